This design comes from an exercise in tuning for small area on the open sky130 flow, not from production work.
The RTL was checked by simulation tests, not by an equivalence proof against the original design.
Order is by start time. A run may have started before the one above it ended, and the first run may already hold edits.
Some runs may be left out. An edit can pass the tests and still lose a function that they never use.
No activity file was given, so power comes from the tool's default toggle rates.

==> design.v <==
module rename_stage #(
    parameter int ARCH_REGS = 32,
    parameter int PHYS_REGS = 128,
    parameter int FL_DEPTH  = 128
) (
    input  logic          clk,
    input  logic          reset,
    input  logic          valid_in,
    output logic          ready_in,
    input  logic [$clog2(ARCH_REGS)-1:0] rs1,
    input  logic [$clog2(ARCH_REGS)-1:0] rs2,
    input  logic [$clog2(ARCH_REGS)-1:0] rd,
    input  logic          rd_write,
    input  logic [1:0]    fu_in,
    input  logic          is_branch,
    output logic          valid_out,
    input  logic          ready_out,
    output logic [$clog2(PHYS_REGS)-1:0] ps1,
    output logic [$clog2(PHYS_REGS)-1:0] ps2,
    output logic [$clog2(PHYS_REGS)-1:0] pd_new,
    output logic [$clog2(PHYS_REGS)-1:0] pd_old,
    output logic [1:0]    fu_out,
    input  logic          retire_valid,
    input  logic [$clog2(PHYS_REGS)-1:0] retire_pd,
    input  logic          br_resolve,
    input  logic          mispredict
);
    localparam int PW    = $clog2(PHYS_REGS);
    localparam int FW    = $clog2(FL_DEPTH);
    localparam int PTR_W = FW + 1;
    localparam int NFREE = PHYS_REGS - ARCH_REGS;
    logic [PW-1:0]    map_q      [ARCH_REGS];
    logic [PW-1:0]    map_d      [ARCH_REGS];
    logic [PW-1:0]    ckpt_map_q [ARCH_REGS];
    logic [PW-1:0]    fl_q       [FL_DEPTH];
    logic [PTR_W-1:0] rd_ptr_q, rd_ptr_d;
    logic [PTR_W-1:0] wr_ptr_q;
    logic [PTR_W-1:0] ckpt_rd_ptr_q;
    logic             ckpt_valid_q;
    logic             valid_out_q;
    logic [PW-1:0]    ps1_q, ps2_q, pd_new_q, pd_old_q;
    logic [1:0]       fu_out_q;
    logic             alloc, fl_empty, restore, ready, accept, do_retire;
    logic [PW-1:0]    pd_alloc;
    assign alloc     = rd_write && (rd != '0);
    assign fl_empty  = (wr_ptr_q == rd_ptr_q);
    assign restore   = br_resolve && mispredict;
    assign ready     = (!valid_out_q || ready_out) && !(alloc && fl_empty) &&
                       !(is_branch && ckpt_valid_q) && !restore;
    assign accept    = valid_in && ready;
    assign do_retire = retire_valid && (retire_pd != '0);
    assign pd_alloc  = alloc ? fl_q[rd_ptr_q[FW-1:0]] : '0;
    assign ready_in  = ready;
    assign valid_out = valid_out_q;
    assign ps1       = ps1_q;
    assign ps2       = ps2_q;
    assign pd_new    = pd_new_q;
    assign pd_old    = pd_old_q;
    assign fu_out    = fu_out_q;
    always_comb begin
        for (int i = 0; i < ARCH_REGS; i++) map_d[i] = map_q[i];
        rd_ptr_d = rd_ptr_q;
        if (accept && alloc) begin
            map_d[rd] = pd_alloc;
            rd_ptr_d     = rd_ptr_q + PTR_W'(1);
        end
    end
    always_ff @(posedge clk or posedge reset) begin
        if (reset) begin
            for (int i = 0; i < ARCH_REGS; i++) map_q[i] <= PW'(i);
            rd_ptr_q <= '0;
        end else if (restore) begin
            for (int i = 0; i < ARCH_REGS; i++) map_q[i] <= ckpt_map_q[i];
            rd_ptr_q <= ckpt_rd_ptr_q;
        end else begin
            for (int i = 0; i < ARCH_REGS; i++) map_q[i] <= map_d[i];
            rd_ptr_q <= rd_ptr_d;
        end
    end
    always_ff @(posedge clk or posedge reset) begin
        if (reset) begin
            for (int i = 0; i < ARCH_REGS; i++) ckpt_map_q[i] <= PW'(i);
            ckpt_rd_ptr_q <= '0;
            ckpt_valid_q  <= 1'b0;
        end else if (accept && is_branch) begin
            for (int i = 0; i < ARCH_REGS; i++) ckpt_map_q[i] <= map_d[i];
            ckpt_rd_ptr_q <= rd_ptr_d;
            ckpt_valid_q  <= 1'b1;
        end else if (br_resolve) begin
            ckpt_valid_q  <= 1'b0;
        end
    end
    always_ff @(posedge clk or posedge reset) begin
        if (reset) begin
            for (int i = 0; i < FL_DEPTH; i++)
                fl_q[i] <= (i < NFREE) ? PW'(i + ARCH_REGS) : '0;
            wr_ptr_q <= PTR_W'(NFREE);
        end else if (do_retire) begin
            fl_q[wr_ptr_q[FW-1:0]] <= retire_pd;
            wr_ptr_q               <= wr_ptr_q + PTR_W'(1);
        end
    end
    always_ff @(posedge clk or posedge reset) begin
        if (reset) begin
            valid_out_q <= 1'b0;
            ps1_q       <= '0;
            ps2_q       <= '0;
            pd_new_q    <= '0;
            pd_old_q    <= '0;
            fu_out_q    <= '0;
        end else if (restore) begin
            valid_out_q <= 1'b0;
        end else if (accept) begin
            valid_out_q <= 1'b1;
            ps1_q       <= map_q[rs1];
            ps2_q       <= map_q[rs2];
            pd_new_q    <= pd_alloc;
            pd_old_q    <= map_q[rd];
            fu_out_q    <= fu_in;
        end else if (ready_out) begin
            valid_out_q <= 1'b0;
        end
    end
endmodule
==> run.sh <==
#!/bin/bash
# synth_recipe.tcl (not shown) runs the flow's synth.tcl, then flattens the netlist and writes it again
# the make line also repeats each setting of config.mk as NAME=value (left out here)
make -C /OpenROAD-flow-scripts/flow DESIGN_CONFIG=/design/flow/config.mk WORK_HOME=/design/flow/orfs CLKGATE_MAP_FILE= SYNTH_SCRIPT=/design/flow/synth_recipe.tcl finish
==> config.mk <==
export PLATFORM = sky130hd
export DESIGN_NAME = rename_stage
export DESIGN_NICKNAME = rename_stage
export VERILOG_FILES = /design/flow/design.v
export SDC_FILE = /design/flow/constraint.sdc
export NUM_CORES = 4
export LEC_CHECK = 0
export CAP_MARGIN = 20
export CORE_MARGIN = 2
export CORE_UTILIZATION = 40
export SLEW_MARGIN = 20
==> constraint.sdc <==
create_clock -name core_clock -period 6.5 [get_ports {clk}]
set_input_delay 1.3000 -clock core_clock [delete_from_list [all_inputs] [get_ports {clk}]]
set_output_delay 1.3000 -clock core_clock [all_outputs]
set_load 0.01 [all_outputs]
==> results.json, run 1 <==
{
  "grt_overflow": 0,
  "synth_ff_type": "dfrtp_1",
  "synth_top_area_cell": "dfrtp_1",
  "cp_max_fo": 26,
  "ant_nets": 0,
  "setup_violations": 0,
  "rr_startpoint": "rd_ptr_q[4]$_DFF_PP0_",
  "drc": 0,
  "cp_data_arrival_time_ns": 6.60,
  "core_sq_um": 174000,
  "vias": 64700,
  "hold_end": "map_q[0][3]$_DFF_PP0_",
  "min_path_type": "reg2reg",
  "synth_edf_count": 0,
  "synth.yosys.warnings": 5,
  "gp_congestion": 1.09,
  "cts_post_setup_buffers_inserted": 0,
  "port-buffer-count": 64,
  "r2r-end": "map_q[4][5]$_DFF_PP0_",
  "dp.cells": 8844,
  "antenna_found_initial": 34,
  "tns_ns": 0,
  "ios": 65,
  "first_iter_violations": 9899,
  "synth_top_cells_by_count": "mux2_2 (918), dfrtp_1 (870), nand3_1 (785), dfstp_2 (530), clkbuf_1 (484)",
  "die_h_um": 423,
  "nNetsFinal": 6725,
  "layout-drive-gt1-share_pct": 32.9,
  "min_period_over_period_pct": 90.8,
  "powerDensity_nw_per_um2": 453,
  "placedInstanceArea_sq_um": 75300,
  "viasPerCell": 7.06,
  "clk_pin_slew_ns": 0.06,
  "endpoint_kind": "flip-flop",
  "track_usage_pct": 43.5,
  "die_w_um": 423,
  "rrSetupSlack_ns": 0.60,
  "fillers": 16100,
  "syn_avg_cell_area_sq_um": 10.5,
  "cap_violations": 0,
  "insertion_delay_ns": 0.87,
  "syn_area_sq_um": 70100,
  "path_cells": "nor2b_4, buf_12, buf_4, nand3_1, nand4_1, nor4_1, and3_1, nand4_1, buf_4, nor2_1, buf_4, a211oi_1",
  "rsz0062_at_grt": "false",
  "critPathMaxStageDelay_ns": 1.04,
  "syn_to_final_growth_pct": 15.3,
  "ys_top_cells_by_area": "dfrtp_1 (31%), dfstp_2 (20%), mux2_2 (15%), nand3_1 (5.6%), a21oi_1 (3.2%)",
  "grt_max_degree": 187,
  "start_util_pct": 40.3,
  "ir_worst_vdd_mv": 0.713,
  "post_cts_resized": 0,
  "slew_viol_final": 0,
  "cp_common_cell": "buf_4",
  "instances_no_fill": 9157,
  "ctsRootBufferMaster": "clkbuf_16",
  "grt_pass1_vias": 61900,
  "synth_top_area_share_pct": 31.1,
  "post-route-min-period_ns": 5.90,
  "cts_tree": "done",
  "dp_hpwl_mm": 270,
  "syn_nets": 6711,
  "netlist_instances": 6670,
  "wl_per_cell_um": 43.2,
  "synth_seq_cells": 1400,
  "cts_buffers": 156,
  "cts_buffer_depth": 3,
  "die_area_sq_um": 179000,
  "tightest_slew_ns": 1.24,
  "ys_seq_area_share_pct": 50.9,
  "synthArstFlopShare_pct": 100,
  "maxSlewHeadroom_pct": 15.2,
  "critical_path_class": "reg2reg",
  "holdCritStartpoint": "ckpt_map_q[0][3]$_DFFE_PP0P_",
  "reg2reg_depth": 12,
  "rows": 153,
  "required_ns": 7.20,
  "critPathSlowestCell": "dfrtp_2",
  "status": "finished clean",
  "postCtsHoldBufs": 0,
  "synth_most_common_cell": "mux2_2",
  "fin_area_sq_um": 80800,
  "hold_viol": 0,
  "hold_path_depth": 2,
  "timing.fmax_ghz": 0.170,
  "htreeDepth": 4,
  "cts_sinks": 1400,
  "totalWireLength_mm": 395,
  "skew_ns": 0.0725,
  "crit_start": "rd_ptr_q[4]$_DFF_PP0_",
  "leakage_nw": 34.3,
  "synth.distinct_cells": 73,
  "start_kind": "flip-flop",
  "dr.pass1.iters": 8,
  "grt_pass1_wl_mm": 538
}
-- critical path, delay by kind of cell, from the launching register on --
family	cells	cell delay [ns]
DFF	1	1.04
buffers and inverters	4	1.18
and+or+nand+nor	7	3.32
AOI/OAI and AO/OA	1	0.10
-- worst max-delay path by stage --
stage                              endpoint  cells past startpoint  slack [ns]
4_1_cts               map_q[4][5]$_DFF_PP0_                     13        1.03
3_5_place_dp                       ready_in                      6        1.07
5_1_grt              map_q[13][5]$_DFF_PP0_                     12        0.88
2_1_floorplan  ckpt_map_q[0][0]$_DFFE_PP0P_                      1      -13.74
6_report              map_q[4][5]$_DFF_PP0_                     12        0.60
3_3_place_gp         map_q[12][5]$_DFF_PP0_                     13        0.57
-- layer usage --
metal / vias to the layer above / routed length [um] / track usage [%]
met3: 1514 / 41100 / 11.6
met4: 14 / 42900 / 38.1
li1: 25100 / - / -
met2: 4887 / 172000 / 65.2
met1: 33100 / 139000 / 51.4
met5: - / 96 / 0
-- area by class of cell --
type,instances,area [sq um],area share [%]
diodes,13,32.5,0.0403
clock buffers,261,4730,5.86
clock inverters,32,566,0.700
inverters,16,63.8,0.0790
multi-input cells,4654,32700,40.4
flip-flops and latches,1400,35700,44.2
well taps,2325,2910,3.60
repair buffers,456,4110,5.08
-- where the power goes --
part           total (mW)  switching, mW  internal, mW
registers            14.2           2.76          11.5
logic                13.2           9.76          3.40
clock network        9.20           3.98          5.21
-- kinds of logic after synthesis --
group	after synthesis	synth area share (%)
flops	1400	50.9
buf+inv	616	3.45
xor+xnor	23	0.287
simple gates	2245	16.7
fa+ha+maj	8	0.143
compound gates	1452	13.6
mux	926	14.9
-- through the flow --
step           util [%]  hold slack [ns]  power, mW  setup slack (ns)
4_1_cts            46.3            0.476       35.9              1.03
6_report           46.4            0.457       36.6             0.600
3_3_place_gp       43.2            0.450       26.6             0.572
2_1_floorplan         -            0.439       19.1            -13.74
5_1_grt            46.4            0.484       37.1             0.880
3_5_place_dp       43.3            0.461       26.8              1.07
-- cells in the final DEF (no fill, tap or decap), drive strengths merged, types with 38 or more instances in the layout --
master and instances:
mux2 918, dfrtp 870, nand3 785, dfstp 530, a21oi 452, buf 399, nand2 371, clkbuf 261
nand4 253, nor2 248, and3 233, a22oi 169, o21ai 162, o22ai 141, o31ai 128, a22o 92
a221oi 90, nor3 87, clkdlybuf4s50 57, nor4 52, o211ai 41, a211oi 38
-- registers in the layout, summed over array words and instances (netlist names), 2 cells and up --
name and count:
fl_q 896, map_q 224, ckpt_map_q 224, ps2_q 7, rd_ptr_q 8, ckpt_rd_ptr_q 8, fu_out_q 2, ps1_q 7
wr_ptr_q 8, pd_new_q 7, pd_old_q 7
==> inputs of run 2 (changes only) <==
==> design.v (replaced) <==
module rename_stage #(
    parameter int ARCH_REGS = 32,
    parameter int PHYS_REGS = 128,
    parameter int FL_DEPTH  = 128
) (
    input  logic          clk,
    input  logic          reset,
    input  logic          valid_in,
    output logic          ready_in,
    input  logic [$clog2(ARCH_REGS)-1:0] rs1,
    input  logic [$clog2(ARCH_REGS)-1:0] rs2,
    input  logic [$clog2(ARCH_REGS)-1:0] rd,
    input  logic          rd_write,
    input  logic [1:0]    fu_in,
    input  logic          is_branch,
    output logic          valid_out,
    input  logic          ready_out,
    output logic [$clog2(PHYS_REGS)-1:0] ps1,
    output logic [$clog2(PHYS_REGS)-1:0] ps2,
    output logic [$clog2(PHYS_REGS)-1:0] pd_new,
    output logic [$clog2(PHYS_REGS)-1:0] pd_old,
    output logic [1:0]    fu_out,
    input  logic          retire_valid,
    input  logic [$clog2(PHYS_REGS)-1:0] retire_pd,
    input  logic          br_resolve,
    input  logic          mispredict
);
    localparam int PW    = $clog2(PHYS_REGS);
    localparam int NFREE = PHYS_REGS - ARCH_REGS;       
    localparam int SW    = $clog2(NFREE);                
    function automatic logic [SW:0] ptr_inc(input logic [SW:0] p);
        logic [SW:0] r;
        r = p + 1'b1;
        if (p[SW-1:0] == SW'(NFREE - 1)) r = {~p[SW], {SW{1'b0}}};
        ptr_inc = r;
    endfunction
    logic [PW-1:0] map_q      [1:ARCH_REGS-1];
    logic [PW-1:0] map_d      [1:ARCH_REGS-1];
    logic [PW-1:0] ckpt_map_q [1:ARCH_REGS-1];
    logic [PW-1:0] fl_q       [NFREE];
    logic [SW:0]   rd_ptr_q, rd_ptr_d, wr_ptr_q, ckpt_rd_ptr_q;
    logic          fl_wrapped_q;    
    logic          ckpt_valid_q;
    logic          valid_out_q;
    logic [PW-1:0] ps1_q, ps2_q, pd_new_q, pd_old_q;
    logic [1:0]    fu_out_q;
    logic          alloc, fl_empty, restore, ready, accept, do_retire;
    logic          head_written;
    logic [PW-1:0] head, pd_alloc;
    function automatic logic [PW-1:0] map_rd(input logic [$clog2(ARCH_REGS)-1:0] a);
        logic [PW-1:0] v;
        v = '0;
        for (int i = 1; i < ARCH_REGS; i++)
            if (a == i) v = map_q[i];
        map_rd = v;
    endfunction
    assign alloc     = rd_write && (rd != '0);
    assign fl_empty  = (wr_ptr_q == rd_ptr_q);
    assign restore   = br_resolve && mispredict;
    assign ready     = (!valid_out_q || ready_out) && !(alloc && fl_empty) &&
                       !(is_branch && ckpt_valid_q) && !restore;
    assign accept    = valid_in && ready;
    assign do_retire = retire_valid && (retire_pd != '0);
    assign head_written = fl_wrapped_q || (rd_ptr_q[SW-1:0] < wr_ptr_q[SW-1:0]);
    assign head      = head_written ? fl_q[rd_ptr_q[SW-1:0]]
                                    : PW'(rd_ptr_q[SW-1:0]) + PW'(ARCH_REGS);
    assign pd_alloc  = alloc ? head : '0;
    assign ready_in  = ready;
    assign valid_out = valid_out_q;
    assign ps1       = ps1_q;
    assign ps2       = ps2_q;
    assign pd_new    = pd_new_q;
    assign pd_old    = pd_old_q;
    assign fu_out    = fu_out_q;
    always_comb begin
        for (int i = 1; i < ARCH_REGS; i++)
            map_d[i] = (accept && alloc && rd == i) ? head : map_q[i];
        rd_ptr_d = (accept && alloc) ? ptr_inc(rd_ptr_q) : rd_ptr_q;
    end
    always_ff @(posedge clk or posedge reset) begin
        if (reset) begin
            for (int i = 1; i < ARCH_REGS; i++) map_q[i] <= PW'(i);
            rd_ptr_q <= '0;
        end else if (restore) begin
            for (int i = 1; i < ARCH_REGS; i++) map_q[i] <= ckpt_map_q[i];
            rd_ptr_q <= ckpt_rd_ptr_q;
        end else begin
            for (int i = 1; i < ARCH_REGS; i++) map_q[i] <= map_d[i];
            rd_ptr_q <= rd_ptr_d;
        end
    end
    always_ff @(posedge clk or posedge reset) begin
        if (reset) begin
            ckpt_valid_q <= 1'b0;
        end else if (accept && is_branch) begin
            ckpt_valid_q <= 1'b1;
        end else if (br_resolve) begin
            ckpt_valid_q <= 1'b0;
        end
    end
    always_ff @(posedge clk) begin
        if (accept && is_branch) begin
            for (int i = 1; i < ARCH_REGS; i++) ckpt_map_q[i] <= map_d[i];
            ckpt_rd_ptr_q <= rd_ptr_d;
        end
    end
    always_ff @(posedge clk or posedge reset) begin
        if (reset) begin
            wr_ptr_q     <= {1'b1, {SW{1'b0}}};
            fl_wrapped_q <= 1'b0;
        end else if (do_retire) begin
            wr_ptr_q <= ptr_inc(wr_ptr_q);
            if (wr_ptr_q[SW-1:0] == SW'(NFREE - 1)) fl_wrapped_q <= 1'b1;
        end
    end
    always_ff @(posedge clk) begin
        for (int i = 0; i < NFREE; i++)
            if (do_retire && wr_ptr_q[SW-1:0] == SW'(i)) fl_q[i] <= retire_pd;
    end
    always_ff @(posedge clk or posedge reset) begin
        if (reset) begin
            valid_out_q <= 1'b0;
        end else if (restore) begin
            valid_out_q <= 1'b0;
        end else if (accept) begin
            valid_out_q <= 1'b1;
        end else if (ready_out) begin
            valid_out_q <= 1'b0;
        end
    end
    always_ff @(posedge clk) begin
        if (accept) begin
            ps1_q    <= map_rd(rs1);
            ps2_q    <= map_rd(rs2);
            pd_new_q <= pd_alloc;
            pd_old_q <= map_rd(rd);
            fu_out_q <= fu_in;
        end
    end
endmodule
==> results.json, run 2 <==
{
  "status": "finished clean",
  "synthAdderAreaFrac_pct": 0.355,
  "tns_ns": 0,
  "layout-drive-gt1-share_pct": 14.5,
  "skew_ns": 0.152,
  "start_kind": "flip-flop",
  "cts_post_setup_buffers_inserted": 0,
  "powerDensity_nw_per_um2": 328,
  "syn_avg_cell_area_sq_um": 11.2,
  "instances_no_fill": 7043,
  "postCtsHoldBufs": 0,
  "grt_max_degree": 170,
  "rsz0062_at_grt": "false",
  "synth_comb_area_leader": "compound AO/OA/AOI/OAI gates",
  "setup_violations": 0,
  "required_ns": 7.11,
  "insertion_delay_ns": 0.87,
  "final_common_cell": "edfxtp_1",
  "largest_register_ff_count": 672,
  "dr.pass1.iters": 8,
  "synth.yosys.warnings": 5,
  "synthXorXnorAreaFrac_pct": 0.171,
  "dp_hpwl_mm": 168,
  "synth.distinct_cells": 94,
  "cp_common_cell": "buf_4",
  "synthSimpleGateAreaFrac_pct": 16.4,
  "critPathMaxStageDelay_ns": 0.96,
  "die_w_um": 380,
  "post_cts_resized": 0,
  "cp_data_arrival_time_ns": 6.50,
  "synthArstFlopShare_pct": 20.3,
  "holdCritStartpoint": "ckpt_rd_ptr_q[3]$_DFFE_PP_",
  "first_iter_violations": 7219,
  "die_h_um": 380,
  "top_register": "fl_q",
  "nNetsFinal": 5102,
  "vias": 47400,
  "syn_to_final_growth_pct": 13.2,
  "cts_sinks": 1163,
  "cap_violations": 0,
  "grt_pass1_vias": 44600,
  "hold_viol": 0,
  "track_usage_pct": 33.8,
  "leakage_nw": 23.3,
  "synth_ff_type": "edfxtp_1",
  "fin_area_sq_um": 63900,
  "finalPower_mw": 21.0,
  "ys_seq_area_share_pct": 60.0,
  "rr_startpoint": "rd_ptr_q[3]$_DFF_PP0_",
  "tightest_slew_ns": 1.29,
  "final_cell_mix": "edfxtp_1 (927), nand2_1 (524), nor2_1 (439)",
  "grt_overflow": 0,
  "drc": 0,
  "dp.cells": 6807,
  "netlist_instances": 5052,
  "synth_top_cells_by_count": "edfxtp_1 (927), nand2_1 (529), nor2_1 (457), nand3_1 (375), clkbuf_1 (301)",
  "endpoint_kind": "flip-flop",
  "critPathSlowestCell": "dfrtp_2",
  "synth_top_area_cell": "edfxtp_1",
  "cp_max_fo": 36,
  "path_cells": "nor2b_4, buf_4, and2_0, a2111oi_0, nor4bb_1, nand4_1, o32ai_4, buf_4, o21ai_2, mux2_2",
  "synth_seq_cells": 1163,
  "critical_path_class": "reg2reg",
  "crit_start": "rd_ptr_q[3]$_DFF_PP0_",
  "wl_per_cell_um": 35.6,
  "ctsRootBufferMaster": "clkbuf_16",
  "ys_top_cells_by_area": "edfxtp_1 (49%), dfrtp_1 (6.9%), dfstp_2 (3.8%), nand2_1 (3.5%), nand3_1 (3.3%)",
  "totalWireLength_mm": 251,
  "placedInstanceArea_sq_um": 59800,
  "port-buffer-count": 64,
  "syn_nets": 5101,
  "maxSlewHeadroom_pct": 13.5,
  "fin_hold_ws_ns": 0.439,
  "viasPerCell": 6.73,
  "cts_tree": "done",
  "reg_top3": "fl_q: 672 flops, ckpt_map_q: 217 flops, map_q: 217 flops",
  "min_period_over_period_pct": 90.5,
  "synthMuxAreaShare_pct": 3.05,
  "post-route-min-period_ns": 5.89,
  "syn_area_sq_um": 56400,
  "synth_compound_area_share_pct": 16.5,
  "synth_top_area_share_pct": 49.3,
  "fillers": 12800,
  "ant_nets": 0,
  "grt_pass1_wl_mm": 349,
  "core_sq_um": 140000,
  "slew_viol_final": 0,
  "htreeDepth": 3,
  "gp_congestion": 1.03,
  "timing.fmax_ghz": 0.170,
  "rows": 137,
  "rrSetupSlack_ns": 0.61,
  "die_area_sq_um": 144000,
  "clk_pin_slew_ns": 0.06,
  "min_path_type": "reg2reg",
  "cts_buffer_depth": 3,
  "ios": 65,
  "start_util_pct": 40.4,
  "ir_worst_vdd_mv": 0.259,
  "synth_most_common_cell": "edfxtp_1",
  "synth_edf_count": 927,
  "cts_buffers": 120,
  "antenna_found_initial": 11
}
[run 2: changes by cell type in the layout (fill, tap and decap cells not counted), moves of 161 or more]
cell	previous run	this run
edfxtp_1	0	927
nor2_1	190	439
nand3_1	784	374
dfstp_2	530	81
dfrtp_1	865	150
nand4_1	253	92
a21oi_1	452	202
mux2_2	918	66
[run 2: final timing paths]
kind | to | depth (start not counted)
min | rd_ptr_q[3]$_DFF_PP0_ | 2
min in group asynchronous | map_q[9][2]$_DFF_PP0_ | 2
min reg2reg | rd_ptr_q[3]$_DFF_PP0_ | 2
max | map_q[13][1]$_DFF_PP0_ | 10
max reg2reg | map_q[13][1]$_DFF_PP0_ | 10
max in group asynchronous | rd_ptr_q[6]$_DFF_PP0_ | 3
[run 2: layout make-up]
class	count	area, sq um	area share (%)
Multi-Input combinational cell	3420	20900	32.7
Tap cell	1876	2350	3.67
Sequential cell	1163	33900	53.0
Clock buffer	155	3180	4.99
Antenna cell	7	17.5	0.0274
Inverter	39	150	0.235
Clock inverter	74	835	1.31
Timing Repair Buffer	309	2580	4.04
[run 2: kinds of logic (layout without fill, tap and decap cells)]
logic type               Yosys count  in the layout
AND/OR/NAND/NOR                 1908           1908
AO/OA/AOI/OAI                   1339           1339
flip-flops                      1163           1163
buffers and inverters            469            577
multiplexers                     146            146
adder cells (fa/ha/maj)           16             16
XOR/XNOR                          11             11
other                              0              7
[run 2: per-stage QoR]
step                util [%]  setup WS (ns)
finish                  45.7          0.615
CTS                     45.7          0.855
global route            45.7          0.791
floorplan                  -           1.12
global placement        42.8          0.953
detailed placement      42.8          0.835
[run 2: power breakdown]
part           switching (mW)  internal, mW
clock                    3.16          3.96
combinational            3.51          1.16
sequential              0.595          8.58
[run 2: routing by layer]
layer / routed length, um / share of wire [%] / GRT usage [%] / vias to the layer above
li1: - / - / - / 19300
met5: 97 / 0.039 / 0 / -
met1: 93100 / 37 / 43.8 / 23600
met4: 19600 / 7.8 / 22.1 / 16
met2: 109000 / 44 / 50.9 / 3540
met3: 28300 / 11 / 7.40 / 886
[run 2: critical path, delay by kind of cell (launching register included)]
kind	cells	cell delay, ns
AND/OR/NAND/NOR	4	2.24
multiplexers	1	0.29
AO/OA/AOI/OAI	3	1.42
buffers and inverters	2	0.76
flip-flops	1	0.96
==> inputs of run 3 (changes only) <==
--- a/design.v
+++ b/design.v
@@ -40,7 +40,7 @@
     logic [PW-1:0] fl_q       [NFREE];
     logic [SW:0]   rd_ptr_q, rd_ptr_d, wr_ptr_q, ckpt_rd_ptr_q;
     logic          fl_wrapped_q;    
-    logic          ckpt_valid_q;
+    logic          ckpt_valid_q, ckpt_take_q;
     logic          valid_out_q;
     logic [PW-1:0] ps1_q, ps2_q, pd_new_q, pd_old_q;
     logic [1:0]    fu_out_q;
@@ -98,10 +98,14 @@
             ckpt_valid_q <= 1'b0;
         end
     end
+    always_ff @(posedge clk or posedge reset) begin
+        if (reset) ckpt_take_q <= 1'b0;
+        else       ckpt_take_q <= accept && is_branch;
+    end
     always_ff @(posedge clk) begin
-        if (accept && is_branch) begin
-            for (int i = 1; i < ARCH_REGS; i++) ckpt_map_q[i] <= map_d[i];
-            ckpt_rd_ptr_q <= rd_ptr_d;
+        if (ckpt_take_q) begin
+            for (int i = 1; i < ARCH_REGS; i++) ckpt_map_q[i] <= map_q[i];
+            ckpt_rd_ptr_q <= rd_ptr_q;
         end
     end
     always_ff @(posedge clk or posedge reset) begin
--- a/config.mk
+++ b/config.mk
@@ -5,7 +5,11 @@
 export SDC_FILE = /design/flow/constraint.sdc
 export NUM_CORES = 4
 export LEC_CHECK = 0
+export ABC_AREA = 1
 export CAP_MARGIN = 20
 export CORE_MARGIN = 2
-export CORE_UTILIZATION = 40
+export CORE_UTILIZATION = 65
+export CTS_BUF_LIST = sky130_fd_sc_hd__clkbuf_2 sky130_fd_sc_hd__clkbuf_4
+export CTS_CLUSTER_DIAMETER = 40
+export CTS_CLUSTER_SIZE = 10
 export SLEW_MARGIN = 20
==> results.json, run 3 <==
{
  "reg_top3": "fl_q: 672 flops, ckpt_map_q: 217 flops, map_q: 217 flops",
  "clk_pin_slew_ns": 0.09,
  "grt_max_degree": 142,
  "layout-drive-gt1-share_pct": 9.67,
  "seqPwrFrac_pct": 54.7,
  "wl_per_cell_um": 24.9,
  "core_sq_um": 77100,
  "fin_hold_ws_ns": 0.459,
  "final_cell_mix": "nand2_1 (1,092), edfxtp_1 (927), nor2_1 (530)",
  "p_sw_share_pct": 37.0,
  "final_common_cell": "nand2_1",
  "p_int_mw": 12.4,
  "synth_ff_type": "edfxtp_1",
  "critical_path_class": "in2out",
  "setup_violations": 0,
  "synth.yosys.warnings": 5,
  "syn_avg_cell_area_sq_um": 10.8,
  "powerDensity_nw_per_um2": 364,
  "synthArstFlopShare_pct": 20.4,
  "syn_area_sq_um": 50300,
  "syn_nets": 4690,
  "grt_overflow": 0,
  "finalPower_mw": 19.7,
  "htreeDepth": 4,
  "port-buffer-count": 64,
  "fillers": 5780,
  "status": "finished clean",
  "pwr-share-clk_pct": 21.7,
  "required_ns": 5.20,
  "dr.pass1.iters": 6,
  "antenna_found_initial": 4,
  "ctsRootBufferMaster": "clkbuf_4",
  "nNetsFinal": 4843,
  "rsz0062_at_grt": "false",
  "min_path_type": "reg2reg",
  "tightest_slew_ns": 1.23,
  "synth_most_common_cell": "nand2_1",
  "min_period_over_period_pct": 82.8,
  "synth.distinct_cells": 53,
  "endpoint_kind": "output pin",
  "worst_slack_ns": 1.12,
  "top_register": "fl_q",
  "die_w_um": 282,
  "pre_cts_slack_ns": 1.09,
  "track_usage_pct": 37.4,
  "ys_seq_area_share_pct": 67.3,
  "cp_data_arrival_time_ns": 4.08,
  "ant_nets": 0,
  "synth_edf_count": 927,
  "start_util_pct": 65.3,
  "largest_register_ff_count": 672,
  "cts_tree": "done",
  "ios": 65,
  "power_frac_comb_pct": 23.6,
  "skew_ns": 0.120,
  "viasPerCell": 6.28,
  "netlist_instances": 4641,
  "multi_input_area_sq_um": 14300,
  "insertion_delay_ns": 1.11,
  "syn_to_final_growth_pct": 7.65,
  "timing.fmax_ghz": 0.186,
  "tns_ns": 0,
  "cts_post_setup_buffers_inserted": 0,
  "post_cts_resized": 0,
  "cts_buffers": 151,
  "cts_buffer_depth": 3,
  "synth_top_area_share_pct": 55.3,
  "synth_seq_cells": 1164,
  "start_kind": "input port",
  "ir_worst_vdd_mv": 0.417,
  "die_area_sq_um": 79700,
  "cp_max_fo": 13,
  "drc": 0,
  "postCtsHoldBufs": 0,
  "synth_top_area_cell": "edfxtp_1",
  "leakage_nw": 20.3,
  "hold_viol": 0,
  "first_iter_violations": 4473,
  "post-route-min-period_ns": 5.38,
  "grt_pass1_wl_mm": 220,
  "rows": 102,
  "vias": 37200,
  "die_h_um": 282,
  "cts_sinks": 1164,
  "regArea_sq_um": 33900,
  "totalWireLength_mm": 148,
  "grt_pass1_vias": 35600,
  "switchingPower_mw": 7.29,
  "ys_top_cells_by_area": "edfxtp_1 (55%), nand2_1 (8.2%), dfrtp_1 (7.8%), dfstp_2 (4.2%), a21oi_1 (4.2%)",
  "dp_hpwl_mm": 101,
  "maxSlewHeadroom_pct": 17.6,
  "cap_violations": 0,
  "gp_congestion": 1.06,
  "slew_viol_final": 0,
  "synth_top_cells_by_count": "nand2_1 (1,097), edfxtp_1 (927), nor2_1 (530), a21oi_1 (424), inv_1 (412)"
}
## run 3: cell types whose count changed in the layout (fill, tap and decap cells not counted), moves of 88 or more
cell,before,now
nand4_1,92,254
clkbuf_16,120,0
a21o_1,119,0
buf_4,247,50
clkbuf_4,0,191
nor2_1,439,530
nand3_1,374,130
inv_1,35,411
a32oi_1,88,0
and3_1,141,0
nand2_1,524,1092
o21ai_0,283,83
a21oi_1,202,424
## run 3: power groups by stage
stage	logic [mW]	registers (mW)	clock network (mW)
floorplan	2.76	10.3	0
global placement	4.29	10.9	0
detailed placement	4.49	10.9	0
CTS	4.51	10.7	4.31
global route	4.90	10.9	4.62
finish	4.65	10.8	4.27
## run 3: area by class of cell
cell class | instances | area share [%]
diodes | 2 | 0.00923
clock buffers | 191 | 2.65
flip-flops and latches | 1164 | 62.5
clock inverters | 57 | 1.02
well taps | 1040 | 2.40
repair buffers | 114 | 2.03
inverters | 431 | 3.00
multi-input cells | 2932 | 26.4
## run 3: logic make-up (layout without fill, tap and decap cells)
group | after synthesis | in the layout | synth area share (%)
adder cells (fa/ha/maj) | 16 | 16 | 0.398
AO/OA/AOI/OAI | 786 | 786 | 9.80
XOR/XNOR | 3 | 3 | 0.0522
other | 0 | 2 | 0
buffers and inverters | 545 | 793 | 4.38
AND/OR/NAND/NOR | 2127 | 2127 | 18.1
flip-flops | 1164 | 1164 | 67.3
## run 3: through the flow
| step | std cells | area, sq um | utilization, % |
|---|---|---|---|
| 2_1_floorplan | 4641 | 50400 | - |
| 3_5_place_dp | 5680 | 52200 | 67.7 |
| 6_report | 5931 | 54200 | 70.3 |
| 5_1_grt | 5931 | 54200 | 70.3 |
| 4_1_cts | 5928 | 54200 | 70.3 |
| 3_3_place_gp | 5678 | 52100 | 67.6 |
## run 3: critical path, cell delays in order
cell	delay, ns
clkdlybuf4s50_1	0.51
nor2_1	0.75
nand2_1	0.23
o21ai_0	0.23
buf_4	0.20
o21ai_0	0.10
inv_1	0.19
clkdlybuf4s50_1	0.56
## run 3: per-layer routing
layer,part of all wire (%),GRT usage (%)
met2,47,59.3
met3,8.8,6.15
met1,38,49.2
met4,6.3,22.4
met5,0.014,0
## run 3: final timing paths
check,from,to,slack [ns],cells after the start
min in group asynchronous,reset,map_q[3][5]$_DFFE_PP0P_,0.74,3
max in group asynchronous,reset,ckpt_take_q$_DFF_PP0_,4.82,3
hold / removal,map_q[3][5]$_DFFE_PP0P_,ckpt_map_q[3][5]$_DFFE_PP_,0.46,0
setup / recovery,rd[2],ready_in,1.12,8
setup reg to reg,rd_ptr_q[0]$_DFFE_PP0P_,map_q[1][4]$_DFFE_PP0P_,1.22,16
hold reg to reg,map_q[3][5]$_DFFE_PP0P_,ckpt_map_q[3][5]$_DFFE_PP_,0.46,0
==> inputs of run 4 (changes only) <==
==> flow/run.sh (new file) <==
#!/bin/bash
set -euo pipefail
here=$PWD
cfg() { sed -n "s/^export $1 = //p" config.mk; }
args="-sink_clustering_enable -repair_clock_nets -dont_use_dummy_load"
[[ -n "$(cfg CTS_BUF_LIST)" ]] && args="$args -buf_list {$(cfg CTS_BUF_LIST)}"
[[ -n "$(cfg CTS_CLUSTER_SIZE)" ]] && args="$args -sink_clustering_size $(cfg CTS_CLUSTER_SIZE)"
[[ -n "$(cfg CTS_CLUSTER_DIAMETER)" ]] && args="$args -sink_clustering_max_diameter $(cfg CTS_CLUSTER_DIAMETER)"
export CTS_ARGS="$args"
export FLOW_ABC_SCRIPT=$here/flow/area.abc
export FLOW_SYNTH_TCL=$here/synth_recipe.tcl
# Port buffers: the smallest buffer; repair_design sizes or buffers behind it as needed.
export BUFFER_PORTS_ARGS="-buffer_cell sky130_fd_sc_hd__buf_1"
echo "CTS_ARGS=$CTS_ARGS" > cts_args.log
bash standard.sh SYNTH_SCRIPT=$here/flow/synth.tcl finish > standard_flow.log 2>&1
==> flow/area.abc (new file) <==
strash
&get -n
&deepsyn -T 60
&dch -f
&nf -R 1000
&put
topo
stime -c
==> flow/synth.tcl (new file) <==
# The standard synthesis (synth_recipe.tcl, unchanged), except that ABC maps
# the combinational logic with flow/area.abc: deeper area-oriented logic
# optimisation and mapping, and no buffering or sizing (placement repairs
# those). Flip-flops are mapped by dfflibmap before ABC runs, as usual.
proc abc {args} {
  set i [lsearch -exact $args -script]
  if {$i >= 0} {
    set args [lreplace $args [expr {$i + 1}] [expr {$i + 1}] $::env(FLOW_ABC_SCRIPT)]
  }
  yosys abc {*}$args
}
source $::env(FLOW_SYNTH_TCL)
==> standard.sh (new file) <==
#!/bin/bash
# synth_recipe.tcl (not shown) runs the flow's synth.tcl, then flattens the netlist and writes it again
# the make line also repeats each setting of config.mk as NAME=value (left out here)
make -C /OpenROAD-flow-scripts/flow DESIGN_CONFIG=/design/flow/config.mk WORK_HOME=/design/flow/orfs CLKGATE_MAP_FILE= SYNTH_SCRIPT=/design/flow/synth_recipe.tcl "${@:-finish}"
--- a/config.mk
+++ b/config.mk
@@ -6,10 +6,11 @@
 export NUM_CORES = 4
 export LEC_CHECK = 0
 export ABC_AREA = 1
-export CAP_MARGIN = 20
+export CAP_MARGIN = 5
 export CORE_MARGIN = 2
-export CORE_UTILIZATION = 65
+export CORE_UTILIZATION = 50
 export CTS_BUF_LIST = sky130_fd_sc_hd__clkbuf_2 sky130_fd_sc_hd__clkbuf_4
 export CTS_CLUSTER_DIAMETER = 40
 export CTS_CLUSTER_SIZE = 10
-export SLEW_MARGIN = 20
+export GPL_TIMING_DRIVEN = 0
+export SLEW_MARGIN = 5
removed: run.sh
==> results.json, run 4 <==
{
  "status": "failed layout checks",
  "instances_no_fill": 4553,
  "die_w_um": 306,
  "multi_input_area_sq_um": 12000,
  "worst-path-buf-inv": 1,
  "final_common_cell": "edfxtp_1",
  "cp_max_fo": 17,
  "totalWireLength_mm": 209,
  "cts_buffers": 156,
  "fillers": 7257,
  "powerDensity_nw_per_um2": 308,
  "slew_viol_final": 53,
  "setup_violations": 16,
  "path_cells": "nor2b_1, nand2b_1, nor2_1, a222oi_1, nand4_1, nor4_1, nand4_1, o22ai_1, nand2b_2, buf_12, o21ai_0",
  "htreeDepth": 4,
  "synth_ff_type": "edfxtp_1",
  "ios": 65,
  "cts_post_setup_buffers_inserted": 0,
  "layout-drive-gt1-share_pct": 11.9,
  "insertion_delay_ns": 1.19,
  "nNetsFinal": 3411,
  "ys_top_cells_by_area": "edfxtp_1 (61%), dfrtp_1 (8.5%), a22oi_1 (7.1%), dfstp_2 (4.7%), a222oi_1 (3.2%)",
  "so_faults": "max-capacitance violations, max-slew violations, negative setup slack",
  "clk_pin_slew_ns": 0.09,
  "worst_slack_ns": -0.127,
  "grt_pass1_wl_mm": 282,
  "vias": 35300,
  "crit_family": "simple AND/OR/NAND/NOR gates",
  "die_area_sq_um": 93800,
  "postCtsHoldBufs": 0,
  "endpoint_kind": "flip-flop",
  "tightest_slew_ns": 1.61,
  "tns_ns": -0.613,
  "synth_top_area_cell": "edfxtp_1",
  "fin_hold_ws_ns": 0.238,
  "rsz0062_at_grt": "false",
  "placedInstanceArea_sq_um": 48700,
  "start_util_pct": 50.6,
  "hold_viol": 0,
  "maxSlewHeadroom_pct": -7.55,
  "gp_congestion": 1.04,
  "syn_to_final_growth_pct": 9.81,
  "leakage_nw": 16.0,
  "synth_seq_cells": 1164,
  "wl_per_cell_um": 46.0,
  "critical_path_class": "reg2reg",
  "cts_buffer_depth": 3,
  "min_period_over_period_pct": 102,
  "largest_register_ff_count": 672,
  "reg_top3": "fl_q: 672 flops, ckpt_map_q: 217 flops, map_q: 217 flops",
  "timing.fmax_ghz": 0.151,
  "final_cell_mix": "edfxtp_1 (927), a22oi_1 (428), nor2_1 (257)",
  "min_path_type": "in2async",
  "synth.distinct_cells": 45,
  "ir_worst_vdd_mv": 0.233,
  "synth_most_common_cell": "edfxtp_1",
  "post-route-min-period_ns": 6.63,
  "top_register": "fl_q",
  "ctsRootBufferMaster": "clkbuf_4",
  "regArea_sq_um": 33900,
  "syn_nets": 3109,
  "reg2reg_depth": 11,
  "grt_pass1_vias": 33300,
  "grt_overflow": 0,
  "cap_violations": 8,
  "ys_seq_area_share_pct": 74.2,
  "syn_area_sq_um": 45700,
  "start_kind": "flip-flop",
  "drc": 0,
  "finalCoreUtilization_pct": 55.5,
  "dp_hpwl_mm": 147,
  "cp_common_cell": "nand4_1",
  "rows": 110,
  "synth.yosys.warnings": 5,
  "synthArstFlopShare_pct": 20.4,
  "cts_tree": "done",
  "cp_data_arrival_time_ns": 7.54,
  "rr_startpoint": "rd_ptr_q[4]$_DFFE_PP0P_",
  "dp.cells": 4365,
  "rrSetupSlack_ns": -0.13,
  "syn_avg_cell_area_sq_um": 14.9,
  "antenna_found_initial": 9,
  "die_h_um": 306,
  "critPathSlowestCell": "nor4_1",
  "track_usage_pct": 44.7,
  "netlist_instances": 3060,
  "grt_max_degree": 100,
  "viasPerCell": 7.75,
  "synth_top_area_share_pct": 61.0,
  "core_sq_um": 90300,
  "required_ns": 7.41,
  "synth_edf_count": 927,
  "first_iter_violations": 7274,
  "dr.pass1.iters": 10,
  "r2r-end": "map_q[12][4]$_DFFE_PP0P_",
  "fin_area_sq_um": 50100,
  "cts_sinks": 1164,
  "critPathMaxStageDelay_ns": 1.23,
  "post_cts_resized": 0,
  "port-buffer-count": 64,
  "ant_nets": 0,
  "skew_ns": 0.146,
  "synth_top_cells_by_count": "edfxtp_1 (927), a22oi_1 (429), nor2_1 (316), o21ai_0 (237), nand2_1 (184)"
}
## run 4: final cells by class
type | instances | share of cell area, %
inverter | 13 | 0.107
antenna | 17 | 0.0848
tap | 1176 | 2.93
multi-input combinational | 1883 | 23.8
clock buffer | 156 | 2.34
timing repair buffer | 144 | 3.16
sequential | 1164 | 67.5
## run 4: where the power goes
| part | internal, mW | switching (mW) |
|---|---|---|
| Combinational | 0.661 | 2.08 |
| Sequential | 8.60 | 0.657 |
| Clock | 1.10 | 2.34 |
## run 4: per-layer routing
layer / up-vias / part of all wire, % / track usage (%)
li1: 13500 / - / -
met1: 17600 / 33 / 53.5
met2: 3302 / 45 / 68.9
met3: 905 / 12 / 11.1
met4: 2 / 10 / 36.3
met5: - / 0.0043 / 0
## run 4: cells by family after synthesis
family                     after synthesis  synth area share [%]
DFF                                   1164                  74.2
AOI/OAI and AO/OA                     1086                  17.5
and+or+nand+nor                        776                  7.72
adders and majority gates               16                 0.438
buffers and inverters                   13                 0.107
xor gates and xnor gates                 5                0.0959
## run 4: worst max path at each step
stage / start / endpoint / slack (ns) / cells after the start
after floorplan: rd[0] / map_q[10][6]$_DFFE_PP0P_ / 0.24 / 9
after global placement: rd[1] / map_q[16][2]$_DFFE_PP0P_ / -4.14 / 10
after detailed placement: rd_ptr_q[4]$_DFFE_PP0P_ / map_q[5][4]$_DFFE_PP0P_ / 0.25 / 11
after CTS: rd_ptr_q[4]$_DFFE_PP0P_ / map_q[12][4]$_DFFE_PP0P_ / 0.13 / 11
after global routing: rd_ptr_q[4]$_DFFE_PP0P_ / map_q[12][4]$_DFFE_PP0P_ / 0.08 / 11
final: rd_ptr_q[4]$_DFFE_PP0P_ / map_q[12][4]$_DFFE_PP0P_ / -0.13 / 11
## run 4: metrics by stage
stage	power, mW	setup WS [ns]
CTS	15.3	0.130
global placement	11.7	-4.14
finish	15.4	-0.127
floorplan	10.1	0.237
detailed placement	12.0	0.248
global route	15.8	0.0827
==> inputs of run 5 (changes only) <==
--- a/design.v
+++ b/design.v
@@ -41,6 +41,11 @@
     logic [SW:0]   rd_ptr_q, rd_ptr_d, wr_ptr_q, ckpt_rd_ptr_q;
     logic          fl_wrapped_q;    
     logic          ckpt_valid_q, ckpt_take_q;
+    logic          pw_valid_q;      
+    logic [$clog2(ARCH_REGS)-1:0] pw_idx_q;
+    logic          ckpt_pw_valid_q;
+    logic [$clog2(ARCH_REGS)-1:0] ckpt_pw_idx_q;
+    logic [PW-1:0] ckpt_pw_val_q;
     logic          valid_out_q;
     logic [PW-1:0] ps1_q, ps2_q, pd_new_q, pd_old_q;
     logic [1:0]    fu_out_q;
@@ -52,6 +57,7 @@
         v = '0;
         for (int i = 1; i < ARCH_REGS; i++)
             if (a == i) v = map_q[i];
+        if (pw_valid_q && a == pw_idx_q) v = pd_new_q;
         map_rd = v;
     endfunction
     assign alloc     = rd_write && (rd != '0);
@@ -74,7 +80,7 @@
     assign fu_out    = fu_out_q;
     always_comb begin
         for (int i = 1; i < ARCH_REGS; i++)
-            map_d[i] = (accept && alloc && rd == i) ? head : map_q[i];
+            map_d[i] = (pw_valid_q && pw_idx_q == i) ? pd_new_q : map_q[i];
         rd_ptr_d = (accept && alloc) ? ptr_inc(rd_ptr_q) : rd_ptr_q;
     end
     always_ff @(posedge clk or posedge reset) begin
@@ -99,12 +105,21 @@
         end
     end
     always_ff @(posedge clk or posedge reset) begin
-        if (reset) ckpt_take_q <= 1'b0;
-        else       ckpt_take_q <= accept && is_branch;
+        if (reset) begin
+            ckpt_take_q <= 1'b0;
+            pw_valid_q  <= 1'b0;
+        end else begin
+            ckpt_take_q <= accept && is_branch;
+            pw_valid_q  <= restore ? ckpt_pw_valid_q : accept && alloc;
+        end
     end
+    always_ff @(posedge clk) pw_idx_q <= restore ? ckpt_pw_idx_q : rd;
     always_ff @(posedge clk) begin
         if (ckpt_take_q) begin
             for (int i = 1; i < ARCH_REGS; i++) ckpt_map_q[i] <= map_q[i];
+            ckpt_pw_valid_q <= pw_valid_q;
+            ckpt_pw_idx_q   <= pw_idx_q;
+            ckpt_pw_val_q   <= pd_new_q;
             ckpt_rd_ptr_q <= rd_ptr_q;
         end
     end
@@ -136,9 +151,10 @@
         if (accept) begin
             ps1_q    <= map_rd(rs1);
             ps2_q    <= map_rd(rs2);
-            pd_new_q <= pd_alloc;
             pd_old_q <= map_rd(rd);
             fu_out_q <= fu_in;
         end
+        if (restore)     pd_new_q <= ckpt_pw_val_q;
+        else if (accept) pd_new_q <= pd_alloc;
     end
 endmodule
--- a/config.mk
+++ b/config.mk
@@ -6,11 +6,12 @@
 export NUM_CORES = 4
 export LEC_CHECK = 0
 export ABC_AREA = 1
-export CAP_MARGIN = 5
+export CAP_MARGIN = 20
 export CORE_MARGIN = 2
 export CORE_UTILIZATION = 50
 export CTS_BUF_LIST = sky130_fd_sc_hd__clkbuf_2 sky130_fd_sc_hd__clkbuf_4
-export CTS_CLUSTER_DIAMETER = 40
-export CTS_CLUSTER_SIZE = 10
+export CTS_CLUSTER_DIAMETER = 35
+export CTS_CLUSTER_SIZE = 8
 export GPL_TIMING_DRIVEN = 0
-export SLEW_MARGIN = 5
+export SETUP_SLACK_MARGIN = 0.3
+export SLEW_MARGIN = 20
==> results.json, run 5 <==
{
  "path_cells": "buf_1, or2_0, o21ai_1, nor4_2, buf_4, a2111oi_0, buf_1",
  "ir_worst_vdd_mv": 0.202,
  "netlist_instances": 3245,
  "finalPower_mw": 15.2,
  "gp_congestion": 1.03,
  "ys_top_cells_by_area": "edfxtp_1 (60%), dfrtp_1 (8.3%), dfstp_2 (4.5%), a22oi_1 (4.4%), a221o_1 (3.6%)",
  "cts_sinks": 1183,
  "rows": 112,
  "htreeDepth": 4,
  "dp_hpwl_mm": 144,
  "vias": 36100,
  "fin_area_sq_um": 51600,
  "synth_edf_count": 940,
  "slew_viol_final": 0,
  "cts_tree": "done",
  "timing.fmax_ghz": 0.175,
  "min_period_over_period_pct": 88.0,
  "drc": 0,
  "ctsRootBufferMaster": "clkbuf_4",
  "syn_area_sq_um": 47100,
  "postCtsHoldBufs": 0,
  "insertion_delay_ns": 1.23,
  "cp_max_fo": 14,
  "cts_post_setup_buffers_inserted": 0,
  "synthArstFlopShare_pct": 20.1,
  "first_iter_violations": 6968,
  "post_cts_resized": 0,
  "totalWireLength_mm": 204,
  "synth_most_common_cell": "edfxtp_1",
  "die_area_sq_um": 96700,
  "core_sq_um": 93300,
  "hold_viol": 0,
  "die_w_um": 311,
  "cts_buffers": 185,
  "ant_nets": 0,
  "powerDensity_nw_per_um2": 295,
  "required_ns": 5.20,
  "pre_cts_slack_ns": 0.343,
  "track_usage_pct": 41.7,
  "endpoint_kind": "output pin",
  "synth_seq_cells": 1183,
  "grt_pass1_vias": 34600,
  "crit_family": "compound AO/OA/AOI/OAI gates",
  "syn_nets": 3294,
  "syn_to_final_growth_pct": 9.38,
  "die_h_um": 311,
  "clk_pin_slew_ns": 0.08,
  "rsz0062_at_grt": "false",
  "skew_ns": 0.116,
  "critical_path_class": "in2out",
  "grt_overflow": 0,
  "fillers": 7601,
  "cap_violations": 0,
  "top_register": "fl_q",
  "setup_violations": 0,
  "worst-path-buf-inv": 3,
  "grt_pass1_wl_mm": 279,
  "status": "finished clean",
  "reg_top3": "fl_q: 672 flops, ckpt_map_q: 217 flops, map_q: 217 flops",
  "cp_common_cell": "buf_1",
  "start_util_pct": 50.5,
  "wl_per_cell_um": 42.3,
  "grt_max_degree": 79,
  "tightest_slew_ns": 1.39,
  "placedInstanceArea_sq_um": 50100,
  "finalCoreUtilization_pct": 55.2,
  "largest_register_ff_count": 672,
  "cts_buffer_depth": 3,
  "dr.pass1.iters": 10,
  "leakage_nw": 16.8,
  "syn_avg_cell_area_sq_um": 14.5,
  "nNetsFinal": 3597,
  "synth.distinct_cells": 53,
  "worst_slack_ns": 0.783,
  "synth_top_area_share_pct": 59.9,
  "synth_top_area_cell": "edfxtp_1",
  "synth.yosys.warnings": 5,
  "ys_seq_area_share_pct": 72.9,
  "synth_top_cells_by_count": "edfxtp_1 (940), nor2_1 (447), nand2_1 (308), a22oi_1 (277), a221o_1 (171)",
  "critPathMaxStageDelay_ns": 0.79,
  "maxSlewHeadroom_pct": 6.74,
  "cp_data_arrival_time_ns": 4.42,
  "port-buffer-count": 64,
  "critPathSlowestCell": "o21ai_1",
  "start_kind": "input port",
  "min_path_type": "in2async",
  "post-route-min-period_ns": 5.72,
  "synth_ff_type": "edfxtp_1",
  "layout-drive-gt1-share_pct": 11.3,
  "final_common_cell": "edfxtp_1",
  "viasPerCell": 7.50,
  "final_cell_mix": "edfxtp_1 (940), nor2_1 (403), nand2_1 (298)",
  "ios": 65,
  "antenna_found_initial": 5
}
-- run 5: path summary, 6_finish.rpt --
path	from	end	slack [ns]	cells past startpoint
max in group asynchronous	reset	map_q[11][1]$_DFFE_PP1P_	5.17	4
min reg2reg	ckpt_pw_idx_q[2]$_DFFE_PP_	pw_idx_q[2]$_DFF_P_	0.38	2
max	rd[1]	ready_in	0.78	7
min	reset	map_q[31][6]$_DFFE_PP0P_	0.1	2
min in group core_clock	fu_in[0]	fu_out_q[0]$_DFFE_PP_	0.33	1
max reg2reg	rd_ptr_q[0]$_DFFE_PP0P_	pd_new_q[0]$_DFFE_PP_	0.81	11
-- run 5: through the flow --
step,std cells,TNS (ns),hold WS [ns]
floorplan,3245,0,0.408
global placement,4563,-1557.23,0.424
detailed placement,4614,0,0.422
CTS,4799,0,0.0562
global route,4806,0,0.0411
finish,4811,0,0.0975
-- run 5: cells by family (layout without fill, tap and decap cells) --
group,count (synthesis),count (layout),share of synthesized area (%)
DFF,1183,1183,72.9
and+or+nand+nor,1103,1103,10.3
AOI/OAI and AO/OA,901,901,15.8
buffers and inverters,25,326,0.199
adders and majority gates,16,16,0.425
xor gates and xnor gates,12,12,0.223
muxes,5,5,0.159
other,0,11,0
-- run 5: routing by layer --
| layer | wire length, um | up-vias | global-route usage, % |
|---|---|---|---|
| met4 | 15700 | 3 | 27.0 |
| met5 | 52 | - | 0 |
| met1 | 71300 | 18200 | 52.9 |
| li1 | - | 14100 | - |
| met3 | 23200 | 686 | 9.25 |
| met2 | 93300 | 3052 | 64.9 |
-- run 5: cell type report --
type / count / area [sq um] / area share [%]
inverters: 25 / 98.8 / 0.192
multi-input cells: 2037 / 12900 / 24.9
diodes: 11 / 27.5 / 0.0534
well taps: 1254 / 1570 / 3.04
repair buffers: 116 / 1230 / 2.38
clock buffers: 185 / 1390 / 2.69
flip-flops and latches: 1183 / 34400 / 66.7
-- run 5: report_power, final --
part,internal [mW],leakage [nW],switching [mW]
clock network,1.30,0.851,2.45
registers,8.73,11.4,0.731
logic,0.533,4.55,1.45
total,10.6,16.8,4.64
-- run 5: worst reg2reg max path: stages, from the launching register on --
cell,delay [ns]
dfrtp_1,0.53
clkinv_1,0.20
ha_1,0.27
nand2_1,0.49
nor2_1,0.41
a22o_1,0.33
a221oi_1,0.60
nand4_1,0.54
a2111oi_0,0.92
nand4_1,0.41
o21ai_0,0.55
nand2_1,0.09
==> inputs of run 6 (changes only) <==
--- a/design.v
+++ b/design.v
@@ -41,11 +41,6 @@
     logic [SW:0]   rd_ptr_q, rd_ptr_d, wr_ptr_q, ckpt_rd_ptr_q;
     logic          fl_wrapped_q;    
     logic          ckpt_valid_q, ckpt_take_q;
-    logic          pw_valid_q;      
-    logic [$clog2(ARCH_REGS)-1:0] pw_idx_q;
-    logic          ckpt_pw_valid_q;
-    logic [$clog2(ARCH_REGS)-1:0] ckpt_pw_idx_q;
-    logic [PW-1:0] ckpt_pw_val_q;
     logic          valid_out_q;
     logic [PW-1:0] ps1_q, ps2_q, pd_new_q, pd_old_q;
     logic [1:0]    fu_out_q;
@@ -57,7 +52,6 @@
         v = '0;
         for (int i = 1; i < ARCH_REGS; i++)
             if (a == i) v = map_q[i];
-        if (pw_valid_q && a == pw_idx_q) v = pd_new_q;
         map_rd = v;
     endfunction
     assign alloc     = rd_write && (rd != '0);
@@ -80,7 +74,7 @@
     assign fu_out    = fu_out_q;
     always_comb begin
         for (int i = 1; i < ARCH_REGS; i++)
-            map_d[i] = (pw_valid_q && pw_idx_q == i) ? pd_new_q : map_q[i];
+            map_d[i] = (accept && alloc && rd == i) ? head : map_q[i];
         rd_ptr_d = (accept && alloc) ? ptr_inc(rd_ptr_q) : rd_ptr_q;
     end
     always_ff @(posedge clk or posedge reset) begin
@@ -105,21 +99,12 @@
         end
     end
     always_ff @(posedge clk or posedge reset) begin
-        if (reset) begin
-            ckpt_take_q <= 1'b0;
-            pw_valid_q  <= 1'b0;
-        end else begin
-            ckpt_take_q <= accept && is_branch;
-            pw_valid_q  <= restore ? ckpt_pw_valid_q : accept && alloc;
-        end
+        if (reset) ckpt_take_q <= 1'b0;
+        else       ckpt_take_q <= accept && is_branch;
     end
-    always_ff @(posedge clk) pw_idx_q <= restore ? ckpt_pw_idx_q : rd;
     always_ff @(posedge clk) begin
         if (ckpt_take_q) begin
             for (int i = 1; i < ARCH_REGS; i++) ckpt_map_q[i] <= map_q[i];
-            ckpt_pw_valid_q <= pw_valid_q;
-            ckpt_pw_idx_q   <= pw_idx_q;
-            ckpt_pw_val_q   <= pd_new_q;
             ckpt_rd_ptr_q <= rd_ptr_q;
         end
     end
@@ -151,10 +136,9 @@
         if (accept) begin
             ps1_q    <= map_rd(rs1);
             ps2_q    <= map_rd(rs2);
+            pd_new_q <= pd_alloc;
             pd_old_q <= map_rd(rd);
             fu_out_q <= fu_in;
         end
-        if (restore)     pd_new_q <= ckpt_pw_val_q;
-        else if (accept) pd_new_q <= pd_alloc;
     end
 endmodule
--- a/config.mk
+++ b/config.mk
@@ -13,5 +13,5 @@
 export CTS_CLUSTER_DIAMETER = 35
 export CTS_CLUSTER_SIZE = 8
 export GPL_TIMING_DRIVEN = 0
-export SETUP_SLACK_MARGIN = 0.3
+export SETUP_SLACK_MARGIN = 0.6
 export SLEW_MARGIN = 20
==> results.json, run 6 <==
{
  "synth.distinct_cells": 45,
  "status": "finished clean",
  "r2r-end": "map_q[17][6]$_DFFE_PP0P_",
  "final_cell_mix": "edfxtp_1 (927), a22oi_1 (428), o21ai_0 (236)",
  "dp_hpwl_mm": 147,
  "dr.pass1.iters": 10,
  "setup_violations": 0,
  "post-route-min-period_ns": 6.10,
  "timing.fmax_ghz": 0.164,
  "pre_cts_slack_ns": 0.492,
  "ys_seq_area_share_pct": 74.2,
  "nNetsFinal": 3427,
  "first_iter_violations": 7276,
  "cp_max_fo": 18,
  "die_h_um": 306,
  "fin_hold_ws_ns": 0.326,
  "synthSimpleGateAreaFrac_pct": 7.72,
  "min_path_type": "in2reg",
  "netlist_instances": 3060,
  "grt_pass1_vias": 33100,
  "layout-drive-gt1-share_pct": 14.2,
  "syn_avg_cell_area_sq_um": 14.9,
  "synth_ff_type": "edfxtp_1",
  "synth_top_area_share_pct": 61.0,
  "wl_per_cell_um": 45.5,
  "rrSetupSlack_ns": 0.40,
  "syn_nets": 3109,
  "ir_worst_vdd_mv": 0.189,
  "synthMuxAreaShare_pct": 0,
  "clk_pin_slew_ns": 0.09,
  "cp_data_arrival_time_ns": 6.99,
  "rsz0062_at_grt": "false",
  "track_usage_pct": 44.1,
  "cts_tree": "done",
  "crit_start": "rd_ptr_q[4]$_DFFE_PP0P_",
  "synthAdderAreaFrac_pct": 0.438,
  "top_register": "fl_q",
  "port-buffer-count": 64,
  "dp.cells": 4368,
  "rr_startpoint": "rd_ptr_q[4]$_DFFE_PP0P_",
  "start_kind": "flip-flop",
  "endpoint_kind": "flip-flop",
  "synthArstFlopShare_pct": 20.4,
  "tns_ns": 0,
  "ios": 65,
  "worst_slack_ns": 0.399,
  "ant_nets": 0,
  "synth_most_common_cell": "edfxtp_1",
  "instances_no_fill": 4565,
  "synth_compound_area_share_pct": 17.5,
  "grt_max_degree": 83,
  "rows": 110,
  "critPathCapture": "map_q[17][6]$_DFFE_PP0P_",
  "htreeDepth": 4,
  "vias": 35200,
  "slew_viol_final": 0,
  "tightest_slew_ns": 1.32,
  "synth_seq_cells": 1164,
  "final_common_cell": "edfxtp_1",
  "cts_sinks": 1164,
  "reg2reg_depth": 12,
  "synth_top_cells_by_count": "edfxtp_1 (927), a22oi_1 (429), nor2_1 (316), o21ai_0 (237), nand2_1 (184)",
  "hold_viol": 0,
  "grt_pass1_wl_mm": 280,
  "core_sq_um": 90300,
  "cts_buffers": 180,
  "syn_to_final_growth_pct": 10.4,
  "cts_buffer_depth": 3,
  "synth_comb_area_leader": "compound AO/OA/AOI/OAI gates",
  "skew_ns": 0.190,
  "powerDensity_nw_per_um2": 310,
  "maxSlewHeadroom_pct": 11.8,
  "fillers": 7174,
  "grt_overflow": 0,
  "start_util_pct": 50.6,
  "antenna_found_initial": 11,
  "drc": 0,
  "min_period_over_period_pct": 93.9,
  "die_w_um": 306,
  "ctsRootBufferMaster": "clkbuf_4",
  "syn_area_sq_um": 45700,
  "synth.yosys.warnings": 5,
  "synth_edf_count": 927,
  "largest_register_ff_count": 672,
  "reg_top3": "fl_q: 672 flops, ckpt_map_q: 217 flops, map_q: 217 flops",
  "cap_violations": 0,
  "cts_post_setup_buffers_inserted": 0,
  "leakage_nw": 16.1,
  "viasPerCell": 7.71,
  "insertion_delay_ns": 1.19,
  "ys_top_cells_by_area": "edfxtp_1 (61%), dfrtp_1 (8.5%), a22oi_1 (7.1%), dfstp_2 (4.7%), a222oi_1 (3.2%)",
  "die_area_sq_um": 93800,
  "required_ns": 7.38,
  "synth_top_area_cell": "edfxtp_1",
  "totalWireLength_mm": 208,
  "critical_path_class": "reg2reg",
  "gp_congestion": 1.09,
  "synthXorXnorAreaFrac_pct": 0.0959
}
## run 6: cell types whose count changed after synthesis, sizes merged, moves of 9 or more
| cell | change |
|---|---|
| nor3 | -85 |
| edfxtp | -13 |
| o22ai | -9 |
| a22oi | +152 |
| a31oi | -13 |
| nor2 | -131 |
| nand2 | -124 |
| o21ai | +188 |
| clkinv | -12 |
| nand2b | +10 |
| a221o | -168 |
| a22o | +10 |
## run 6: kinds of logic after synthesis
kind of cell    Yosys count
fa+ha+maj                16
xor+xnor                  5
flops                  1164
buf+inv                  13
simple gates            776
compound gates         1086
## run 6: critical path, cell delays in order, from the launching register on
cell and delay [ns]:
dfrtp_1 0.62, nor2_1 0.08, nand2_1 0.64, nor2_2 0.40, a22o_1 0.33, a221oi_1 1.01, nand4_1 0.44, a2111oi_0 0.53
nand4_1 0.55, o21ai_0 0.33, nand2b_2 0.48, buf_12 0.24, o21ai_0 0.11
## run 6: what timing repair did
| item | CTS | global route |
|---|---|---|
| hold buffers | 1 | 0 |
| endpoints found under the setup margin | 26 | 43 |
| gates resized for setup | 1 | 2 |
| hold endpoints to repair | 6 | 0 |
## run 6: layout make-up
cell class	count	area (sq um)	share of cell area (%)
Inverter	13	53.8	0.107
Tap cell	1176	1470	2.92
Multi-Input combinational cell	1883	12100	24.1
Antenna cell	13	32.5	0.0646
Clock buffer	180	1350	2.68
Timing Repair Buffer	136	1490	2.95
Sequential cell	1164	33900	67.2
## run 6: power breakdown
group / switching [mW] / total, mW / internal [mW]
logic: 2.03 / 2.70 / 0.666
clock network: 2.37 / 3.63 / 1.26
registers: 0.669 / 9.27 / 8.60
total: 5.07 / 15.6 / 10.5
## run 6: worst min path at each step
stage	from	end	slack (ns)	depth (start not counted)
global placement	ckpt_rd_ptr_q[0]$_DFFE_PP_	rd_ptr_q[0]$_DFFE_PP0P_	0.44	2
CTS	fu_in[1]	fu_out_q[1]$_DFFE_PP_	0.27	1
finish	fu_in[1]	fu_out_q[1]$_DFFE_PP_	0.33	1
detailed placement	ckpt_rd_ptr_q[0]$_DFFE_PP_	rd_ptr_q[0]$_DFFE_PP0P_	0.45	2
global route	fu_in[1]	fu_out_q[1]$_DFFE_PP_	0.29	1
floorplan	ckpt_rd_ptr_q[0]$_DFFE_PP_	rd_ptr_q[0]$_DFFE_PP0P_	0.41	2
## run 6: stage by stage
stage               util [%]  cell area [sq um]  power [mW]
floorplan                  -              45700        10.1
global placement        52.5              47400        11.6
detailed placement      54.2              48900        12.0
CTS                     55.7              50300        15.4
global route            55.8              50400        15.9
finish                  55.8              50400        15.6
## run 6: routing by layer
layer	up-vias	routed length [um]	global-route usage (%)
met5	-	75	0
met1	17500	69300	53.5
met3	858	24900	11.3
li1	13500	-	-
met4	8	21000	35.6
met2	3286	92500	67.4
==> inputs of run 7 (changes only) <==
--- a/design.v
+++ b/design.v
@@ -41,6 +41,11 @@
     logic [SW:0]   rd_ptr_q, rd_ptr_d, wr_ptr_q, ckpt_rd_ptr_q;
     logic          fl_wrapped_q;    
     logic          ckpt_valid_q, ckpt_take_q;
+    logic          pw_valid_q;      
+    logic [$clog2(ARCH_REGS)-1:0] pw_idx_q;
+    logic          ckpt_pw_valid_q;
+    logic [$clog2(ARCH_REGS)-1:0] ckpt_pw_idx_q;
+    logic [PW-1:0] ckpt_pw_val_q;
     logic          valid_out_q;
     logic [PW-1:0] ps1_q, ps2_q, pd_new_q, pd_old_q;
     logic [1:0]    fu_out_q;
@@ -52,6 +57,7 @@
         v = '0;
         for (int i = 1; i < ARCH_REGS; i++)
             if (a == i) v = map_q[i];
+        if (pw_valid_q && a == pw_idx_q) v = pd_new_q;
         map_rd = v;
     endfunction
     assign alloc     = rd_write && (rd != '0);
@@ -74,7 +80,7 @@
     assign fu_out    = fu_out_q;
     always_comb begin
         for (int i = 1; i < ARCH_REGS; i++)
-            map_d[i] = (accept && alloc && rd == i) ? head : map_q[i];
+            map_d[i] = (pw_valid_q && pw_idx_q == i) ? pd_new_q : map_q[i];
         rd_ptr_d = (accept && alloc) ? ptr_inc(rd_ptr_q) : rd_ptr_q;
     end
     always_ff @(posedge clk or posedge reset) begin
@@ -99,12 +105,21 @@
         end
     end
     always_ff @(posedge clk or posedge reset) begin
-        if (reset) ckpt_take_q <= 1'b0;
-        else       ckpt_take_q <= accept && is_branch;
+        if (reset) begin
+            ckpt_take_q <= 1'b0;
+            pw_valid_q  <= 1'b0;
+        end else begin
+            ckpt_take_q <= accept && is_branch;
+            pw_valid_q  <= restore ? ckpt_pw_valid_q : accept && alloc;
+        end
     end
+    always_ff @(posedge clk) pw_idx_q <= restore ? ckpt_pw_idx_q : rd;
     always_ff @(posedge clk) begin
         if (ckpt_take_q) begin
             for (int i = 1; i < ARCH_REGS; i++) ckpt_map_q[i] <= map_q[i];
+            ckpt_pw_valid_q <= pw_valid_q;
+            ckpt_pw_idx_q   <= pw_idx_q;
+            ckpt_pw_val_q   <= pd_new_q;
             ckpt_rd_ptr_q <= rd_ptr_q;
         end
     end
@@ -136,9 +151,10 @@
         if (accept) begin
             ps1_q    <= map_rd(rs1);
             ps2_q    <= map_rd(rs2);
-            pd_new_q <= pd_alloc;
             pd_old_q <= map_rd(rd);
             fu_out_q <= fu_in;
         end
+        if (restore)     pd_new_q <= ckpt_pw_val_q;
+        else if (accept) pd_new_q <= pd_alloc;
     end
 endmodule
--- a/config.mk
+++ b/config.mk
@@ -8,10 +8,9 @@
 export ABC_AREA = 1
 export CAP_MARGIN = 20
 export CORE_MARGIN = 2
-export CORE_UTILIZATION = 50
+export CORE_UTILIZATION = 58
 export CTS_BUF_LIST = sky130_fd_sc_hd__clkbuf_2 sky130_fd_sc_hd__clkbuf_4
 export CTS_CLUSTER_DIAMETER = 35
 export CTS_CLUSTER_SIZE = 8
 export GPL_TIMING_DRIVEN = 0
-export SETUP_SLACK_MARGIN = 0.6
 export SLEW_MARGIN = 20
==> results.json, run 7 <==
{
  "post_cts_resized": 0,
  "p_sw_share_pct": 31.1,
  "wl_per_cell_um": 40.4,
  "post-route-min-period_ns": 6.06,
  "power_frac_comb_pct": 13.5,
  "syn_avg_cell_area_sq_um": 13.8,
  "grt_pass1_wl_mm": 266,
  "synthArstFlopShare_pct": 20.1,
  "ctsRootBufferMaster": "clkbuf_4",
  "synth_top_cells_by_count": "edfxtp_1 (940), nor2_1 (475), o21ai_0 (349), nand2_1 (316), a22oi_1 (198)",
  "syn_nets": 3454,
  "instances_no_fill": 4781,
  "layout-drive-gt1-share_pct": 10.4,
  "start_kind": "input port",
  "postCtsHoldBufs": 0,
  "tns_ns": 0,
  "required_ns": 5.20,
  "htreeDepth": 4,
  "switchingPower_mw": 4.83,
  "fin_area_sq_um": 51100,
  "leakage_nw": 16.5,
  "min_path_type": "in2async",
  "synth.distinct_cells": 54,
  "cts_tree": "done",
  "endpoint_kind": "output pin",
  "seqPwrFrac_pct": 63.0,
  "critPathSlowestCell": "or2_0",
  "antenna_found_initial": 16,
  "tightest_slew_ns": 1.33,
  "first_iter_violations": 7596,
  "min_period_over_period_pct": 93.3,
  "critical_path_class": "in2out",
  "maxSlewHeadroom_pct": 10.9,
  "grt_pass1_vias": 35200,
  "synth_edf_count": 940,
  "gp_congestion": 1.06,
  "setup_violations": 0,
  "totalWireLength_mm": 193,
  "cp_max_fo": 11,
  "port-buffer-count": 64,
  "synth_top_area_cell": "edfxtp_1",
  "critPathMaxStageDelay_ns": 0.92,
  "cts_buffer_depth": 3,
  "path_cells": "buf_1, or2_0, o21ai_1, nor3_1, a2111oi_0, buf_1",
  "slew_viol_final": 0,
  "final_common_cell": "edfxtp_1",
  "reg_top3": "fl_q: 672 flops, ckpt_map_q: 217 flops, map_q: 217 flops",
  "crit_family": "simple AND/OR/NAND/NOR gates",
  "top_register": "fl_q",
  "track_usage_pct": 46.5,
  "finalCoreUtilization_pct": 63.6,
  "placedInstanceArea_sq_um": 49600,
  "ant_nets": 0,
  "insertion_delay_ns": 1.18,
  "dr.pass1.iters": 10,
  "rows": 104,
  "pre_cts_slack_ns": -0.0812,
  "cts_buffers": 181,
  "status": "finished clean",
  "cp_data_arrival_time_ns": 4.76,
  "dp_hpwl_mm": 135,
  "synth_ff_type": "edfxtp_1",
  "clk_pin_slew_ns": 0.07,
  "fin_hold_ws_ns": 0.196,
  "nNetsFinal": 3754,
  "powerDensity_nw_per_um2": 304,
  "grt_overflow": 0,
  "syn_to_final_growth_pct": 8.81,
  "drc": 0,
  "finalPower_mw": 15.5,
  "final_cell_mix": "edfxtp_1 (940), nor2_1 (446), o21ai_0 (347)",
  "synth_top_area_share_pct": 60.1,
  "synth_most_common_cell": "edfxtp_1",
  "ys_top_cells_by_area": "edfxtp_1 (60%), dfrtp_1 (8.4%), dfstp_2 (4.5%), nor2_1 (3.8%), o21ai_0 (3.7%)",
  "synth_seq_cells": 1183,
  "ys_seq_area_share_pct": 73.2,
  "viasPerCell": 7.75,
  "core_sq_um": 80300,
  "ir_worst_vdd_mv": 0.276,
  "largest_register_ff_count": 672,
  "worst_slack_ns": 0.435,
  "grt_max_degree": 87,
  "die_w_um": 289,
  "netlist_instances": 3405,
  "synth.yosys.warnings": 5,
  "dp.cells": 4579,
  "rsz0062_at_grt": "false",
  "worst-path-buf-inv": 2,
  "cts_sinks": 1183,
  "die_area_sq_um": 83300,
  "pwr-share-clk_pct": 23.6,
  "cts_post_setup_buffers_inserted": 0,
  "syn_area_sq_um": 47000,
  "skew_ns": 0.134,
  "die_h_um": 289,
  "ios": 65,
  "vias": 37100,
  "start_util_pct": 58.5,
  "timing.fmax_ghz": 0.165,
  "cp_common_cell": "buf_1",
  "cap_violations": 0,
  "hold_viol": 0,
  "p_int_mw": 10.7
}
[run 7: path summary, 6_finish.rpt]
check,startpoint,to,slack (ns),depth (start not counted)
worst min-delay path,reset,ckpt_take_q$_DFF_PP0_,0.20,2
max in group asynchronous,reset,map_q[30][2]$_DFFE_PP1P_,5.03,4
worst min register to register,ckpt_rd_ptr_q[4]$_DFFE_PP_,rd_ptr_q[4]$_DFFE_PP0P_,0.45,2
min in group core_clock,fu_in[1],fu_out_q[1]$_DFFE_PP_,0.39,1
worst max register to register,rd_ptr_q[0]$_DFFE_PP0P_,pd_new_q[4]$_DFFE_PP_,1.08,11
worst max-delay path,rd[0],ready_in,0.44,6
[run 7: power by group through the flow]
| stage | combinational (mW) | sequential, mW | clock [mW] |
|---|---|---|---|
| after CTS | 1.99 | 9.72 | 3.64 |
| after global routing | 2.20 | 9.77 | 3.90 |
| after detailed placement | 1.98 | 9.87 | 0 |
| after floorplan | 1.05 | 9.41 | 0 |
| after global placement | 1.79 | 9.93 | 0 |
| final | 2.09 | 9.79 | 3.67 |
[run 7: cell families (layout without fill, tap and decap cells)]
group / count (synthesis) / count (layout) / share of synthesized area, %
simple gates: 1087 / 1087 / 10.1
fa+ha+maj: 16 / 16 / 0.426
flops: 1183 / 1183 / 73.2
other cells: 0 / 18 / 0
xor+xnor: 16 / 16 / 0.298
compound gates: 1081 / 1081 / 15.8
buf+inv: 20 / 318 / 0.160
mux: 2 / 2 / 0.0426
[run 7: worst register-to-register path, cell delays in order (launching register included)]
cell      delay [ns]
dfrtp_1         0.51
clkinv_1        0.20
ha_1            0.30
nand2_1         0.58
nor2_1          0.44
a222oi_1        0.60
nand4_1         0.24
nor4_1          0.64
nand4_1         0.39
nor4_1          0.71
a21boi_0        0.28
a221o_1         0.31
[run 7: per-layer routing]
metal | vias to the layer above | wire, um | GRT usage [%]
met4 | 6 | 17900 | 34.4
li1 | 14400 | - | -
met5 | - | 47 | 0
met2 | 3775 | 88200 | 72.1
met3 | 945 | 24600 | 12.8
met1 | 18000 | 62400 | 56.2
[run 7: area by class of cell]
| class | instances | area, sq um |
|---|---|---|
| Antenna cell | 18 | 45.0 |
| Clock buffer | 181 | 1360 |
| Fill cell | 5771 | 29200 |
| Inverter | 20 | 80.1 |
| Multi-Input combinational cell | 2202 | 12700 |
| Sequential cell | 1183 | 34400 |
| Tap cell | 1060 | 1330 |
| Timing Repair Buffer | 117 | 1180 |
==> inputs of run 8 (changes only) <==
--- a/design.v
+++ b/design.v
@@ -41,11 +41,6 @@
     logic [SW:0]   rd_ptr_q, rd_ptr_d, wr_ptr_q, ckpt_rd_ptr_q;
     logic          fl_wrapped_q;    
     logic          ckpt_valid_q, ckpt_take_q;
-    logic          pw_valid_q;      
-    logic [$clog2(ARCH_REGS)-1:0] pw_idx_q;
-    logic          ckpt_pw_valid_q;
-    logic [$clog2(ARCH_REGS)-1:0] ckpt_pw_idx_q;
-    logic [PW-1:0] ckpt_pw_val_q;
     logic          valid_out_q;
     logic [PW-1:0] ps1_q, ps2_q, pd_new_q, pd_old_q;
     logic [1:0]    fu_out_q;
@@ -57,7 +52,6 @@
         v = '0;
         for (int i = 1; i < ARCH_REGS; i++)
             if (a == i) v = map_q[i];
-        if (pw_valid_q && a == pw_idx_q) v = pd_new_q;
         map_rd = v;
     endfunction
     assign alloc     = rd_write && (rd != '0);
@@ -80,7 +74,7 @@
     assign fu_out    = fu_out_q;
     always_comb begin
         for (int i = 1; i < ARCH_REGS; i++)
-            map_d[i] = (pw_valid_q && pw_idx_q == i) ? pd_new_q : map_q[i];
+            map_d[i] = (accept && alloc && rd == i) ? head : map_q[i];
         rd_ptr_d = (accept && alloc) ? ptr_inc(rd_ptr_q) : rd_ptr_q;
     end
     always_ff @(posedge clk or posedge reset) begin
@@ -105,21 +99,12 @@
         end
     end
     always_ff @(posedge clk or posedge reset) begin
-        if (reset) begin
-            ckpt_take_q <= 1'b0;
-            pw_valid_q  <= 1'b0;
-        end else begin
-            ckpt_take_q <= accept && is_branch;
-            pw_valid_q  <= restore ? ckpt_pw_valid_q : accept && alloc;
-        end
+        if (reset) ckpt_take_q <= 1'b0;
+        else       ckpt_take_q <= accept && is_branch;
     end
-    always_ff @(posedge clk) pw_idx_q <= restore ? ckpt_pw_idx_q : rd;
     always_ff @(posedge clk) begin
         if (ckpt_take_q) begin
             for (int i = 1; i < ARCH_REGS; i++) ckpt_map_q[i] <= map_q[i];
-            ckpt_pw_valid_q <= pw_valid_q;
-            ckpt_pw_idx_q   <= pw_idx_q;
-            ckpt_pw_val_q   <= pd_new_q;
             ckpt_rd_ptr_q <= rd_ptr_q;
         end
     end
@@ -151,10 +136,9 @@
         if (accept) begin
             ps1_q    <= map_rd(rs1);
             ps2_q    <= map_rd(rs2);
+            pd_new_q <= pd_alloc;
             pd_old_q <= map_rd(rd);
             fu_out_q <= fu_in;
         end
-        if (restore)     pd_new_q <= ckpt_pw_val_q;
-        else if (accept) pd_new_q <= pd_alloc;
     end
 endmodule
--- a/config.mk
+++ b/config.mk
@@ -13,4 +13,5 @@
 export CTS_CLUSTER_DIAMETER = 35
 export CTS_CLUSTER_SIZE = 8
 export GPL_TIMING_DRIVEN = 0
+export SETUP_SLACK_MARGIN = 0.6
 export SLEW_MARGIN = 20
==> results.json, run 8 <==
{
  "status": "finished clean",
  "pre_cts_slack_ns": 0.559,
  "syn_avg_cell_area_sq_um": 14.9,
  "worst_slack_ns": 0.315,
  "synth_top_area_cell": "edfxtp_1",
  "dp_hpwl_mm": 141,
  "clk_pin_slew_ns": 0.09,
  "core_sq_um": 77700,
  "dr.pass1.iters": 15,
  "final_common_cell": "edfxtp_1",
  "required_ns": 7.39,
  "ys_top_cells_by_area": "edfxtp_1 (61%), dfrtp_1 (8.5%), a22oi_1 (7.1%), dfstp_2 (4.7%), a222oi_1 (3.2%)",
  "port-buffer-count": 64,
  "min_path_type": "in2async",
  "synth_top_area_share_pct": 61.0,
  "ios": 65,
  "placedInstanceArea_sq_um": 48700,
  "synth_most_common_cell": "edfxtp_1",
  "powerDensity_nw_per_um2": 314,
  "synth_edf_count": 927,
  "grt_pass1_wl_mm": 275,
  "synth_ff_type": "edfxtp_1",
  "largest_register_ff_count": 672,
  "die_w_um": 285,
  "die_h_um": 285,
  "cp_data_arrival_time_ns": 7.08,
  "track_usage_pct": 50.1,
  "rsz0062_at_grt": "false",
  "cts_sinks": 1164,
  "vias": 35900,
  "grt_overflow": 0,
  "min_period_over_period_pct": 95.2,
  "htreeDepth": 4,
  "p_sw_share_pct": 33.0,
  "slew_viol_final": 0,
  "setup_violations": 0,
  "switchingPower_mw": 5.20,
  "ctsRootBufferMaster": "clkbuf_4",
  "viasPerCell": 8.13,
  "nNetsFinal": 3423,
  "path_cells": "nor2_1, nand2_1, nor2_1, a22o_1, a221oi_1, nand4_1, nor4_2, nand4_1, o21ai_0, nand2b_2, buf_12, o21ai_0",
  "endpoint_kind": "flip-flop",
  "tightest_slew_ns": 1.34,
  "cts_buffers": 181,
  "rrSetupSlack_ns": 0.31,
  "critPathSlowestCell": "a221oi_1",
  "seqPwrFrac_pct": 58.9,
  "ys_seq_area_share_pct": 74.2,
  "cts_buffer_depth": 3,
  "synthArstFlopShare_pct": 20.4,
  "netlist_instances": 3060,
  "start_kind": "flip-flop",
  "maxSlewHeadroom_pct": 10.6,
  "final_cell_mix": "edfxtp_1 (927), a22oi_1 (428), o21ai_0 (236)",
  "critPathMaxStageDelay_ns": 0.81,
  "antenna_found_initial": 12,
  "synth.distinct_cells": 45,
  "leakage_nw": 16.0,
  "power_frac_comb_pct": 17.8,
  "grt_pass1_vias": 34000,
  "synth_top_cells_by_count": "edfxtp_1 (927), a22oi_1 (429), nor2_1 (316), o21ai_0 (237), nand2_1 (184)",
  "grt_max_degree": 81,
  "first_iter_violations": 8653,
  "ant_nets": 0,
  "r2r-end": "map_q[18][6]$_DFFE_PP0P_",
  "pwr-share-clk_pct": 23.3,
  "finalPower_mw": 15.7,
  "fin_area_sq_um": 50100,
  "hold_viol": 0,
  "rows": 102,
  "reg_top3": "fl_q: 672 flops, ckpt_map_q: 217 flops, map_q: 217 flops",
  "ir_worst_vdd_mv": 0.243,
  "cp_max_fo": 20,
  "syn_area_sq_um": 45700,
  "drc": 0,
  "insertion_delay_ns": 1.18,
  "layout-drive-gt1-share_pct": 13.7,
  "synth_seq_cells": 1164,
  "postCtsHoldBufs": 0,
  "reg2reg_depth": 12,
  "gp_congestion": 1.11,
  "synth.yosys.warnings": 5,
  "cap_violations": 0,
  "start_util_pct": 58.8,
  "syn_to_final_growth_pct": 9.78,
  "timing.fmax_ghz": 0.162,
  "p_int_mw": 10.5,
  "totalWireLength_mm": 203,
  "skew_ns": 0.177,
  "wl_per_cell_um": 45.9,
  "critical_path_class": "reg2reg",
  "rr_startpoint": "rd_ptr_q[5]$_DFFE_PP0P_",
  "cts_tree": "done",
  "syn_nets": 3109,
  "top_register": "fl_q",
  "post-route-min-period_ns": 6.19,
  "die_area_sq_um": 81000
}
run 8: cell types whose count changed after synthesis, sizes merged, moves of 21 or more:
cell   before  now
a21oi     158   62
o21ai     349  237
a22oi     198  429
nand2     316  184
nor2      475  316
nor3       38   13
nand3      57   78
run 8: logic make-up after synthesis:
family                     after synthesis  share of synthesized area [%]
AOI/OAI and AO/OA                     1086                           17.5
xor gates and xnor gates                 5                         0.0959
adders and majority gates               16                          0.438
buffers and inverters                   13                          0.107
DFF                                   1164                           74.2
and+or+nand+nor                        776                           7.72
run 8: layer usage:
metal	part of all wire, %	global-route usage [%]	vias up
li1	-	-	13500
met1	30	57.7	17400
met2	44	74.5	3877
met3	15	17.4	1127
met4	12	43.9	10
met5	0.028	0.893	-
run 8: what timing repair did:
item                                    4_1_cts  5_1_grt
pin swaps                                     1        0
gates resized for setup                       0        3
setup buffers                                 2        0
endpoints found under the setup margin       16       44
endpoints found under the hold margin         0        0
run 8: power by group through the flow:
stage	registers [mW]	clock network, mW	logic [mW]
after floorplan	9.07	0	1.06
after global placement	9.40	0	2.21
after detailed placement	9.36	0	2.60
after CTS	9.20	3.62	2.60
after global routing	9.26	3.92	2.79
final	9.27	3.67	2.79
run 8: worst max-delay path by stage:
stage                                           to                    start
final                     map_q[18][6]$_DFFE_PP0P_  rd_ptr_q[5]$_DFFE_PP0P_
after global routing      map_q[18][6]$_DFFE_PP0P_  rd_ptr_q[4]$_DFFE_PP0P_
after CTS                 map_q[18][6]$_DFFE_PP0P_  rd_ptr_q[4]$_DFFE_PP0P_
after detailed placement  map_q[21][6]$_DFFE_PP0P_  rd_ptr_q[4]$_DFFE_PP0P_
after global placement     map_q[7][4]$_DFFE_PP0P_                    rd[2]
after floorplan              ckpt_take_q$_DFF_PP0_                    reset
run 8: layout make-up:
| type | count | area [sq um] |
|---|---|---|
| Antenna cell | 10 | 25.0 |
| Inverter | 13 | 53.8 |
| Multi-Input combinational cell | 1883 | 12100 |
| Clock buffer | 181 | 1360 |
| Tap cell | 1040 | 1300 |
| Fill cell | 5531 | 27600 |
| Timing Repair Buffer | 131 | 1430 |
| Sequential cell | 1164 | 33900 |
run 8: critical path: cells and delay by family, from the launching register on:
| kind | cells | cell delay (ns) |
|---|---|---|
| DFF | 1 | 0.60 |
| buffers and inverters | 1 | 0.25 |
| AOI/OAI and AO/OA | 4 | 1.68 |
| and+or+nand+nor | 7 | 3.41 |
run 8: per-stage QoR:
stage / utilization (%) / instances / hold slack, ns / setup TNS [ns]
after floorplan: - / 3060 / 0.415 / 0
after global placement: 60.8 / 4164 / 0.438 / -1427.65
after detailed placement: 62.6 / 4228 / 0.445 / 0
after CTS: 64.4 / 4411 / 0.0956 / 0
after global routing: 64.5 / 4416 / 0.124 / 0
final: 64.5 / 4422 / 0.153 / 0

static timing again, ports no longer ideal:
How much do the figures lean on ideal ports? The routed layouts below were timed once more, with nothing changed but the port constraints. Step 1 sets driving cells, clkbuf_16 on the clock port and buf_2 on the other inputs (assumed; they add their load-dependent delay and slew). Step 2 also shifts input and output timing later by t, the mid clock arrival at the registers, as if the neighbouring blocks saw the same clock. Slacks: ideal / step 1 / step 2; pairs: ideal / step 1.
| run | t, ns | slack for setup (ns) | clock arrival spread, ns | worst register clock-pin slew, ns | worst data-port slew with drivers (ns) |
|---|---|---|---|---|---|
| run 1 | 0.928 | 0.600 / 0.600 / 0.600 | 0.073 / 0.073 | 0.07 / 0.07 | 0.06 |
| run 2 | 0.873 | 0.615 / 0.615 / 0.615 | 0.152 / 0.153 | 0.07 / 0.07 | 0.05 |
| run 3 | 1.122 | 1.118 / 1.081 / 0.907 | 0.120 / 0.120 | 0.11 / 0.11 | 0.05 |
| run 4 | 1.173 | -0.127 / -0.127 / -0.127 | 0.170 / 0.171 | 0.12 / 0.12 | 0.06 |
| run 5 | 1.220 | 0.783 / 0.764 / 0.329 | 0.160 / 0.159 | 0.10 / 0.10 | 0.05 |
| run 6 | 1.174 | 0.399 / 0.399 / 0.399 | 0.190 / 0.190 | 0.10 / 0.10 | 0.06 |
| run 7 | 1.163 | 0.435 / 0.401 / -0.095 | 0.182 / 0.183 | 0.11 / 0.11 | 0.10 |
| run 8 | 1.167 | 0.315 / 0.315 / 0.315 | 0.191 / 0.191 | 0.10 / 0.10 | 0.05 |
With both steps, setup timing fails in run 7, where it was met with ideal ports. For run 7, which loses most, drivers alone change the setup slack by -0.034 ns; drivers and shift together by -0.530 ns.
